Background: an optimization exercise with open tools, aiming at small area and a short achievable clock period. Do not read the settings as production practice.
The RTL was checked by simulation tests, not by an equivalence proof against the original design.
Order is by start time. A run may have started before the one above it ended, and the first run may already hold edits.
Some runs may be left out. An edit can pass the tests and still lose a function that they never use.
Power is estimated from default activity; no workload was simulated.

### run.sh
#!/bin/bash
# synth_recipe.tcl (not shown) runs the flow's synth.tcl, then flattens the netlist and writes it again
# the make line also repeats each setting of config.mk as NAME=value (left out here)
make -C /OpenROAD-flow-scripts/flow DESIGN_CONFIG=/design/flow/config.mk WORK_HOME=/design/flow/orfs CLKGATE_MAP_FILE= SYNTH_SCRIPT=/design/flow/synth_recipe.tcl finish
### config.mk
export PLATFORM = sky130hd
export DESIGN_NAME = decode_stage_pipe
export DESIGN_NICKNAME = decode_stage_pipe
export VERILOG_FILES = /design/flow/design.v
export SDC_FILE = /design/flow/constraint.sdc
export NUM_CORES = 4
export LEC_CHECK = 0
export CAP_MARGIN = 20
export CORE_MARGIN = 2
export CORE_UTILIZATION = 40
export SLEW_MARGIN = 20
### constraint.sdc
create_clock -name core_clock -period 5.0 [get_ports {clk}]
set_input_delay 1.0000 -clock core_clock [delete_from_list [all_inputs] [get_ports {clk}]]
set_output_delay 1.0000 -clock core_clock [all_outputs]
set_load 0.01 [all_outputs]
### design.v
module decode_stage_pipe #(
  parameter int unsigned DATA_WIDTH  = 32,
  parameter int unsigned INSTRUCTION = 32,
  parameter int unsigned ALU_CONTROL = 4,
  parameter int unsigned NUM_REGS    = 32
) (
  input  logic                   clk,
  input  logic                   rst,
  input  logic                   flush,
  input  logic                   in_valid,
  output logic                   in_ready,
  input  logic [INSTRUCTION-1:0] in_instr,
  input  logic                   wb_en,
  input  logic [4:0]             wb_rd,
  input  logic [DATA_WIDTH-1:0]  wb_data,
  output logic                   out_valid,
  input  logic                   out_ready,
  output logic [ALU_CONTROL-1:0] out_alu_control,
  output logic [DATA_WIDTH-1:0]  out_opa,
  output logic [DATA_WIDTH-1:0]  out_opb,
  output logic [DATA_WIDTH-1:0]  out_store_data,
  output logic [4:0]             out_rd,
  output logic                   out_reg_write,
  output logic                   out_load,
  output logic                   out_store,
  output logic                   out_mem_en,
  output logic [1:0]             out_mem_to_reg,
  output logic                   out_illegal
);
  localparam int unsigned IDX_W   = $clog2(NUM_REGS);
  localparam bit          FULL_RF = (NUM_REGS == 32);
  localparam logic [3:0] ALU_ADD = 4'b0000, ALU_SUB = 4'b0001, ALU_SLL = 4'b0010,
                         ALU_SLT = 4'b0011, ALU_SLTU = 4'b0100, ALU_XOR = 4'b0101,
                         ALU_SRL = 4'b0110, ALU_SRA = 4'b0111, ALU_OR = 4'b1000,
                         ALU_AND = 4'b1001;
  localparam logic [6:0] OP_R = 7'b0110011, OP_I = 7'b0010011, OP_L = 7'b0000011,
                         OP_S = 7'b0100011, OP_LUI = 7'b0110111;
  logic [DATA_WIDTH-1:0] regs [NUM_REGS];
  logic [4:0]            rs1, rs2;
  logic                  rs1_ok, rs2_ok, wb_ok;
  logic [DATA_WIDTH-1:0] rs1_val, rs2_val;
  assign rs1    = in_instr[19:15];
  assign rs2    = in_instr[24:20];
  assign rs1_ok = (rs1 != 5'd0) && (FULL_RF || ({1'b0, rs1} < 6'(NUM_REGS)));
  assign rs2_ok = (rs2 != 5'd0) && (FULL_RF || ({1'b0, rs2} < 6'(NUM_REGS)));
  assign wb_ok  = wb_en && (wb_rd != 5'd0) &&
                  (FULL_RF || ({1'b0, wb_rd} < 6'(NUM_REGS)));
  always_ff @(posedge clk or negedge rst) begin
    if (!rst) begin
      for (int i = 0; i < int'(NUM_REGS); i++) regs[i] <= '0;
    end else if (wb_ok) begin
      regs[wb_rd[IDX_W-1:0]] <= wb_data;
    end
  end
  always_comb begin
    rs1_val = rs1_ok ? regs[rs1[IDX_W-1:0]] : '0;
    rs2_val = rs2_ok ? regs[rs2[IDX_W-1:0]] : '0;
  end
  logic signed [11:0]    imm_i12, imm_s12;
  logic signed [31:0]    imm_u32;
  logic [DATA_WIDTH-1:0] imm_i, imm_s, imm_u;
  assign imm_i12 = in_instr[31:20];
  assign imm_s12 = {in_instr[31:25], in_instr[11:7]};
  assign imm_u32 = {in_instr[31:12], 12'b0};
  assign imm_i   = DATA_WIDTH'(imm_i12);
  assign imm_s   = DATA_WIDTH'(imm_s12);
  assign imm_u   = DATA_WIDTH'(imm_u32);
  logic [6:0]            opcode;
  logic [2:0]            fun3;
  logic                  bit30;
  logic [3:0]            dec_alu;
  logic [DATA_WIDTH-1:0] dec_opa, dec_opb;
  logic                  dec_rw, dec_load, dec_store, dec_mem_en, dec_illegal;
  logic [1:0]            dec_m2r;
  logic                  rs1_used, rs2_used;
  assign opcode = in_instr[6:0];
  assign fun3   = in_instr[14:12];
  assign bit30  = in_instr[30];
  always_comb begin
    dec_alu     = ALU_ADD;
    dec_opa     = rs1_val;
    dec_opb     = '0;
    dec_rw      = 1'b0;
    dec_load    = 1'b0;
    dec_store   = 1'b0;
    dec_mem_en  = 1'b0;
    dec_m2r     = 2'b00;
    dec_illegal = 1'b0;
    rs1_used    = 1'b0;
    rs2_used    = 1'b0;
    case (opcode)
      OP_R, OP_I: begin
        unique case (fun3)
          3'b000: dec_alu = (opcode == OP_R && bit30) ? ALU_SUB : ALU_ADD;
          3'b001: dec_alu = ALU_SLL;
          3'b010: dec_alu = ALU_SLT;
          3'b011: dec_alu = ALU_SLTU;
          3'b100: dec_alu = ALU_XOR;
          3'b101: dec_alu = bit30 ? ALU_SRA : ALU_SRL;
          3'b110: dec_alu = ALU_OR;
          3'b111: dec_alu = ALU_AND;
        endcase
        dec_opb  = (opcode == OP_R) ? rs2_val : imm_i;
        dec_rw   = 1'b1;
        rs1_used = 1'b1;
        rs2_used = (opcode == OP_R);
      end
      OP_L: begin
        dec_opb    = imm_i;
        dec_load   = 1'b1;
        dec_mem_en = 1'b1;
        dec_m2r    = 2'b01;
        dec_rw     = 1'b1;
        rs1_used   = 1'b1;
      end
      OP_S: begin
        dec_opb    = imm_s;
        dec_store  = 1'b1;
        dec_mem_en = 1'b1;
        rs1_used   = 1'b1;
        rs2_used   = 1'b1;
      end
      OP_LUI: begin
        dec_opa = '0;
        dec_opb = imm_u;
        dec_rw  = 1'b1;
      end
      default: dec_illegal = 1'b1;
    endcase
  end
  logic                  valid_q, rw_q, load_q, store_q, mem_en_q, illegal_q;
  logic [3:0]            alu_q;
  logic [DATA_WIDTH-1:0] opa_q, opb_q, sdata_q;
  logic [4:0]            rd_q;
  logic [1:0]            m2r_q;
  logic                  stall, accept;
  assign stall  = valid_q && load_q && (rd_q != 5'd0) &&
                  (((rd_q == rs1) && rs1_used) || ((rd_q == rs2) && rs2_used));
  assign in_ready = (!valid_q || out_ready) && !stall && !flush;
  assign accept = in_valid && in_ready;
  always_ff @(posedge clk or negedge rst) begin
    if (!rst) begin
      valid_q   <= 1'b0;
      alu_q     <= '0;
      opa_q     <= '0;
      opb_q     <= '0;
      sdata_q   <= '0;
      rd_q      <= '0;
      rw_q      <= 1'b0;
      load_q    <= 1'b0;
      store_q   <= 1'b0;
      mem_en_q  <= 1'b0;
      m2r_q     <= '0;
      illegal_q <= 1'b0;
    end else if (flush) begin
      valid_q <= 1'b0;
    end else if (accept) begin
      valid_q   <= 1'b1;
      alu_q     <= dec_alu;
      opa_q     <= dec_opa;
      opb_q     <= dec_opb;
      sdata_q   <= rs2_val;
      rd_q      <= in_instr[11:7];
      rw_q      <= dec_rw;
      load_q    <= dec_load;
      store_q   <= dec_store;
      mem_en_q  <= dec_mem_en;
      m2r_q     <= dec_m2r;
      illegal_q <= dec_illegal;
    end else if (out_ready) begin
      valid_q <= 1'b0;
    end
  end
  assign out_valid       = valid_q;
  assign out_alu_control = ALU_CONTROL'(alu_q);
  assign out_opa         = opa_q;
  assign out_opb         = opb_q;
  assign out_store_data  = sdata_q;
  assign out_rd          = rd_q;
  assign out_reg_write   = rw_q;
  assign out_load        = load_q;
  assign out_store       = store_q;
  assign out_mem_en      = mem_en_q;
  assign out_mem_to_reg  = m2r_q;
  assign out_illegal     = illegal_q;
endmodule
==> flow_summary.ini, run 1 <==
[timing]
finalHoldViolCount = 0
finalSetupViolations = 0
rsz0062_at_grt = false
tns_ns = 0
worstMarginPinSlew_ns = 1.40
finalCriticalPeriod_ns = 4.27
fmax_mhz = 234
fin_skew_ns = 0.0666
maxSlewViolCount = 0
fin_crit_sh_pct = 85.5
timing.slew.headroom_pct = 5.62

[worst_setup_path]
crit_chain = buf_4, buf_4, xnor2_1, nand4_1, o32ai_1, nand4_1, and2_1, clkdlybuf4s50_1
cp_slowest_cell = clkdlybuf4s50_1
crit_required_ns = 4.00
critPathLaunchType = input port
max_stage_delay_ns = 0.48
critPathArrivalTime_ns = 3.27
crit_type = input port to output port
cp-end-kind = output port
cp_max_fo = 24

[cts]
cts_tree = done
cts_made_buffers = 120
post_cts_buffers = 0
cts_htree_levels = 3
clk_latency_ns = 0.84
clockBufferDepth = 3
cts.sinks = 1103
path_clk_slew_ns = 0.06
clockRootBuffer = clkbuf_16
cts_hold_buf = 0
postCtsResizedCells = 0

[logic_synthesis]
netlist_top_cells_area = dfrtp_1 (50%), mux2_2 (21%), a22oi_1 (7.4%)
async_reset_ff_share_pct = 100
synth_top_area_cell = dfrtp_1
synth_area_sq_mm = 0.0556
synth_most_common_cell = dfrtp_1
synth_edf_count = 0
yosysTopAreaCellShare_pct = 49.6
synth.yosys.warnings = 2
ys_seq_elements = 1103
avgSynthCellArea_sq_um = 11.7
yosysSeqAreaShare_pct = 49.6
synth_flop_cell = dfrtp_1
synth_nets = 4813
synthesis.instances = 4738
synth_cell_type_count = 77
synthTopCellsByCount = dfrtp_1 (1103), mux2_2 (1045), a22oi_1 (550), clkbuf_1 (271), nand2_1 (214)

[routing]
drtIter0Drc = 10100
drc = 0
first_pass_iters = 12
ant_nets = 0
drt-total-wl_um = 323000
vias = 51500
viasPerCell = 7.54
post_drt_wl_per_cell_um = 47.3

[grt]
grt.total_usage_pct = 44.5
antenna_found_initial = 26
grt.overflow.total = 0
grt_pass1_vias = 48000
grt_pass1_wl_um = 430000
grt_max_degree = 131

[power_and_ir_drop]
p_switching_mw = 8.63
seqPwrFrac_pct = 47.0
power_per_cell_area_mw_per_mm2 = 412
p_comb_share_pct = 16.8
leakage_nw = 28.2
p_clk_share_pct = 36.2
p_int_mw = 18.4
peakVddDrop_mv = 0.314
swShare_pct = 31.9

[floorplan]
initial_core_util_pct = 40.4
die_h_um = 377
coreArea_sq_mm = 0.138
row_count = 136
dieArea_sq_mm = 0.142
ioPinCount = 189
dieWidth_um = 377

[outcome]
status = complete, no violations

[layout]
fin_cells = 6822
final_nets = 4985
syn2layout_area_growth_pct = 18.0
layout-drive-gt1-share_pct = 34.7

[worst_hold_path]
hp-class = input port to asynchronous set/reset pin

[placed_design]
gp_congestion = 1.09
port_buffers = 187
place_inst = 6581
hpwl_um = 211000

[job]
cap_violations = 0
## final cells by class
type                    count  area (sq um)
fillers                 12400         72200
well taps                1794          2240
inverters                  11          41.3
diodes                     14          35.0
clock inverters            71           900
clock buffers             155          3380
multi-input cells        3153         26500
flip-flops and latches   1103         27600
repair buffers            521          4940
## per-stage QoR
stage	hold WS, ns	setup WS [ns]	utilization (%)	power, mW	area, sq um
2_1_floorplan	0.492	1.93	-	14.3	55600
3_3_place_gp	0.462	0.644	44.5	17.0	61300
3_5_place_dp	0.460	0.646	44.5	17.0	61300
4_1_cts	0.202	0.778	47.6	26.7	65600
5_1_grt	0.228	0.733	47.6	27.6	65600
6_report	0.199	0.726	47.6	27.0	65700
## placed cells by master, fill, tap and decap left out, types with 16 or more instances in the layout
cell	instances
a32oi_1	24
a222oi_1	21
and3_1	37
nor3_1	102
a22o_1	111
nor2b_1	17
nand2_1	202
a32o_1	21
a221oi_1	77
clkinv_2	33
nand4_1	106
a2111oi_0	22
nand2b_1	25
o22ai_1	19
dfrtp_1	1103
bufinv_16	16
a21oi_1	72
clkdlybuf4s50_1	164
buf_2	16
clkbuf_16	120
a31oi_1	16
mux2i_1	118
clkbuf_8	25
nand3_1	69
nor4_1	23
nor2_2	20
o21ai_0	82
a22oi_1	550
nor2_1	77
nor2_4	40
mux2_2	1045
buf_12	50
buf_4	288
## worst max-delay path: cells and delay by family
| kind | cells | cell delay, ns |
|---|---|---|
| AO/OA/AOI/OAI | 1 | 0.31 |
| XOR/XNOR | 1 | 0.15 |
| buffers and inverters | 3 | 1.26 |
| AND/OR/NAND/NOR | 3 | 0.55 |
## flip-flops by register name, summed over array words and instances (netlist names)
name and flops:
alu_q 4, illegal_q 1, m2r_q 1, mem_en_q 1, opa_q 32, opb_q 32
rd_q 5, regs 992, rw_q 1, sdata_q 32, store_q 1, valid_q 1
## routing by layer
| metal | GRT usage [%] | share of wire (%) | up-vias | wire length [um] |
|---|---|---|---|---|
| li1 | - | - | 18600 | - |
| met1 | 56.3 | 37 | 26200 | 119000 |
| met2 | 59.9 | 39 | 5109 | 125000 |
| met3 | 21.1 | 16 | 1621 | 50800 |
| met4 | 29.0 | 8.6 | 20 | 27900 |
| met5 | 0 | 0.051 | - | 164 |
## kinds of logic (layout without fill, tap and decap cells)
group,count (synthesis),count (layout),synth area share [%]
buf+inv,482,758,3.72
flops,1103,1103,49.6
simple gates,865,865,8.07
mux,1163,1163,23.3
compound gates,1113,1113,15.2
other cells,1,15,0.00674
xor+xnor,11,11,0.173
## path summary, 6_finish.rpt
kind | slack, ns | cells after the start | from | endpoint
max in group asynchronous | 3.54 | 2 | rst | regs[29][4]$_DFFE_PN0P_
min | 0.20 | 1 | rst | sdata_q[17]$_DFFE_PN0P_
max | 0.73 | 8 | in_instr[24] | in_ready
min reg2reg | 0.47 | 2 | alu_q[0]$_DFFE_PN0P_ | alu_q[0]$_DFFE_PN0P_
max reg2reg | 2.01 | 7 | regs[2][17]$_DFFE_PN0P_ | opb_q[17]$_DFFE_PN0P_
min in group core_clock | 0.47 | 2 | alu_q[0]$_DFFE_PN0P_ | alu_q[0]$_DFFE_PN0P_
## power groups by stage
| stage | logic, mW | clock network, mW | registers [mW] |
|---|---|---|---|
| 2_1_floorplan | 2.52 | 0 | 11.8 |
| 3_3_place_gp | 4.27 | 0 | 12.7 |
| 3_5_place_dp | 4.36 | 0 | 12.7 |
| 4_1_cts | 4.38 | 9.76 | 12.5 |
| 5_1_grt | 4.72 | 10.1 | 12.7 |
| 6_report | 4.55 | 9.77 | 12.7 |
==> inputs of run 2 (changes only) <==
==> design.v (replaced) <==
module decode_stage_pipe #(
  parameter int unsigned DATA_WIDTH  = 32,
  parameter int unsigned INSTRUCTION = 32,
  parameter int unsigned ALU_CONTROL = 4,
  parameter int unsigned NUM_REGS    = 32
) (
  input  logic                   clk,
  input  logic                   rst,
  input  logic                   flush,
  input  logic                   in_valid,
  output logic                   in_ready,
  input  logic [INSTRUCTION-1:0] in_instr,
  input  logic                   wb_en,
  input  logic [4:0]             wb_rd,
  input  logic [DATA_WIDTH-1:0]  wb_data,
  output logic                   out_valid,
  input  logic                   out_ready,
  output logic [ALU_CONTROL-1:0] out_alu_control,
  output logic [DATA_WIDTH-1:0]  out_opa,
  output logic [DATA_WIDTH-1:0]  out_opb,
  output logic [DATA_WIDTH-1:0]  out_store_data,
  output logic [4:0]             out_rd,
  output logic                   out_reg_write,
  output logic                   out_load,
  output logic                   out_store,
  output logic                   out_mem_en,
  output logic [1:0]             out_mem_to_reg,
  output logic                   out_illegal
);
  localparam logic [3:0] ALU_ADD = 4'b0000, ALU_SUB = 4'b0001, ALU_SLL = 4'b0010,
                         ALU_SLT = 4'b0011, ALU_SLTU = 4'b0100, ALU_XOR = 4'b0101,
                         ALU_SRL = 4'b0110, ALU_SRA = 4'b0111, ALU_OR = 4'b1000,
                         ALU_AND = 4'b1001;
  localparam logic [6:0] OP_R = 7'b0110011, OP_I = 7'b0010011, OP_L = 7'b0000011,
                         OP_S = 7'b0100011, OP_LUI = 7'b0110111;
  logic [31:0] regs [1:31];
  logic [31:1] written;
  logic [4:0]  rs1, rs2;
  assign rs1 = in_instr[19:15];
  assign rs2 = in_instr[24:20];
  always_ff @(posedge clk or negedge rst) begin
    if (!rst) written <= '0;
    else if (wb_en && wb_rd != 5'd0) written[wb_rd] <= 1'b1;
  end
  always_ff @(posedge clk) begin
    for (int i = 1; i < 32; i++)
      if (wb_en && wb_rd == 5'(i)) regs[i] <= wb_data;
  end
  logic [31:0] rs1_val, rs2_val;
  always_comb begin
    rs1_val = '0;
    rs2_val = '0;
    for (int i = 1; i < 32; i++) begin
      if (rs1 == 5'(i) && written[i]) rs1_val = rs1_val | regs[i];
      if (rs2 == 5'(i) && written[i]) rs2_val = rs2_val | regs[i];
    end
  end
  logic [6:0] opcode;
  logic [2:0] fun3;
  logic       bit30;
  logic       is_r, is_i, is_l, is_s, is_lui, is_ill;
  logic [3:0] dec_alu;
  logic [31:0] dec_opa, dec_opb;
  logic       rs1_used, rs2_used;
  assign opcode = in_instr[6:0];
  assign fun3   = in_instr[14:12];
  assign bit30  = in_instr[30];
  assign is_r   = (opcode == OP_R);
  assign is_i   = (opcode == OP_I);
  assign is_l   = (opcode == OP_L);
  assign is_s   = (opcode == OP_S);
  assign is_lui = (opcode == OP_LUI);
  assign is_ill = !(is_r || is_i || is_l || is_s || is_lui);
  assign rs1_used = is_r || is_i || is_l || is_s;
  assign rs2_used = is_r || is_s;
  always_comb begin
    dec_alu = ALU_ADD;
    if (is_r || is_i) begin
      unique case (fun3)
        3'b000: dec_alu = (is_r && bit30) ? ALU_SUB : ALU_ADD;
        3'b001: dec_alu = ALU_SLL;
        3'b010: dec_alu = ALU_SLT;
        3'b011: dec_alu = ALU_SLTU;
        3'b100: dec_alu = ALU_XOR;
        3'b101: dec_alu = bit30 ? ALU_SRA : ALU_SRL;
        3'b110: dec_alu = ALU_OR;
        3'b111: dec_alu = ALU_AND;
      endcase
    end
  end
  assign dec_opa = is_lui ? 32'd0 : rs1_val;
  always_comb begin
    dec_opb = '0;
    if (is_r)               dec_opb = rs2_val;
    else if (is_i || is_l)  dec_opb = {{20{in_instr[31]}}, in_instr[31:20]};
    else if (is_s)          dec_opb = {{20{in_instr[31]}}, in_instr[31:25], in_instr[11:7]};
    else if (is_lui)        dec_opb = {in_instr[31:12], 12'b0};
  end
  logic        valid_q, rw_q, load_q, store_q, illegal_q;
  logic [3:0]  alu_q;
  logic [31:0] opa_q, opb_q, sdata_q;
  logic [4:0]  rd_q;
  logic        stall, free, accept;
  assign stall    = valid_q && load_q && (rd_q != 5'd0) &&
                    (((rd_q == rs1) && rs1_used) || ((rd_q == rs2) && rs2_used));
  assign free     = !valid_q || out_ready;
  assign in_ready = free && !stall && !flush;
  assign accept   = in_valid && in_ready;
  always_ff @(posedge clk or negedge rst) begin
    if (!rst)             valid_q <= 1'b0;
    else if (flush)       valid_q <= 1'b0;
    else if (accept)      valid_q <= 1'b1;
    else if (out_ready)   valid_q <= 1'b0;
  end
  always_ff @(posedge clk) begin
    if (free) begin
      alu_q     <= dec_alu;
      opa_q     <= dec_opa;
      opb_q     <= dec_opb;
      sdata_q   <= rs2_val;
      rd_q      <= in_instr[11:7];
      rw_q      <= is_r || is_i || is_l || is_lui;
      load_q    <= is_l;
      store_q   <= is_s;
      illegal_q <= is_ill;
    end
  end
  assign out_valid       = valid_q;
  assign out_alu_control = alu_q;
  assign out_opa         = opa_q;
  assign out_opb         = opb_q;
  assign out_store_data  = sdata_q;
  assign out_rd          = rd_q;
  assign out_reg_write   = rw_q;
  assign out_load        = load_q;
  assign out_store       = store_q;
  assign out_mem_en      = load_q || store_q;
  assign out_mem_to_reg  = {1'b0, load_q};
  assign out_illegal     = illegal_q;
endmodule
==> flow_summary.ini, run 2 <==
[outcome]
status = complete, no violations

[routing]
vias = 44200
ant_nets = 0
post_drt_wl_per_cell_um = 49.6
drt-total-wl_um = 281000
drc = 0
first_pass_iters = 9
drtIter0Drc = 10800
viasPerCell = 7.80

[layout]
final_cell_mix = edfxtp_1 (1101), a22oi_1 (533), nand2_1 (362), nor3_1 (292), buf_4 (234)
largest_reg_flops = 992
final_nets = 3982
layout_commonest_cell = edfxtp_1
layout-drive-gt1-share_pct = 14.7
fin_util_pct = 47.8
syn2layout_area_growth_pct = 19.1
fin_cells = 5666
top_register = regs

[grt]
top_usage_layer = met2
grt_pass1_wl_um = 366000
met1_usage_pct = 53.8
grt.total_usage_pct = 43.4
grt.overflow.total = 0
grt_pass1_vias = 39900
grtUsageMet2_pct = 61.0
grt_max_degree = 61
antenna_found_initial = 31
grtUsageMet3_pct = 18.3

[timing]
whs_ns = 0.390
fin_skew_ns = 0.0431
finalHoldViolCount = 0
tns_ns = 0
maxSlewViolCount = 0
timing.slew.headroom_pct = 6.89
rsz0062_at_grt = false
finalSetupViolations = 0
finalCriticalPeriod_ns = 4.34
worstMarginPinSlew_ns = 1.40
fin_crit_sh_pct = 86.8
fmax_mhz = 230

[worst_setup_path]
cp_max_fo = 20
cp-end-kind = output port
critPathLaunchType = input port
critPathArrivalTime_ns = 3.34
crit_required_ns = 4.00
crit_type = input port to output port

[cts]
path_clk_slew_ns = 0.06
clk_latency_ns = 0.77
clockRootBuffer = clkbuf_16
cts_htree_levels = 3
clockBufferDepth = 3
cts.sinks = 1133
cts_hold_buf = 0
postCtsResizedCells = 0
post_cts_buffers = 0
cts_made_buffers = 115
cts_tree = done

[logic_synthesis]
synth_nets = 3733
synthTopCellsByCount = edfxtp_1 (1101), a22oi_1 (533), nand2_1 (363), nor3_1 (293), clkbuf_1 (220)
netlist_top_cells_area = edfxtp_1 (67%), a22oi_1 (8.1%), nor3_1 (3.0%)
synth_cell_type_count = 63
yosysTopAreaCellShare_pct = 66.9
synth_top_area_cell = edfxtp_1
avgSynthCellArea_sq_um = 13.6
synth.yosys.warnings = 2
synthesis.instances = 3646
ys_seq_elements = 1133
synth_flop_cell = edfxtp_1
synth_edf_count = 1101
async_reset_ff_share_pct = 2.82
yosysSeqAreaShare_pct = 68.5
synth_area_sq_mm = 0.0495
synth_most_common_cell = edfxtp_1

[floorplan]
dieArea_sq_mm = 0.126
row_count = 129
ioPinCount = 189
coreArea_sq_mm = 0.123
dieWidth_um = 356
initial_core_util_pct = 40.2
die_h_um = 356

[power_and_ir_drop]
p_total_mw = 23.7
peakVddDrop_mv = 0.278
power_per_cell_area_mw_per_mm2 = 403
leakage_nw = 19.2

[placed_design]
port_buffers = 187
hpwl_um = 171000
place_inst = 5414
gp_congestion = 1.01

[worst_hold_path]
hp-class = input port to asynchronous set/reset pin

[job]
cap_violations = 0
==> run 2: worst paths after layout <==
kind | start | slack [ns] | to | cells after the start
max | in_instr[22] | 0.66 | in_ready | 9
min | rst | 0.39 | valid_q$_DFFE_PN0P_ | 1
max reg2reg | written[17]$_DFFE_PN0P_ | 1.22 | opb_q[28]$_DFFE_PN_ | 6
min reg2reg | written[7]$_DFFE_PN0P_ | 0.58 | written[7]$_DFFE_PN0P_ | 1
max in group asynchronous | rst | 3.88 | written[6]$_DFFE_PN0P_ | 1
min in group core_clock | written[7]$_DFFE_PN0P_ | 0.58 | written[7]$_DFFE_PN0P_ | 1
==> run 2: logic make-up after synthesis <==
| logic type | after synthesis | synth area share, % |
|---|---|---|
| AO/OA/AOI/OAI | 965 | 15.6 |
| XOR/XNOR | 16 | 0.283 |
| adder cells (fa/ha/maj) | 12 | 0.304 |
| buffers and inverters | 346 | 3.05 |
| flip-flops | 1133 | 68.5 |
| other | 1 | 0.00758 |
| AND/OR/NAND/NOR | 1173 | 12.3 |
==> run 2: metal layers <==
metal,wire length (um),part of all wire (%)
met1,94800,34
met2,113000,40
met3,47000,17
met4,25900,9.2
met5,312,0.11
==> run 2: worst max-delay path: stages <==
cell and delay [ns]:
buf_2 0.41, buf_4 0.29, buf_4 0.41, xnor2_1 0.17
nand2_1 0.06, o22ai_1 0.15, nand4_1 0.14, and3b_1 0.20
clkdlybuf4s50_1 0.47
==> run 2: cell type report <==
cell class              instances  area (sq um)
repair buffers                470          4540
diodes                         37          92.6
fillers                     10700         64200
well taps                    1637          2050
clock buffers                 135          3040
clock inverters                79           847
flip-flops and latches       1133         33900
inverters                       8          30.0
multi-input cells            2167         14500
==> run 2: power by group <==
part	internal (mW)	switching, mW	leakage [nW]
Combinational	0.896	2.26	6.80
Sequential	10.8	0.744	10.6
Clock	5.09	3.94	1.86
Total	16.8	6.94	19.2
==> run 2: per-stage QoR <==
| step | cell area, sq um | setup WS [ns] |
|---|---|---|
| floorplan | 49500 | 1.05 |
| global placement | 55000 | 0.416 |
| detailed placement | 55000 | 0.428 |
| CTS | 58900 | 0.750 |
| global route | 58800 | 0.611 |
| finish | 58900 | 0.661 |
==> inputs of run 3 (changes only) <==
--- a/design.v
+++ b/design.v
@@ -46,14 +46,21 @@
     for (int i = 1; i < 32; i++)
       if (wb_en && wb_rd == 5'(i)) regs[i] <= wb_data;
   end
+  logic [31:1] sel1, sel2;
   logic [31:0] rs1_val, rs2_val;
   always_comb begin
-    rs1_val = '0;
-    rs2_val = '0;
     for (int i = 1; i < 32; i++) begin
-      if (rs1 == 5'(i) && written[i]) rs1_val = rs1_val | regs[i];
-      if (rs2 == 5'(i) && written[i]) rs2_val = rs2_val | regs[i];
+      sel1[i] = (rs1 == 5'(i)) && written[i];
+      sel2[i] = (rs2 == 5'(i)) && written[i];
     end
+  end
+  for (genvar b = 0; b < 32; b++) begin : g_rd
+    logic [31:1] col;
+    for (genvar i = 1; i < 32; i++) begin : g_col
+      assign col[i] = regs[i][b];
+    end
+    decode_stage_pipe_rdbit u_rd1 (.sel(sel1), .d(col), .y(rs1_val[b]));
+    decode_stage_pipe_rdbit u_rd2 (.sel(sel2), .d(col), .y(rs2_val[b]));
   end
   logic [6:0] opcode;
   logic [2:0] fun3;
@@ -138,3 +145,22 @@
   assign out_mem_to_reg  = {1'b0, load_q};
   assign out_illegal     = illegal_q;
 endmodule
+module decode_stage_pipe_rdbit (
+  input  logic [31:1] sel,
+  input  logic [31:1] d,
+  output logic        y
+);
+  logic [10:0] n;
+  for (genvar g = 0; g < 10; g++) begin : g_aoi
+    decode_stage_pipe_aoi3 u_aoi (.s(sel[3*g+3:3*g+1]), .d(d[3*g+3:3*g+1]), .yn(n[g]));
+  end
+  assign n[10] = !(sel[31] && d[31]);
+  assign y = !(&n);
+endmodule
+module decode_stage_pipe_aoi3 (
+  input  logic [2:0] s,
+  input  logic [2:0] d,
+  output logic       yn
+);
+  assign yn = !(|(s & d));
+endmodule
--- a/config.mk
+++ b/config.mk
@@ -9,3 +9,4 @@
 export CORE_MARGIN = 2
 export CORE_UTILIZATION = 40
 export SLEW_MARGIN = 20
+export SYNTH_HIERARCHICAL = 1
==> flow_summary.ini, run 3 <==
[placed_design]
hpwl_um = 107000
port_buffers = 187
gp_congestion = 0.942

[power_and_ir_drop]
p_total_mw = 21.2
p_switching_mw = 5.00
p_comb_share_pct = 8.5
swShare_pct = 23.6
seqPwrFrac_pct = 52.4
p_int_mw = 16.2
power_per_cell_area_mw_per_mm2 = 394
peakVddDrop_mv = 0.280
leakage_nw = 17.9
p_clk_share_pct = 39.1

[timing]
rsz0062_at_grt = false
finalHoldViolCount = 0
fmax_mhz = 226
timing.slew.headroom_pct = 17.7
maxSlewViolCount = 0
fin_crit_sh_pct = 88.4
tns_ns = 0
fin_skew_ns = 0.0304
worstMarginPinSlew_ns = 1.23
finalSetupViolations = 0
finalCriticalPeriod_ns = 4.42

[cts]
post_cts_buffers = 0
cts.sinks = 1133
cts_made_buffers = 114
clockBufferDepth = 3
postCtsResizedCells = 0
clk_latency_ns = 0.71
cts_hold_buf = 0
cts_tree = done
path_clk_slew_ns = 0.06
cts_htree_levels = 3
clockRootBuffer = clkbuf_16

[outcome]
status = complete, no violations

[logic_synthesis]
yosysSeqAreaShare_pct = 75.7
synth_most_common_cell = edfxtp_1
synth_flop_cell = edfxtp_1
synth.yosys.warnings = 8
netlist_top_cells_area = edfxtp_1 (74%), a222oi_1 (14%), nand4_1 (1.8%)
synth_nets = 2528
yosysTopAreaCellShare_pct = 73.9
synth_top_area_cell = edfxtp_1
synth_edf_count = 1101
ys_seq_elements = 1133
synthesis.instances = 2440
synth_area_sq_mm = 0.0447
avgSynthCellArea_sq_um = 18.3
synth_cell_type_count = 52
synthTopCellsByCount = edfxtp_1 (1101), a222oi_1 (640), nand4_1 (131), nand2_1 (97), and3_1 (65)
async_reset_ff_share_pct = 2.82

[routing]
drt-total-wl_um = 175000
ant_nets = 0
viasPerCell = 7.44
drc = 0
met2RoutedLength_um = 75500
vias = 33200
wl_met3_um = 29400
post_drt_wl_per_cell_um = 39.2
drtIter0Drc = 8453
first_pass_iters = 30
drt-met1-wl_um = 59900
highest_layer = met5

[grt]
grt_pass1_vias = 32500
antenna_found_initial = 12
grt_pass1_wl_um = 241000
grt.total_usage_pct = 29.4
grt_max_degree = 55
grt.overflow.total = 0

[floorplan]
initial_core_util_pct = 40.4
row_count = 122
coreArea_sq_mm = 0.111
dieWidth_um = 338
ioPinCount = 189
dieArea_sq_mm = 0.115
die_h_um = 338

[layout]
layout-drive-gt1-share_pct = 13.9
final_cell_mix = edfxtp_1 (1101), a222oi_1 (640), clkdlybuf4s50_1 (174), buf_4 (136), nand4_1 (131)
largest_reg_flops = 992
multi_input_area_sq_mm = 0.0109
layout_commonest_cell = edfxtp_1
top_register = regs
regArea_sq_mm = 0.0339
final_nets = 2962
syn2layout_area_growth_pct = 20.3
fillers = 9225

[worst_setup_path]
crit_type = input port to output port
timing.rr.start = written[21]$_DFFE_PN0P_
critPathLaunch = in_instr[17]
cp-end-kind = output port
critPathArrivalTime_ns = 3.42
cp_max_fo = 10
crit_required_ns = 4.00
critPathLaunchType = input port

[job]
cap_violations = 0

[worst_hold_path]
hp-class = flip-flop to flip-flop
hp-start = written[14]$_DFFE_PN0P_
==> run 3: cell types whose count changed after synthesis, sizes merged, moves of 60 or more <==
| cell | previous run | this run |
|---|---|---|
| clkbuf | 220 | 18 |
| nand2 | 363 | 97 |
| a22oi | 533 | 0 |
| nor3 | 293 | 10 |
| a2111oi | 103 | 0 |
| buf | 118 | 21 |
| nand3 | 93 | 10 |
| a2111o | 0 | 64 |
| a221oi | 73 | 0 |
| a222oi | 59 | 640 |
| and3 | 125 | 65 |
| a22o | 70 | 0 |
==> run 3: worst paths after layout <==
check	slack, ns	end	cells after the start
worst max-delay path	0.58	in_ready	7
worst min-delay path	0.49	written[14]$_DFFE_PN0P_	1
worst max register to register	1.72	opb_q[18]$_DFFE_PN_	5
worst min register to register	0.49	written[14]$_DFFE_PN0P_	1
max in group asynchronous	3.95	written[6]$_DFFE_PN0P_	2
min in group asynchronous	0.72	valid_q$_DFFE_PN0P_	2
==> run 3: critical path, cell delays in order <==
cell             delay [ns]
clkdlybuf4s50_1        0.97
xnor2_1                0.19
nand4_1                0.14
or3_1                  0.36
a21oi_1                0.21
nor2_1                 0.07
clkdlybuf4s50_1        0.47
==> run 3: cell type report <==
cell class,count,area share (%)
sequential,1133,63.0
multi-input combinational,1264,20.3
timing repair buffer,357,6.51
clock buffer,151,5.78
tap,1488,3.46
clock inverter,60,0.889
inverter,4,0.0279
antenna,6,0.0279
==> run 3: kinds of logic after synthesis <==
| logic type | share of synthesized area, % |
|---|---|
| flops | 75.7 |
| buf+inv | 0.478 |
| other cells | 0.00838 |
| fa+ha+maj | 0.364 |
| mux | 0.112 |
| simple gates | 5.48 |
| xor+xnor | 0.417 |
| compound gates | 17.4 |
==> run 3: per-module statistics from Yosys, one instance, submodules excluded <==
module / cell area, sq um / cells inside
decode_stage_pipe_aoi3: 10.0 / 1
decode_stage_pipe_rdbit: 27.5 / 4
decode_stage_pipe: 36600 / 1544
==> run 3: metrics by stage <==
stage          setup slack, ns  area, sq um  hold WS [ns]  instances  util, %
2_1_floorplan             1.24        44700         0.442       2440        -
5_1_grt                  0.543        53800         0.503       4462     48.5
3_3_place_gp             0.219        50200         0.467       4245     45.3
6_report                 0.580        53800         0.487       4463     48.5
4_1_cts                  0.611        53800         0.482       4456     48.6
3_5_place_dp             0.235        50200         0.467       4245     45.3
==> run 3: power by group through the flow <==
stage                     Clock, mW  Combinational (mW)  Sequential [mW]
after global placement            0                1.71             11.3
after CTS                      8.34                1.75             11.1
after global routing           8.68                1.86             11.1
after detailed placement          0                1.74             11.3
after floorplan                   0               0.640             11.2
final                          8.28                1.80             11.1
==> run 3: metal layers <==
| metal | vias to the layer above | global-route usage [%] |
|---|---|---|
| met3 | 621 | 11.1 |
| met1 | 16400 | 37.4 |
| met4 | 10 | 15.0 |
| met2 | 3368 | 43.9 |
| li1 | 12800 | - |
| met5 | - | 0 |
==> inputs of run 4 (changes only) <==
--- a/design.v
+++ b/design.v
@@ -42,9 +42,22 @@
     if (!rst) written <= '0;
     else if (wb_en && wb_rd != 5'd0) written[wb_rd] <= 1'b1;
   end
+  logic [31:1] we, keep;
+  logic [31:0] regs_d [1:31];
+  always_comb begin
+    for (int i = 1; i < 32; i++) begin
+      we[i]   = wb_en && (wb_rd == 5'(i));
+      keep[i] = !we[i];
+    end
+  end
+  for (genvar i = 1; i < 32; i++) begin : g_wr
+    for (genvar b = 0; b < 32; b++) begin : g_bit
+      decode_stage_pipe_ld u_ld (.q(regs[i][b]), .keep(keep[i]), .d(wb_data[b]), .ld(we[i]),
+                                 .y(regs_d[i][b]));
+    end
+  end
   always_ff @(posedge clk) begin
-    for (int i = 1; i < 32; i++)
-      if (wb_en && wb_rd == 5'(i)) regs[i] <= wb_data;
+    for (int i = 1; i < 32; i++) regs[i] <= regs_d[i];
   end
   logic [31:1] sel1, sel2;
   logic [31:0] rs1_val, rs2_val;
@@ -95,7 +108,7 @@
       endcase
     end
   end
-  assign dec_opa = is_lui ? 32'd0 : rs1_val;
+  assign dec_opa = rs1_val;   
   always_comb begin
     dec_opb = '0;
     if (is_r)               dec_opb = rs2_val;
@@ -103,7 +116,7 @@
     else if (is_s)          dec_opb = {{20{in_instr[31]}}, in_instr[31:25], in_instr[11:7]};
     else if (is_lui)        dec_opb = {in_instr[31:12], 12'b0};
   end
-  logic        valid_q, rw_q, load_q, store_q, illegal_q;
+  logic        valid_q, load_q, store_q, illegal_q;
   logic [3:0]  alu_q;
   logic [31:0] opa_q, opb_q, sdata_q;
   logic [4:0]  rd_q;
@@ -119,26 +132,23 @@
     else if (accept)      valid_q <= 1'b1;
     else if (out_ready)   valid_q <= 1'b0;
   end
-  always_ff @(posedge clk) begin
-    if (free) begin
-      alu_q     <= dec_alu;
-      opa_q     <= dec_opa;
-      opb_q     <= dec_opb;
-      sdata_q   <= rs2_val;
-      rd_q      <= in_instr[11:7];
-      rw_q      <= is_r || is_i || is_l || is_lui;
-      load_q    <= is_l;
-      store_q   <= is_s;
-      illegal_q <= is_ill;
-    end
+  localparam int unsigned FW = 4 + 32 + 32 + 32 + 5 + 3;
+  logic [FW-1:0] fld_q, fld_d, fld_in, fld_ld;
+  assign fld_in = {dec_alu, dec_opa, dec_opb, rs2_val, in_instr[11:7], is_l, is_s, is_ill};
+  assign fld_ld = {{4{free}}, {32{free && !is_lui}}, {(FW-36){free}}};
+  for (genvar b = 0; b < FW; b++) begin : g_fld
+    decode_stage_pipe_ld u_ld (.q(fld_q[b]), .keep(!free), .d(fld_in[b]), .ld(fld_ld[b]),
+                               .y(fld_d[b]));
   end
+  always_ff @(posedge clk) fld_q <= fld_d;
+  assign {alu_q, opa_q, opb_q, sdata_q, rd_q, load_q, store_q, illegal_q} = fld_q;
   assign out_valid       = valid_q;
   assign out_alu_control = alu_q;
   assign out_opa         = opa_q;
   assign out_opb         = opb_q;
   assign out_store_data  = sdata_q;
   assign out_rd          = rd_q;
-  assign out_reg_write   = rw_q;
+  assign out_reg_write   = !(store_q || illegal_q);
   assign out_load        = load_q;
   assign out_store       = store_q;
   assign out_mem_en      = load_q || store_q;
@@ -164,3 +174,12 @@
 );
   assign yn = !(|(s & d));
 endmodule
+module decode_stage_pipe_ld (
+  input  logic q,
+  input  logic keep,
+  input  logic d,
+  input  logic ld,
+  output logic y
+);
+  assign y = (q && keep) || (d && ld);
+endmodule
--- a/config.mk
+++ b/config.mk
@@ -7,6 +7,9 @@
 export LEC_CHECK = 0
 export CAP_MARGIN = 20
 export CORE_MARGIN = 2
-export CORE_UTILIZATION = 40
+export CORE_UTILIZATION = 60
+export CTS_CLUSTER_DIAMETER = 100
+export CTS_CLUSTER_SIZE = 30
+export SETUP_SLACK_MARGIN = 2.5
 export SLEW_MARGIN = 20
 export SYNTH_HIERARCHICAL = 1
==> flow_summary.ini, run 4 <==
[timing]
fin_crit_sh_pct = 71.2
finalSetupViolations = 0
rsz0062_at_grt = true
fmax_mhz = 281
timing.slew.headroom_pct = 31.6
maxSlewViolCount = 0
worstMarginPinSlew_ns = 1.03
finalHoldViolCount = 0
finalCriticalPeriod_ns = 3.56
tns_ns = 0
fin_skew_ns = 0.0534

[logic_synthesis]
avgSynthCellArea_sq_um = 12.2
synth_cell_type_count = 56
synth_xor_area_share_pct = 0.482
yosysSeqAreaShare_pct = 52.7
synth_flop_cell = dfxtp_1
yosys.area_share.simple_pct = 5.32
synth_area_sq_mm = 0.0433
synthAdderAreaFrac_pct = 0.375
yosysTopAreaCellShare_pct = 50.8
synth.yosys.warnings = 10
ys_seq_elements = 1132
synth_compound_area_share_pct = 40.3
synthMuxAreaShare_pct = 0.116
synth_nets = 3639
synth_top_area_cell = dfxtp_1
netlist_top_cells_area = dfxtp_1 (51%), a22o_1 (22%), a222oi_1 (15%)
synth_edf_count = 0
synth_comb_area_leader = compound AO/OA/AOI/OAI gates
synthTopCellsByCount = a22o_1 (1100), dfxtp_1 (1100), a222oi_1 (640), nand2_1 (138), nand4_1 (130)
async_reset_ff_share_pct = 2.83
synthesis.instances = 3551

[worst_setup_path]
crit_buf_inv = 3
crit_type = input port to flip-flop
rr_worst_depth = 7
crit_required_ns = 5.56
critPathArrivalTime_ns = 4.12
cp_max_fo = 9
cpLargestDelayFamily = compound AO/OA/AOI/OAI gates
max_stage_delay_ns = 0.73
crit_chain = buf_8, and3_4, and3_4, buf_8, buf_4, a222oi_1, nand4_1, a2111o_1, a2bb2oi_2, a22o_1
worst-path-stages = 10
cp_slowest_cell = nand4_1
critPathLaunchType = input port
cp-end-kind = flip-flop

[grt]
grt.total_usage_pct = 56.3
grt_max_degree = 78
grt_pass1_wl_um = 308000
grt.overflow.total = 0
grt_pass1_vias = 43500
antenna_found_initial = 16

[routing]
drc = 0
vias = 47400
ant_nets = 0
post_drt_wl_per_cell_um = 42.9
drtIter0Drc = 13700
viasPerCell = 9.07
drt-total-wl_um = 224000
first_pass_iters = 20

[layout]
fin_cells = 5224
final_cell_mix = a22o_1 (1100), dfxtp_1 (1082), a222oi_1 (640), buf_4 (259), nand4_1 (130)
layout-drive-gt1-share_pct = 18.4
largest_reg_flops = 992
top_register = regs
postLayoutCellArea_sq_mm = 0.0544
layout_commonest_cell = a22o_1
final_nets = 4342
syn2layout_area_growth_pct = 25.6
top_regs = regs (992), fld_q (108), written (31)

[job]
cap_violations = 0

[floorplan]
dieArea_sq_mm = 0.0744
ioPinCount = 189
die_h_um = 273
dieWidth_um = 273
row_count = 98
initial_core_util_pct = 60.6
coreArea_sq_mm = 0.0715

[cts]
path_clk_slew_ns = 0.12
cts_htree_levels = 2
cts.sinks = 1132
cts_hold_buf = 0
clk_latency_ns = 0.69
cts_tree = done
cts_made_buffers = 43
clockBufferDepth = 3
clockRootBuffer = clkbuf_16

[placed_design]
gp_congestion = 1.02
place_inst = 4856
hpwl_um = 123000
port_buffers = 187
place_area_sq_mm = 0.0484

[power_and_ir_drop]
p_total_mw = 20.7
leakage_nw = 22.0
peakVddDrop_mv = 0.355
power_per_cell_area_mw_per_mm2 = 380

[worst_hold_path]
hp-class = input port to asynchronous set/reset pin

[outcome]
status = complete, no violations
## run 4: layer usage
metal	GRT usage (%)	vias up	routed length (um)
li1	-	17700	-
met1	65.8	22500	69500
met2	75.9	5411	84900
met3	29.9	1775	43400
met4	44.8	22	25600
met5	3.15	-	468
## run 4: repair_timing
item / in CTS / in global routing
cloned: 37 / 11
setup buffers: 128 / 127
hold endpoints to repair: 0 / 0
resized for setup: 576 / 138
pin swaps: 245 / 220
setup endpoints to repair: 1238 / 656
## run 4: cell families (layout without fill, tap and decap cells)
kind of cell / after synthesis / in the layout
other cells: 1 / 13
fa+ha+maj: 13 / 13
flops: 1132 / 1132
buf+inv: 69 / 771
xor+xnor: 17 / 17
compound gates: 1882 / 1882
simple gates: 432 / 441
mux: 5 / 5
## run 4: worst paths after layout
kind | from | end | slack (ns)
setup / recovery | in_instr[24] | fld_q[61]$_DFF_P_ | 1.44
hold / removal | rst | written[1]$_DFFE_PN0P_ | 0.47
setup reg to reg | written[30]$_DFFE_PN0P_ | fld_q[61]$_DFF_P_ | 1.68
hold reg to reg | fld_q[14]$_DFF_P_ | fld_q[14]$_DFF_P_ | 0.49
max in group asynchronous | rst | valid_q$_DFFE_PN0P_ | 3.91
min in group core_clock | fld_q[14]$_DFF_P_ | fld_q[14]$_DFF_P_ | 0.49
## run 4: layout make-up
cell class	instances	area, sq um
Sequential cell	1132	22900
Multi-Input combinational cell	2359	21400
Fill cell	4635	17100
Timing Repair Buffer	672	7480
Tap cell	950	1190
Clock buffer	50	1120
Inverter	36	239
Timing Repair inverter	10	75.1
Clock inverter	3	33.8
Antenna cell	12	30.0
## run 4: per-module statistics from Yosys (local to each module, per instance)
module,flops+latches,times used
decode_stage_pipe_ld,0,1100
decode_stage_pipe,1132,1
decode_stage_pipe_rdbit,0,64
decode_stage_pipe_aoi3,0,640
## run 4: where the power goes
group / switching [mW] / internal, mW / total (mW) / leakage, nW
registers: 1.58 / 10.8 / 12.4 / 9.53
clock network: 2.90 / 1.63 / 4.53 / 0.565
logic: 1.69 / 2.08 / 3.77 / 11.9
total: 6.17 / 14.5 / 20.7 / 22.0
## run 4: stage by stage
| step | util [%] | worst slack (ns) | hold slack [ns] |
|---|---|---|---|
| after floorplan | - | 0.856 | 0.442 |
| after global placement | 67.7 | 0.323 | 0.458 |
| after detailed placement | 67.7 | 0.305 | 0.464 |
| after CTS | 73.4 | 1.67 | 0.481 |
| after global routing | 76.1 | 1.57 | 0.510 |
| final | 76.1 | 1.44 | 0.475 |
## run 4: worst register-to-register path, cell delays in order (launching register included)
cell	delay [ns]
dfrtp_1	0.58
and3_4	0.31
buf_12	0.15
a222oi_1	0.34
nand4_1	0.73
a2111o_1	0.75
a2bb2oi_2	0.16
a22o_1	0.20
==> inputs of run 5 (changes only) <==
==> flow/run.sh (new file) <==
#!/bin/bash
set -o pipefail
export BUFFER_PORTS_ARGS="-buffer_cell sky130_fd_sc_hd__buf_2"
cp standard.sh standard_copy.log 2>/dev/null
bash standard.sh > standard.log 2>&1
==> standard.sh (new file) <==
#!/bin/bash
# synth_recipe.tcl (not shown) runs the flow's synth.tcl, then flattens the netlist and writes it again
# the make line also repeats each setting of config.mk as NAME=value (left out here)
make -C /OpenROAD-flow-scripts/flow DESIGN_CONFIG=/design/flow/config.mk WORK_HOME=/design/flow/orfs CLKGATE_MAP_FILE= SYNTH_SCRIPT=/design/flow/synth_recipe.tcl "${@:-finish}"
--- a/config.mk
+++ b/config.mk
@@ -8,8 +8,9 @@
 export CAP_MARGIN = 20
 export CORE_MARGIN = 2
 export CORE_UTILIZATION = 60
-export CTS_CLUSTER_DIAMETER = 100
-export CTS_CLUSTER_SIZE = 30
-export SETUP_SLACK_MARGIN = 2.5
+export CTS_CLUSTER_DIAMETER = 80
+export CTS_CLUSTER_SIZE = 20
+export SETUP_SLACK_MARGIN = 3.0
 export SLEW_MARGIN = 20
 export SYNTH_HIERARCHICAL = 1
+export TNS_END_PERCENT = 0
removed: run.sh
==> flow_summary.ini, run 5 <==
[worst_setup_path]
critPathLaunch = in_instr[19]
critPathArrivalTime_ns = 4.12
rr_worst_depth = 7
crit_type = input port to flip-flop
cp_max_fo = 13
crit_buf_inv = 2
crit_required_ns = 5.62
critPathLaunchType = input port
cp_slowest_cell = and3_1
worst-path-stages = 8
timing.rr.start = written[10]$_DFFE_PN0P_
rr_endpoint = fld_q[68]$_DFF_P_
r2r_setup_slack_ns = 1.83
max_stage_delay_ns = 0.97
endpoint = fld_q[89]$_DFF_P_
cpLargestDelayFamily = simple AND/OR/NAND/NOR gates
crit_chain = buf_2, nor3b_1, and3_1, buf_4, a222oi_1, nand4_1, a2111o_1, a22o_1
cp-end-kind = flip-flop

[timing]
finalCriticalPeriod_ns = 3.50
fmax_mhz = 286
whs_ns = 0.375
tns_ns = 0
worstMarginPinSlew_ns = 1.23
maxSlewViolCount = 0
fin_crit_sh_pct = 70.0
timing.slew.headroom_pct = 18.3
finalSetupViolations = 0
fin_skew_ns = 0.0221
rsz0062_at_grt = true
finalHoldViolCount = 0

[logic_synthesis]
yosysSeqAreaShare_pct = 52.7
avgSynthCellArea_sq_um = 12.2
netlist_top_cells_area = dfxtp_1 (51%), a22o_1 (22%), a222oi_1 (15%)
synth_flop_cell = dfxtp_1
synth_cell_type_count = 56
synth_compound_area_share_pct = 40.3
yosysTopAreaCellShare_pct = 50.8
synthMuxAreaShare_pct = 0.116
synth.yosys.warnings = 10
synth_top_area_cell = dfxtp_1
synth_area_sq_mm = 0.0433
yosys.area_share.simple_pct = 5.32
async_reset_ff_share_pct = 2.83
synth_edf_count = 0
ys_seq_elements = 1132
synthTopCellsByCount = a22o_1 (1100), dfxtp_1 (1100), a222oi_1 (640), nand2_1 (138), nand4_1 (130)
synth_xor_area_share_pct = 0.482
synthAdderAreaFrac_pct = 0.375
synth_comb_area_leader = compound AO/OA/AOI/OAI gates
synth_nets = 3639
synthesis.instances = 3551

[power_and_ir_drop]
p_int_mw = 15.1
seqPwrFrac_pct = 57.9
power_per_cell_area_mw_per_mm2 = 437
p_comb_share_pct = 15.5
swShare_pct = 29.1
peakVddDrop_mv = 0.334
p_switching_mw = 6.22
p_clk_share_pct = 26.5
leakage_nw = 19.9

[worst_hold_path]
hp-class = input port to asynchronous set/reset pin

[placed_design]
gp_congestion = 1.02
hpwl_um = 126000
port_buffers = 187

[layout]
fillers = 5273
top_register = regs
syn2layout_area_growth_pct = 12.7
layout_commonest_cell = a22o_1
layout-drive-gt1-share_pct = 13.0
final_cell_mix = a22o_1 (1100), dfxtp_1 (1099), a222oi_1 (640), buf_2 (182), buf_4 (177)
largest_reg_flops = 992
top_regs = regs (992), fld_q (108), written (31)
final_nets = 4048
fin_util_pct = 68.3

[floorplan]
initial_core_util_pct = 60.6
die_h_um = 273
ioPinCount = 189
dieArea_sq_mm = 0.0744
dieWidth_um = 273
coreArea_sq_mm = 0.0715
row_count = 98

[routing]
drt-total-wl_um = 200000
first_pass_iters = 22
drc = 0
met2RoutedLength_um = 76000
drtIter0Drc = 12100
post_drt_wl_per_cell_um = 40.6
highest_layer = met5
viasPerCell = 8.96
wl_met3_um = 37700
ant_nets = 0
drt-met1-wl_um = 67600
vias = 44100

[grt]
grt.overflow.total = 0
grt.total_usage_pct = 51.2
grt_pass1_vias = 40900
antenna_found_initial = 6
grt_max_degree = 78
grt_pass1_wl_um = 283000

[cts]
clockBufferDepth = 3
cts_hold_buf = 0
cts_htree_levels = 3
cts.sinks = 1132
path_clk_slew_ns = 0.09
cts_tree = done
cts_made_buffers = 67
clk_latency_ns = 0.69
clockRootBuffer = clkbuf_16

[job]
cap_violations = 0

[outcome]
status = complete, no violations
[run 5: cell type report]
type	instances	area (sq um)	area share (%)
Clock buffer	73	1750	3.59
Multi-Input combinational cell	2350	20400	41.7
Timing Repair Buffer	373	2450	5.02
Sequential cell	1132	22800	46.7
Clock inverter	7	91.3	0.187
Inverter	36	143	0.292
Antenna cell	1	2.50	0.00512
Tap cell	950	1190	2.43
[run 5: routing by layer]
metal | vias to the layer above | track usage (%)
li1 | 17100 | -
met1 | 21100 | 65.2
met2 | 4805 | 69.0
met3 | 1153 | 22.9
met4 | 10 | 34.9
met5 | - | 2.05
[run 5: per-module statistics from Yosys (local to each module, per instance)]
| module | area, sq um | flip-flops and latches | copies in the design |
|---|---|---|---|
| decode_stage_pipe_rdbit | 27.5 | 0 | 64 |
| decode_stage_pipe_ld | 8.76 | 0 | 1100 |
| decode_stage_pipe_aoi3 | 10.0 | 0 | 640 |
| decode_stage_pipe | 25500 | 1132 | 1 |
[run 5: worst min path at each step]
stage                                 start                 endpoint  slack [ns]  cells past startpoint
floorplan           written[18]$_DFFE_PN0P_  written[18]$_DFFE_PN0P_        0.44                      1
global placement         fld_q[106]$_DFF_P_       fld_q[106]$_DFF_P_        0.46                      1
detailed placement        fld_q[41]$_DFF_P_        fld_q[41]$_DFF_P_        0.47                      1
CTS                                     rst      valid_q$_DFFE_PN0P_        0.40                      1
global route                            rst   written[1]$_DFFE_PN0P_        0.42                      1
finish                                  rst  written[28]$_DFFE_PN0P_        0.37                      1
[run 5: power by group through the flow]
stage          combinational, mW  clock [mW]  sequential [mW]
3_3_place_gp                3.01           0             12.3
4_1_cts                     3.17        5.59             12.2
2_1_floorplan               2.12           0             12.0
5_1_grt                     3.43        5.92             12.5
3_5_place_dp                3.13           0             12.4
6_report                    3.32        5.67             12.4
[run 5: through the flow]
stage / worst slack, ns / instances / power [mW] / cell area [sq um]
final: 1.50 / 4922 / 21.4 / 48800
after global routing: 1.67 / 4922 / 21.9 / 48800
after CTS: 1.80 / 4919 / 21.0 / 48800
after detailed placement: 0.758 / 4830 / 15.6 / 46600
after global placement: 0.765 / 4829 / 15.3 / 46600
after floorplan: 0.855 / 3551 / 14.1 / 43300
[run 5: repair_timing]
item,in CTS,in global routing
gates resized for setup,73,16
pin swaps,31,15
endpoints found under the setup margin,1232,1232
setup buffers,9,2
[run 5: cells by family after synthesis]
family / after synthesis
AO/OA/AOI/OAI: 1882
XOR/XNOR: 17
adder cells (fa/ha/maj): 13
buffers and inverters: 69
flip-flops: 1132
multiplexers: 5
other: 1
AND/OR/NAND/NOR: 432
==> inputs of run 6 (changes only) <==
==> run.sh (new file) <==
#!/bin/bash
# synth_recipe.tcl (not shown) runs the flow's synth.tcl, then flattens the netlist and writes it again
# the make line also repeats each setting of config.mk as NAME=value (left out here)
make -C /OpenROAD-flow-scripts/flow DESIGN_CONFIG=/design/flow/config.mk WORK_HOME=/design/flow/orfs CLKGATE_MAP_FILE= SYNTH_SCRIPT=/design/flow/synth_recipe.tcl finish
removed: flow/run.sh
removed: standard.sh
==> flow_summary.ini, run 6 <==
[layout]
top_register = regs
layout-drive-gt1-share_pct = 10.5
layout_commonest_cell = a22o_1
final_cell_mix = a22o_1 (1100), dfxtp_1 (1099), a222oi_1 (640), buf_4 (213), clkdlybuf4s50_1 (160)
postLayoutCellArea_sq_mm = 0.0506
final_nets = 4117
top_regs = regs (992), fld_q (108), written (31)
syn2layout_area_growth_pct = 16.9
largest_reg_flops = 992
fillers = 5080

[placed_design]
port_buffers = 187
place_area_sq_mm = 0.0482
hpwl_um = 128000
gp_congestion = 1.03

[grt]
grt_max_degree = 78
grt.overflow.total = 0
antenna_found_initial = 10
grt_pass1_vias = 42400
grt_pass1_wl_um = 294000
grt.total_usage_pct = 53.3

[worst_setup_path]
crit_chain = buf_6, buf_6, buf_4, nor3b_1, and3_1, a222oi_1, nand4_1, a2111o_1, a22o_1
cp-end-kind = flip-flop
critPathLaunch = in_instr[19]
max_stage_delay_ns = 0.99
timing.rr.start = written[10]$_DFFE_PN0P_
rr_endpoint = fld_q[65]$_DFF_P_
crit_type = input port to flip-flop
crit_required_ns = 5.60
cpMostUsedCell = buf_6
critPathLaunchType = input port
critPathArrivalTime_ns = 4.07
rr_worst_depth = 7
cp_max_fo = 12
r2r_setup_slack_ns = 1.89
cp_slowest_cell = and3_1
endpoint = fld_q[74]$_DFF_P_

[logic_synthesis]
yosysTopAreaCellShare_pct = 50.8
synth_cell_type_count = 56
netlist_top_cells_area = dfxtp_1 (51%), a22o_1 (22%), a222oi_1 (15%)
avgSynthCellArea_sq_um = 12.2
yosysSeqAreaShare_pct = 52.7
synth_flop_cell = dfxtp_1
synth_top_area_cell = dfxtp_1
synth_nets = 3639
async_reset_ff_share_pct = 2.83
synth_edf_count = 0
synthesis.instances = 3551
synthTopCellsByCount = a22o_1 (1100), dfxtp_1 (1100), a222oi_1 (640), nand2_1 (138), nand4_1 (130)
synth.yosys.warnings = 10
synth_area_sq_mm = 0.0433
ys_seq_elements = 1132

[power_and_ir_drop]
p_clk_share_pct = 26.2
leakage_nw = 20.2
peakVddDrop_mv = 0.352
power_per_cell_area_mw_per_mm2 = 426
p_comb_share_pct = 16.4
p_int_mw = 15.3
p_switching_mw = 6.25
seqPwrFrac_pct = 57.4
swShare_pct = 29.0

[cts]
clockBufferDepth = 3
clockRootBuffer = clkbuf_16
path_clk_slew_ns = 0.08
cts_hold_buf = 0
clk_latency_ns = 0.67
cts_tree = done
cts_htree_levels = 3
cts.sinks = 1132
cts_made_buffers = 66

[timing]
tns_ns = 0
fmax_mhz = 287
finalSetupViolations = 0
fin_crit_sh_pct = 69.6
fin_skew_ns = 0.0224
maxSlewViolCount = 0
finalHoldViolCount = 0
finalCriticalPeriod_ns = 3.48
timing.slew.headroom_pct = 22.5
rsz0062_at_grt = true
worstMarginPinSlew_ns = 1.16

[routing]
viasPerCell = 9.05
vias = 45200
post_drt_wl_per_cell_um = 41.7
drc = 0
first_pass_iters = 19
drt-total-wl_um = 208000
drtIter0Drc = 13300
ant_nets = 0

[outcome]
status = complete, no violations

[job]
cap_violations = 0

[floorplan]
dieArea_sq_mm = 0.0744
initial_core_util_pct = 60.6
dieWidth_um = 273
coreArea_sq_mm = 0.0715
row_count = 98
die_h_um = 273
ioPinCount = 189

[worst_hold_path]
hp-class = flip-flop to flip-flop
run 6: worst min-delay path by stage:
stage | startpoint | to | slack (ns) | cells past startpoint
4_1_cts | written[21]$_DFFE_PN0P_ | written[21]$_DFFE_PN0P_ | 0.49 | 1
3_5_place_dp | written[21]$_DFFE_PN0P_ | written[21]$_DFFE_PN0P_ | 0.47 | 1
3_3_place_gp | written[19]$_DFFE_PN0P_ | written[19]$_DFFE_PN0P_ | 0.45 | 1
6_report | fld_q[99]$_DFF_P_ | fld_q[99]$_DFF_P_ | 0.49 | 1
5_1_grt | written[20]$_DFFE_PN0P_ | written[20]$_DFFE_PN0P_ | 0.50 | 1
2_1_floorplan | written[18]$_DFFE_PN0P_ | written[18]$_DFFE_PN0P_ | 0.44 | 1
run 6: modules after synthesis (local to each module, per instance):
module	copies in the design	area, sq um	cells inside
decode_stage_pipe_aoi3	640	10.0	1
decode_stage_pipe	1	25500	1555
decode_stage_pipe_rdbit	64	27.5	4
decode_stage_pipe_ld	1100	8.76	1
run 6: routing by layer:
| layer | track usage [%] | vias to the layer above | wire length [um] |
|---|---|---|---|
| met5 | 2.37 | - | 320 |
| met1 | 66.4 | 21500 | 68500 |
| met3 | 26.6 | 1301 | 41400 |
| met4 | 37.4 | 18 | 19600 |
| met2 | 70.8 | 5179 | 78400 |
| li1 | - | 17200 | - |
run 6: critical path, delay by kind of cell:
| kind | cells | cell delay (ns) |
|---|---|---|
| AO/OA/AOI/OAI | 3 | 0.73 |
| AND/OR/NAND/NOR | 3 | 1.96 |
| buffers and inverters | 3 | 0.36 |
run 6: area by class of cell:
type / instances / area [sq um] / area share, %
Timing Repair Buffer: 443 / 4290 / 8.47
Clock inverter: 5 / 62.6 / 0.124
Multi-Input combinational cell: 2350 / 20400 / 40.2
Tap cell: 950 / 1190 / 2.35
Clock buffer: 74 / 1770 / 3.49
Antenna cell: 6 / 15.0 / 0.0296
Sequential cell: 1132 / 22800 / 45.1
Inverter: 36 / 139 / 0.274
run 6: what timing repair did:
item / in CTS / in global routing
gates cloned: 3 / 3
endpoints found under the setup margin: 1239 / 1240
hold endpoints to repair: 0 / 0
setup buffers: 13 / 3
resized for setup: 133 / 27
pin swaps: 30 / 20
run 6: logic make-up (layout without fill, tap and decap cells):
family	count (synthesis)	after routing	share of synthesized area [%]
AOI/OAI and AO/OA	1882	1882	40.3
xor gates and xnor gates	17	17	0.482
adders and majority gates	13	13	0.375
buffers and inverters	69	558	0.757
DFF	1132	1132	52.7
muxes	5	5	0.116
other	1	7	0.00866
and+or+nand+nor	432	432	5.32
run 6: per-stage QoR:
step	total power [mW]	hold slack, ns	setup slack (ns)	instances	util, %
after floorplan	14.1	0.442	0.855	3551	-
after global placement	15.5	0.453	0.249	4888	67.5
after global routing	22.0	0.502	1.66	4994	70.8
after CTS	21.2	0.486	1.79	4983	70.6
after detailed placement	15.7	0.467	0.219	4888	67.5
final	21.6	0.488	1.52	4996	70.8
run 6: power groups by stage:
stage	clock (mW)	sequential [mW]	combinational, mW
CTS	5.57	12.2	3.36
global route	5.90	12.5	3.64
floorplan	0	12.0	2.12
finish	5.66	12.4	3.54
global placement	0	12.3	3.19
detailed placement	0	12.4	3.32
==> inputs of run 7 (changes only) <==
--- a/design.v
+++ b/design.v
@@ -165,7 +165,23 @@
     decode_stage_pipe_aoi3 u_aoi (.s(sel[3*g+3:3*g+1]), .d(d[3*g+3:3*g+1]), .yn(n[g]));
   end
   assign n[10] = !(sel[31] && d[31]);
-  assign y = !(&n);
+  logic [2:0] m;
+  decode_stage_pipe_nand4 u_m0 (.a(n[3:0]), .y(m[0]));
+  decode_stage_pipe_nand4 u_m1 (.a(n[7:4]), .y(m[1]));
+  decode_stage_pipe_nand3 u_m2 (.a(n[10:8]), .y(m[2]));
+  assign y = |m;
+endmodule
+module decode_stage_pipe_nand4 (
+  input  logic [3:0] a,
+  output logic       y
+);
+  assign y = !(&a);
+endmodule
+module decode_stage_pipe_nand3 (
+  input  logic [2:0] a,
+  output logic       y
+);
+  assign y = !(&a);
 endmodule
 module decode_stage_pipe_aoi3 (
   input  logic [2:0] s,
==> flow/run.sh (new file) <==
#!/bin/bash
set -o pipefail
export BUFFER_PORTS_ARGS="-buffer_cell sky130_fd_sc_hd__buf_2"
cp standard.sh standard_copy.log 2>/dev/null
bash standard.sh > standard.log 2>&1
==> standard.sh (new file) <==
#!/bin/bash
# synth_recipe.tcl (not shown) runs the flow's synth.tcl, then flattens the netlist and writes it again
# the make line also repeats each setting of config.mk as NAME=value (left out here)
make -C /OpenROAD-flow-scripts/flow DESIGN_CONFIG=/design/flow/config.mk WORK_HOME=/design/flow/orfs CLKGATE_MAP_FILE= SYNTH_SCRIPT=/design/flow/synth_recipe.tcl "${@:-finish}"
--- a/config.mk
+++ b/config.mk
@@ -8,8 +8,9 @@
 export CAP_MARGIN = 20
 export CORE_MARGIN = 2
 export CORE_UTILIZATION = 60
-export CTS_CLUSTER_DIAMETER = 80
-export CTS_CLUSTER_SIZE = 20
+export CTS_BUF_LIST = sky130_fd_sc_hd__clkbuf_8
+export CTS_CLUSTER_DIAMETER = 60
+export CTS_CLUSTER_SIZE = 14
 export SETUP_SLACK_MARGIN = 3.0
 export SLEW_MARGIN = 20
 export SYNTH_HIERARCHICAL = 1
removed: run.sh
==> flow_summary.ini, run 7 <==
[outcome]
status = complete, no violations

[worst_setup_path]
worst-path-stages = 9
cp_slowest_cell = and3_1
crit_required_ns = 5.70
crit_buf_inv = 2
critPathLaunch = in_instr[22]
critPathArrivalTime_ns = 4.33
critPathLaunchType = input port
rr_endpoint = fld_q[80]$_DFF_P_
rr_worst_depth = 6
cpLargestDelayFamily = simple AND/OR/NAND/NOR gates
cp-end-kind = flip-flop
r2r_setup_slack_ns = 1.73
timing.rr.start = written[10]$_DFFE_PN0P_
crit_type = input port to flip-flop
crit_chain = buf_2, nor2b_1, and3_1, buf_4, a222oi_1, nand4_1, or3_1, a2bb2oi_1, a22o_1
max_stage_delay_ns = 0.94
cp_max_fo = 23

[timing]
finalHoldViolCount = 0
worstMarginPinSlew_ns = 1.31
maxSlewViolCount = 0
finalSetupViolations = 0
timing.slew.headroom_pct = 12.5
fin_crit_sh_pct = 72.5
finalCriticalPeriod_ns = 3.63
rsz0062_at_grt = true
fin_skew_ns = 0.0389
fmax_mhz = 276
tns_ns = 0
fin_ws_ns = 1.37

[logic_synthesis]
synth_top_area_cell = dfxtp_1
yosys.area_share.simple_pct = 6.98
synthAdderAreaFrac_pct = 0.375
synthMuxAreaShare_pct = 0.116
synth_cell_type_count = 56
synth_edf_count = 0
yosysSeqAreaShare_pct = 52.7
synth_flop_cell = dfxtp_1
synthesis.instances = 3615
ys_seq_elements = 1132
synth.yosys.warnings = 10
async_reset_ff_share_pct = 2.83
synth_comb_area_leader = compound AO/OA/AOI/OAI gates
synth_area_sq_mm = 0.0433
yosysTopAreaCellShare_pct = 50.8
synthTopCellsByCount = a22o_1 (1100), dfxtp_1 (1100), a222oi_1 (640), nand2_1 (138), nand4_1 (130)
synth_nets = 3703
synth_compound_area_share_pct = 38.6
synth_xor_area_share_pct = 0.482
avgSynthCellArea_sq_um = 12.0
netlist_top_cells_area = dfxtp_1 (51%), a22o_1 (22%), a222oi_1 (15%)

[grt]
grt_max_degree = 78
top_usage_layer = met2
grt_pass1_wl_um = 288000
met1_usage_pct = 65.3
antenna_found_initial = 22
grtUsageMet2_pct = 71.1
grt_pass1_vias = 42200
grtUsageMet3_pct = 22.4
grt.total_usage_pct = 52.1
grt.overflow.total = 0

[cts]
clockBufferDepth = 3
cts_tree = done
clockRootBuffer = clkbuf_8
cts_htree_levels = 3
path_clk_slew_ns = 0.10
cts_made_buffers = 92
clk_latency_ns = 0.78
cts.sinks = 1132
cts_hold_buf = 0

[routing]
post_drt_wl_per_cell_um = 40.5
first_pass_iters = 17
vias = 44900
drtIter0Drc = 11500
drt-total-wl_um = 203000
drc = 0
ant_nets = 0
viasPerCell = 8.95

[placed_design]
preCtsSetupSlack_ns = 0.795
gp_congestion = 1.03
place_inst = 4887
hpwl_um = 124000
port_buffers = 187

[layout]
top_regs = regs (992), fld_q (108), written (31)
largest_reg_flops = 992
syn2layout_area_growth_pct = 11.6
layout_commonest_cell = a22o_1
layout-drive-gt1-share_pct = 12.8
top_register = regs
fin_cells = 5014
final_nets = 4123
final_cell_mix = a22o_1 (1100), dfxtp_1 (1097), a222oi_1 (640), buf_2 (182), buf_4 (160)

[worst_hold_path]
hp-class = input port to asynchronous set/reset pin

[floorplan]
dieWidth_um = 273
row_count = 98
ioPinCount = 189
die_h_um = 273
dieArea_sq_mm = 0.0744
initial_core_util_pct = 60.6
coreArea_sq_mm = 0.0715

[power_and_ir_drop]
power_per_cell_area_mw_per_mm2 = 421
peakVddDrop_mv = 0.277
p_total_mw = 20.4
leakage_nw = 19.4

[job]
cap_violations = 0
-- run 7: changes by cell type in the layout (fill, tap and decap cells not counted), sizes merged, moves of 8 or more --
cell           before  now
clkdlybuf4s50     160    0
buf               268  359
a2111o             64    0
nand3              12   76
or3                 0   64
clkbuf             78   94
diode               6   14
-- run 7: timing repair --
action	4_1_cts	5_1_grt
resized for setup	14	27
endpoints found under the hold margin	0	0
setup endpoints to repair	1200	1242
setup buffers	3	1
pin swaps	4	8
-- run 7: how the worst max path moves through the flow --
stage,endpoint,slack (ns)
finish,fld_q[65]$_DFF_P_,1.37
global route,in_ready,1.59
CTS,in_ready,1.69
detailed placement,fld_q[65]$_DFF_P_,0.80
global placement,fld_q[65]$_DFF_P_,0.86
floorplan,in_ready,0.85
-- run 7: layer usage --
| layer | share of wire [%] | wire length [um] |
|---|---|---|
| met1 | 33 | 67000 |
| met2 | 39 | 78400 |
| met3 | 19 | 38700 |
| met4 | 9.3 | 19000 |
| met5 | 0.16 | 320 |
-- run 7: area by class of cell --
type / count / area, sq um
tap: 950 / 1190
clock inverter: 15 / 95.1
fill: 5456 / 23200
inverter: 36 / 139
clock buffer: 94 / 1290
multi-input combinational: 2414 / 20300
timing repair buffer: 359 / 2430
sequential: 1132 / 22800
antenna: 14 / 35.0
-- run 7: through the flow --
step / cell area [sq um] / util [%] / hold WS, ns
final: 48300 / 67.6 / 0.318
after detailed placement: 46700 / 65.3 / 0.466
after global placement: 46700 / 65.3 / 0.460
after CTS: 48200 / 67.4 / 0.326
after floorplan: 43300 / - / 0.442
after global routing: 48300 / 67.6 / 0.361
-- run 7: where the power goes --
| group | internal [mW] | switching (mW) | total (mW) |
|---|---|---|---|
| sequential | 10.8 | 1.55 | 12.4 |
| clock | 1.71 | 3.07 | 4.78 |
| combinational | 1.78 | 1.43 | 3.22 |
| total | 14.3 | 6.05 | 20.4 |
-- run 7: kinds of logic after synthesis --
kind of cell,after synthesis
AND/OR/NAND/NOR,560
XOR/XNOR,17
multiplexers,5
other,1
flip-flops,1132
buffers and inverters,69
AO/OA/AOI/OAI,1818
adder cells (fa/ha/maj),13
-- run 7: per-module statistics from Yosys, one instance, submodules excluded --
module	area, sq um	flip-flops and latches	cells	copies in the design
decode_stage_pipe	25500	1132	1555	1
decode_stage_pipe_aoi3	10.0	0	1	640
decode_stage_pipe_ld	8.76	0	1	1100
decode_stage_pipe_nand3	5.00	0	1	64
decode_stage_pipe_nand4	6.26	0	1	128
decode_stage_pipe_rdbit	10.0	0	2	64
==> inputs of run 8 (changes only) <==
--- a/design.v
+++ b/design.v
@@ -38,22 +38,33 @@
   logic [4:0]  rs1, rs2;
   assign rs1 = in_instr[19:15];
   assign rs2 = in_instr[24:20];
+  logic [7:0] wpre_lo;
+  logic [3:0] wpre_hi;
+  always_comb begin
+    for (int j = 0; j < 8; j++) wpre_lo[j] = (wb_rd[2:0] == 3'(j));
+    for (int j = 0; j < 4; j++) wpre_hi[j] = wb_en && (wb_rd[4:3] == 2'(j));
+  end
+  logic [31:1] wr_set;
+  for (genvar i = 1; i < 32; i++) begin : g_wrd
+    decode_stage_pipe_and2 u_wd (.a(wpre_lo[i % 8]), .b(wpre_hi[i / 8]), .y(wr_set[i]));
+  end
   always_ff @(posedge clk or negedge rst) begin
     if (!rst) written <= '0;
-    else if (wb_en && wb_rd != 5'd0) written[wb_rd] <= 1'b1;
-  end
-  logic [31:1] we, keep;
+    else      written <= written | wr_set;
+  end
+  logic [31:1] we_lo, we_hi;
   logic [31:0] regs_d [1:31];
-  always_comb begin
-    for (int i = 1; i < 32; i++) begin
-      we[i]   = wb_en && (wb_rd == 5'(i));
-      keep[i] = !we[i];
-    end
-  end
   for (genvar i = 1; i < 32; i++) begin : g_wr
+    decode_stage_pipe_and2 u_wlo (.a(wpre_lo[i % 8]), .b(wpre_hi[i / 8]), .y(we_lo[i]));
+    decode_stage_pipe_and2 u_whi (.a(wpre_lo[i % 8]), .b(wpre_hi[i / 8]), .y(we_hi[i]));
     for (genvar b = 0; b < 32; b++) begin : g_bit
-      decode_stage_pipe_ld u_ld (.q(regs[i][b]), .keep(keep[i]), .d(wb_data[b]), .ld(we[i]),
-                                 .y(regs_d[i][b]));
+      if (b < 16) begin : g_lo
+        decode_stage_pipe_ld u_ld (.q(regs[i][b]), .keep(!we_lo[i]), .d(wb_data[b]),
+                                   .ld(we_lo[i]), .y(regs_d[i][b]));
+      end else begin : g_hi
+        decode_stage_pipe_ld u_ld (.q(regs[i][b]), .keep(!we_hi[i]), .d(wb_data[b]),
+                                   .ld(we_hi[i]), .y(regs_d[i][b]));
+      end
     end
   end
   always_ff @(posedge clk) begin
@@ -80,7 +91,7 @@
   logic       bit30;
   logic       is_r, is_i, is_l, is_s, is_lui, is_ill;
   logic [3:0] dec_alu;
-  logic [31:0] dec_opa, dec_opb;
+  logic [31:0] dec_opa;
   logic       rs1_used, rs2_used;
   assign opcode = in_instr[6:0];
   assign fun3   = in_instr[14:12];
@@ -109,12 +120,12 @@
     end
   end
   assign dec_opa = rs1_val;   
-  always_comb begin
-    dec_opb = '0;
-    if (is_r)               dec_opb = rs2_val;
-    else if (is_i || is_l)  dec_opb = {{20{in_instr[31]}}, in_instr[31:20]};
-    else if (is_s)          dec_opb = {{20{in_instr[31]}}, in_instr[31:25], in_instr[11:7]};
-    else if (is_lui)        dec_opb = {in_instr[31:12], 12'b0};
+  logic [31:0] imm;
+  always_comb begin
+    imm = '0;
+    if (is_i || is_l)  imm = {{20{in_instr[31]}}, in_instr[31:20]};
+    else if (is_s)     imm = {{20{in_instr[31]}}, in_instr[31:25], in_instr[11:7]};
+    else if (is_lui)   imm = {in_instr[31:12], 12'b0};
   end
   logic        valid_q, load_q, store_q, illegal_q;
   logic [3:0]  alu_q;
@@ -124,24 +135,43 @@
   assign stall    = valid_q && load_q && (rd_q != 5'd0) &&
                     (((rd_q == rs1) && rs1_used) || ((rd_q == rs2) && rs2_used));
   assign free     = !valid_q || out_ready;
-  assign in_ready = free && !stall && !flush;
-  assign accept   = in_valid && in_ready;
+  logic hz_q;
+  always_ff @(posedge clk or negedge rst) begin
+    if (!rst)             hz_q <= 1'b0;
+    else if (flush)       hz_q <= 1'b0;
+    else if (accept)      hz_q <= is_l && (in_instr[11:7] != 5'd0);
+    else if (out_ready)   hz_q <= 1'b0;
+  end
+  decode_stage_pipe_rdy u_rdy (.rs1(rs1), .rs2(rs2), .opcode(opcode), .rd(rd_q), .hz(hz_q),
+                               .blk(flush || !free), .rdy(in_ready));
+  assign accept   = in_valid && free && !stall && !flush;
   always_ff @(posedge clk or negedge rst) begin
     if (!rst)             valid_q <= 1'b0;
     else if (flush)       valid_q <= 1'b0;
     else if (accept)      valid_q <= 1'b1;
     else if (out_ready)   valid_q <= 1'b0;
   end
-  localparam int unsigned FW = 4 + 32 + 32 + 32 + 5 + 3;
+  localparam int unsigned FW = 4 + 32 + 32 + 5 + 3;
   logic [FW-1:0] fld_q, fld_d, fld_in, fld_ld;
-  assign fld_in = {dec_alu, dec_opa, dec_opb, rs2_val, in_instr[11:7], is_l, is_s, is_ill};
+  logic [31:0]   opb_d, opb_imm;
+  logic          ld_r;
+  assign fld_in = {dec_alu, dec_opa, rs2_val, in_instr[11:7], is_l, is_s, is_ill};
   assign fld_ld = {{4{free}}, {32{free && !is_lui}}, {(FW-36){free}}};
   for (genvar b = 0; b < FW; b++) begin : g_fld
     decode_stage_pipe_ld u_ld (.q(fld_q[b]), .keep(!free), .d(fld_in[b]), .ld(fld_ld[b]),
                                .y(fld_d[b]));
   end
-  always_ff @(posedge clk) fld_q <= fld_d;
-  assign {alu_q, opa_q, opb_q, sdata_q, rd_q, load_q, store_q, illegal_q} = fld_q;
+  assign ld_r    = free && is_r;
+  assign opb_imm = imm & {32{free && !is_r}};
+  for (genvar b = 0; b < 32; b++) begin : g_opb
+    decode_stage_pipe_ld2 u_ld (.q(opb_q[b]), .keep(!free), .d(rs2_val[b]), .ld(ld_r),
+                                .c(opb_imm[b]), .y(opb_d[b]));
+  end
+  always_ff @(posedge clk) begin
+    fld_q <= fld_d;
+    opb_q <= opb_d;
+  end
+  assign {alu_q, opa_q, sdata_q, rd_q, load_q, store_q, illegal_q} = fld_q;
   assign out_valid       = valid_q;
   assign out_alu_control = alu_q;
   assign out_opa         = opa_q;
@@ -199,3 +229,59 @@
 );
   assign y = (q && keep) || (d && ld);
 endmodule
+module decode_stage_pipe_ld2 (
+  input  logic q,
+  input  logic keep,
+  input  logic d,
+  input  logic ld,
+  input  logic c,
+  output logic y
+);
+  assign y = (q && keep) || (d && ld) || c;
+endmodule
+module decode_stage_pipe_rdy (
+  input  logic [4:0] rs1,
+  input  logic [4:0] rs2,
+  input  logic [6:0] opcode,
+  input  logic [4:0] rd,
+  input  logic       hz,
+  input  logic       blk,
+  output logic       rdy
+);
+  logic [4:0] e1, e2;
+  logic       a1, b1, a2, b2, t, nu1, nu2, m1, m2;
+  for (genvar k = 0; k < 5; k++) begin : g_eq
+    decode_stage_pipe_xnor2 u_e1 (.a(rs1[k]), .b(rd[k]), .y(e1[k]));
+    decode_stage_pipe_xnor2 u_e2 (.a(rs2[k]), .b(rd[k]), .y(e2[k]));
+  end
+  decode_stage_pipe_nand3 u_a1 (.a({e1[2:0]}), .y(a1));
+  decode_stage_pipe_nand3 u_b1 (.a({e1[4:3], hz}), .y(b1));
+  decode_stage_pipe_nand3 u_a2 (.a({e2[2:0]}), .y(a2));
+  decode_stage_pipe_nand3 u_b2 (.a({e2[4:3], hz}), .y(b2));
+  decode_stage_pipe_nor3  u_t  (.a({opcode[6], opcode[3], opcode[2]}), .y(t));
+  decode_stage_pipe_nand3 u_u1 (.a({t, opcode[1], opcode[0]}), .y(nu1));
+  decode_stage_pipe_nand4 u_u2 (.a({t, opcode[1], opcode[0], opcode[5]}), .y(nu2));
+  decode_stage_pipe_nor3  u_m1 (.a({a1, b1, nu1}), .y(m1));
+  decode_stage_pipe_nor3  u_m2 (.a({a2, b2, nu2}), .y(m2));
+  decode_stage_pipe_nor3  u_r  (.a({m1, m2, blk}), .y(rdy));
+endmodule
+module decode_stage_pipe_xnor2 (
+  input  logic a,
+  input  logic b,
+  output logic y
+);
+  assign y = !(a ^ b);
+endmodule
+module decode_stage_pipe_nor3 (
+  input  logic [2:0] a,
+  output logic       y
+);
+  assign y = !(|a);
+endmodule
+module decode_stage_pipe_and2 (
+  input  logic a,
+  input  logic b,
+  output logic y
+);
+  assign y = a && b;
+endmodule
==> flow_summary.ini, run 8 <==
[outcome]
status = complete, no violations

[floorplan]
coreArea_sq_mm = 0.0715
dieWidth_um = 273
dieArea_sq_mm = 0.0743
die_h_um = 273
initial_core_util_pct = 60.6
ioPinCount = 189
row_count = 98

[cts]
cts_tree = done
clockRootBuffer = clkbuf_8
cts_hold_buf = 0
path_clk_slew_ns = 0.10
clk_latency_ns = 0.76
cts_made_buffers = 92
clockBufferDepth = 3
cts.sinks = 1133
cts_htree_levels = 3

[layout]
top_regs = regs (992), fld_q (76), opb_q (32)
syn2layout_area_growth_pct = 12.4
top_register = regs
final_nets = 4143
postLayoutCellArea_sq_mm = 0.0487
multi_input_area_sq_mm = 0.0208
layout_commonest_cell = dfxtp_1
fillers = 5341
final_cell_mix = dfxtp_1 (1095), a22o_1 (1068), a222oi_1 (640), buf_2 (176), buf_4 (134)
layout-drive-gt1-share_pct = 14.2
fin_util_pct = 68.1
fin_cells = 5043
largest_reg_flops = 992
regArea_sq_mm = 0.0229

[logic_synthesis]
synth_area_sq_mm = 0.0433
synth_nets = 3714
synthesis.instances = 3639
ys_seq_elements = 1133
netlist_top_cells_area = dfxtp_1 (51%), a22o_1 (22%), a222oi_1 (15%)
synth_most_common_cell = dfxtp_1
synth_top_area_cell = dfxtp_1
synth_cell_type_count = 44
yosysSeqAreaShare_pct = 52.8
synth_flop_cell = dfxtp_1
synth_edf_count = 0
synthTopCellsByCount = dfxtp_1 (1100), a22o_1 (1068), a222oi_1 (640), nand4_1 (130), nand2_1 (114)
synth.yosys.warnings = 10
yosysTopAreaCellShare_pct = 50.8
async_reset_ff_share_pct = 2.91
avgSynthCellArea_sq_um = 11.9

[routing]
post_drt_wl_per_cell_um = 41.1
drc = 0
first_pass_iters = 15
ant_nets = 0
viasPerCell = 8.85
vias = 44700
drt-total-wl_um = 207000
drtIter0Drc = 12200

[grt]
grt_pass1_wl_um = 292000
grt_pass1_vias = 42100
grt_max_degree = 116
grt.total_usage_pct = 53.3
grt.overflow.total = 0
antenna_found_initial = 22

[timing]
finalSetupViolations = 0
fin_crit_sh_pct = 63.2
timing.slew.headroom_pct = 19.9
finalCriticalPeriod_ns = 3.16
worstMarginPinSlew_ns = 1.19
fin_skew_ns = 0.0472
whs_ns = 0.349
tns_ns = 0
fmax_mhz = 317
rsz0062_at_grt = true
finalHoldViolCount = 0
maxSlewViolCount = 0
fin_ws_ns = 1.84

[placed_design]
place_area_sq_mm = 0.0464
hpwl_um = 118000
place_inst = 4874
gp_congestion = 1.02
preCtsSetupSlack_ns = 0.953
port_buffers = 187

[worst_setup_path]
crit_required_ns = 5.66
cp_max_fo = 8
rr_endpoint = fld_q[56]$_DFF_P_
r2r_setup_slack_ns = 2.07
critPathLaunchType = input port
timing.rr.start = written[13]$_DFF_PN0_
rr_worst_depth = 5
critPathArrivalTime_ns = 3.82
crit_type = input port to flip-flop
cp-end-kind = flip-flop

[power_and_ir_drop]
power_per_cell_area_mw_per_mm2 = 415
peakVddDrop_mv = 0.356
leakage_nw = 19.1
p_total_mw = 20.2

[worst_hold_path]
hp-class = input port to asynchronous set/reset pin

[job]
cap_violations = 0
-- run 8: cell types whose count changed after synthesis, sizes merged, moves of 13 or more --
cell / change
a221o: +32
a22o: -32
a2bb2oi: -20
a41o: -23
and2: +96
clkbuf: -13
ha: -13
inv: +29
nand2: -24
or2: +30
xnor2: +13
-- run 8: per-module statistics from Yosys (local to each module, per instance), excerpt --
| module | area, sq um | copies in the design | flops+latches |
|---|---|---|---|
| decode_stage_pipe_ld2 | 10.0 | 32 | 0 |
| decode_stage_pipe_rdbit | 10.0 | 64 | 0 |
| decode_stage_pipe_ld | 8.76 | 1068 | 0 |
| decode_stage_pipe_xnor2 | 8.76 | 10 | 0 |
| decode_stage_pipe_nand4 | 6.26 | 129 | 0 |
| decode_stage_pipe_nand3 | 5.00 | 69 | 0 |
-- run 8: worst max path at each step --
stage	endpoint	slack [ns]	startpoint	cells past startpoint
6_report	fld_q[56]$_DFF_P_	1.84	in_instr[18]	8
5_1_grt	opb_q[21]$_DFF_P_	1.97	in_instr[23]	7
4_1_cts	in_ready	2.18	fld_q[6]$_DFF_P_	5
3_5_place_dp	fld_q[67]$_DFF_P_	0.95	in_instr[16]	8
3_3_place_gp	fld_q[67]$_DFF_P_	0.98	in_instr[16]	8
2_1_floorplan	opb_q[0]$_DFF_P_	2.14	out_ready	4
-- run 8: power by group --
part	leakage (nW)	switching, mW	internal [mW]
Combinational	8.88	1.39	1.73
Sequential	9.52	1.53	10.8
Clock	0.741	3.03	1.77
-- run 8: layout make-up --
class                   count  share of cell area [%]
flip-flops and latches   1133                    47.0
multi-input cells        2450                    42.6
repair buffers            326                    4.49
clock buffers              95                    2.68
well taps                 950                    2.44
inverters                  65                   0.534
clock inverters            11                   0.190
diodes                     13                  0.0668
-- run 8: timing repair --
action	in CTS	in global routing
setup buffers	21	3
pin swaps	52	15
gates resized for setup	104	13
gates cloned	24	1
setup endpoints to repair	1062	1107
-- run 8: logic make-up (layout without fill, tap and decap cells) --
family	count (synthesis)	in the layout	synth area share (%)
DFF	1133	1133	52.8
xor gates and xnor gates	20	20	0.404
other	1	14	0.00866
muxes	5	5	0.116
buffers and inverters	78	497	0.771
and+or+nand+nor	648	670	8.59
AOI/OAI and AO/OA	1754	1754	37.4
-- run 8: critical path: stages --
cell and delay [ns]:
buf_12 0.13, nor2b_1 0.23, and2_4 0.27, and3_2 0.33
a222oi_1 0.38, nand4_1 0.67, or3_4 0.59, a22o_1 0.20
-- run 8: routing by layer --
layer | track usage, % | part of all wire [%]
met1 | 62.7 | 32
met2 | 72.1 | 39
met4 | 43.7 | 11
met3 | 26.9 | 18
met5 | 3.85 | 0.23
==> inputs of run 9 (changes only) <==
--- a/config.mk
+++ b/config.mk
@@ -11,7 +11,7 @@
 export CTS_BUF_LIST = sky130_fd_sc_hd__clkbuf_8
 export CTS_CLUSTER_DIAMETER = 60
 export CTS_CLUSTER_SIZE = 14
-export SETUP_SLACK_MARGIN = 3.0
+export SETUP_SLACK_MARGIN = 2.1
 export SLEW_MARGIN = 20
 export SYNTH_HIERARCHICAL = 1
-export TNS_END_PERCENT = 0
+export TNS_END_PERCENT = 100
==> flow_summary.ini, run 9 <==
[placed_design]
place_area_sq_mm = 0.0462
port_buffers = 187
gp_congestion = 1.01
hpwl_um = 115000

[cts]
cts_hold_buf = 0
cts_tree = done
cts_made_buffers = 92
path_clk_slew_ns = 0.09
clockBufferDepth = 3
clockRootBuffer = clkbuf_8
cts.sinks = 1133
clk_latency_ns = 0.78
cts_htree_levels = 3

[timing]
rsz0062_at_grt = true
finalCriticalPeriod_ns = 3.06
finalSetupViolations = 0
fin_skew_ns = 0.0352
worstMarginPinSlew_ns = 1.09
fmax_mhz = 327
maxSlewViolCount = 0
finalHoldViolCount = 0
timing.slew.headroom_pct = 27.1
fin_crit_sh_pct = 61.2
tns_ns = 0

[layout]
largest_reg_flops = 992
fin_util_pct = 68.2
final_cell_mix = dfxtp_1 (1095), a22o_1 (1068), a222oi_1 (640), buf_2 (176), nand4_1 (130)
multi_input_area_sq_mm = 0.0208
layout_commonest_cell = dfxtp_1
fillers = 5349
top_regs = regs (992), fld_q (76), opb_q (32)
top_register = regs
regArea_sq_mm = 0.0229
final_nets = 4149
layout-drive-gt1-share_pct = 14.5
syn2layout_area_growth_pct = 12.6
postLayoutCellArea_sq_mm = 0.0488

[logic_synthesis]
synth_edf_count = 0
synth.yosys.warnings = 10
synthMuxAreaShare_pct = 0.116
synth_top_area_cell = dfxtp_1
synth_cell_type_count = 44
synth_flop_cell = dfxtp_1
netlist_top_cells_area = dfxtp_1 (51%), a22o_1 (22%), a222oi_1 (15%)
synth_compound_area_share_pct = 37.4
synth_area_sq_mm = 0.0433
synthAdderAreaFrac_pct = 0
synth_most_common_cell = dfxtp_1
synth_xor_area_share_pct = 0.404
async_reset_ff_share_pct = 2.91
synthesis.instances = 3639
avgSynthCellArea_sq_um = 11.9
synth_nets = 3714
ys_seq_elements = 1133
synth_comb_area_leader = compound AO/OA/AOI/OAI gates
yosys.area_share.simple_pct = 8.59
yosysSeqAreaShare_pct = 52.8
yosysTopAreaCellShare_pct = 50.8
synthTopCellsByCount = dfxtp_1 (1100), a22o_1 (1068), a222oi_1 (640), nand4_1 (130), nand2_1 (114)

[grt]
antenna_found_initial = 11
grt.overflow.total = 0
grt_max_degree = 61
grt_pass1_vias = 41400
grt_pass1_wl_um = 280000
grt.total_usage_pct = 50.4

[worst_setup_path]
r2r_setup_slack_ns = 2.09
endpoint = fld_q[70]$_DFF_P_
crit_required_ns = 5.66
cp_max_fo = 8
cp_slowest_cell = nand4_1
rr_endpoint = opb_q[22]$_DFF_P_
cp-end-kind = flip-flop
crit_chain = buf_4, nor2b_4, and2_4, and3_4, a222oi_1, nand4_1, or3_1, a22o_1
critPathArrivalTime_ns = 3.72
critPathLaunchType = input port
max_stage_delay_ns = 0.63
crit_type = input port to flip-flop
timing.rr.start = valid_q$_DFFE_PN0P_
critPathLaunch = in_instr[18]
rr_worst_depth = 8

[routing]
viasPerCell = 8.89
post_drt_wl_per_cell_um = 40.6
drtIter0Drc = 11400
first_pass_iters = 13
drc = 0
ant_nets = 0
vias = 44900
drt-total-wl_um = 205000

[floorplan]
dieArea_sq_mm = 0.0743
die_h_um = 273
coreArea_sq_mm = 0.0715
ioPinCount = 189
dieWidth_um = 273
row_count = 98
initial_core_util_pct = 60.6

[power_and_ir_drop]
power_per_cell_area_mw_per_mm2 = 414
p_total_mw = 20.2
leakage_nw = 19.2
peakVddDrop_mv = 0.291

[job]
cap_violations = 0

[worst_hold_path]
hp-class = input port to asynchronous set/reset pin

[outcome]
status = complete, no violations
==> run 9: changes by cell type in the layout (fill, tap and decap cells not counted), moves of 3 or more <==
| cell | previous run | this run |
|---|---|---|
| and3_2 | 20 | 29 |
| buf_4 | 134 | 127 |
| diode_2 | 13 | 6 |
| clkbuf_4 | 0 | 5 |
| inv_1 | 70 | 75 |
| clkbuf_8 | 95 | 98 |
| nor2b_4 | 4 | 7 |
| nor3b_4 | 0 | 3 |
==> run 9: where the power goes <==
| part | internal (mW) | total (mW) | switching, mW |
|---|---|---|---|
| registers | 10.8 | 12.3 | 1.55 |
| clock network | 1.76 | 4.80 | 3.04 |
| logic | 1.73 | 3.05 | 1.32 |
| total | 14.3 | 20.2 | 5.91 |
==> run 9: layout make-up <==
type / instances / area share, %
Inverter: 65 / 0.526
Tap cell: 950 / 2.44
Sequential cell: 1133 / 46.9
Clock inverter: 16 / 0.162
Multi-Input combinational cell: 2456 / 42.7
Clock buffer: 98 / 2.77
Timing Repair Buffer: 326 / 4.49
Antenna cell: 6 / 0.0308
==> run 9: cells by family after synthesis <==
kind of cell	after synthesis
and+or+nand+nor	648
buffers and inverters	78
muxes	5
DFF	1133
AOI/OAI and AO/OA	1754
xor gates and xnor gates	20
other	1
==> run 9: how the worst min path moves through the flow <==
stage	start	end
finish	rst	written[18]$_DFF_PN0_
detailed placement	written[10]$_DFF_PN0_	written[10]$_DFF_PN0_
global placement	fld_q[40]$_DFF_P_	fld_q[40]$_DFF_P_
CTS	rst	written[17]$_DFF_PN0_
floorplan	written[10]$_DFF_PN0_	written[10]$_DFF_PN0_
global route	rst	hz_q$_DFFE_PN0P_
==> run 9: timing repair <==
| item | 4_1_cts | 5_1_grt |
|---|---|---|
| setup buffers | 5 | 36 |
| gates cloned | 7 | 24 |
| pin swaps | 25 | 65 |
| endpoints found under the setup margin | 96 | 95 |
| resized for setup | 55 | 81 |
| hold endpoints to repair | 0 | 0 |
==> run 9: Yosys stat by module (local to each module, per instance), excerpt <==
module                   times used  cells
decode_stage_pipe_aoi3          640      1
decode_stage_pipe_rdbit          64      2
decode_stage_pipe_ld           1068      1
decode_stage_pipe                 1   1466
decode_stage_pipe_xnor2          10      1
decode_stage_pipe_nand3          69      1
decode_stage_pipe_ld2            32      1
decode_stage_pipe_nand4         129      1
decode_stage_pipe_nor3            4      1
decode_stage_pipe_and2           93      1
==> run 9: routing by layer <==
metal,routed length (um),GRT usage [%]
met2,79200,70.6
met1,66500,63.0
met3,39200,20.2
met4,19800,35.2
met5,143,0.193
==> run 9: per-stage QoR <==
| step | worst slack [ns] | hold WS, ns | instances |
|---|---|---|---|
| after floorplan | 2.10 | 0.442 | 3639 |
| after global placement | 0.939 | 0.461 | 4858 |
| after detailed placement | 0.904 | 0.466 | 4858 |
| after CTS | 2.06 | 0.330 | 4984 |
| after global routing | 2.00 | 0.371 | 5046 |
| final | 1.94 | 0.327 | 5050 |
==> run 9: critical path, delay by kind of cell <==
family	cells	cell delay, ns
compound gates	2	0.66
buf+inv	1	0.17
simple gates	5	1.87
==> inputs of run 10 (changes only) <==
--- a/design.v
+++ b/design.v
@@ -142,7 +142,11 @@
     else if (accept)      hz_q <= is_l && (in_instr[11:7] != 5'd0);
     else if (out_ready)   hz_q <= 1'b0;
   end
-  decode_stage_pipe_rdy u_rdy (.rs1(rs1), .rs2(rs2), .opcode(opcode), .rd(rd_q), .hz(hz_q),
+  logic [4:0] hrd_q;
+  always_ff @(posedge clk) begin
+    if (accept) hrd_q <= in_instr[11:7];
+  end
+  decode_stage_pipe_rdy u_rdy (.rs1(rs1), .rs2(rs2), .opcode(opcode), .rd(hrd_q), .hz(hz_q),
                                .blk(flush || !free), .rdy(in_ready));
   assign accept   = in_valid && free && !stall && !flush;
   always_ff @(posedge clk or negedge rst) begin
--- a/config.mk
+++ b/config.mk
@@ -11,7 +11,7 @@
 export CTS_BUF_LIST = sky130_fd_sc_hd__clkbuf_8
 export CTS_CLUSTER_DIAMETER = 60
 export CTS_CLUSTER_SIZE = 14
-export SETUP_SLACK_MARGIN = 2.1
+export SETUP_SLACK_MARGIN = 3.0
 export SLEW_MARGIN = 20
 export SYNTH_HIERARCHICAL = 1
-export TNS_END_PERCENT = 100
+export TNS_END_PERCENT = 0
==> flow_summary.ini, run 10 <==
[routing]
drtIter0Drc = 11800
post_drt_wl_per_cell_um = 38.2
drc = 0
drt-total-wl_um = 194000
ant_nets = 0
first_pass_iters = 19
viasPerCell = 8.66
vias = 44000

[logic_synthesis]
avgSynthCellArea_sq_um = 11.9
netlist_top_cells_area = dfxtp_1 (51%), a22o_1 (22%), a222oi_1 (15%)
synth_area_sq_mm = 0.0435
synth_most_common_cell = dfxtp_1
synthesis.instances = 3644
synth_nets = 3719
yosysSeqAreaShare_pct = 52.9
synth.yosys.warnings = 10
synth_edf_count = 5
ys_seq_elements = 1138
synthTopCellsByCount = dfxtp_1 (1100), a22o_1 (1068), a222oi_1 (640), nand4_1 (129), nand2_1 (111)
synth_flop_cell = dfxtp_1
synth_top_area_cell = dfxtp_1
synth_cell_type_count = 50
async_reset_ff_share_pct = 2.90
yosysTopAreaCellShare_pct = 50.7

[grt]
grt_pass1_wl_um = 275000
grtUsageMet2_pct = 69.3
grtUsageMet3_pct = 21.7
top_usage_layer = met2
grt_pass1_vias = 40200
antenna_found_initial = 19
grt.overflow.total = 0
met1_usage_pct = 64.0
grt.total_usage_pct = 49.4
grt_max_degree = 88

[timing]
fin_skew_ns = 0.0456
timing.slew.headroom_pct = 23.2
finalHoldViolCount = 0
fin_ws_ns = 1.78
maxSlewViolCount = 0
finalSetupViolations = 0
finalCriticalPeriod_ns = 3.22
fmax_mhz = 310
worstMarginPinSlew_ns = 1.15
rsz0062_at_grt = true
tns_ns = 0
fin_crit_sh_pct = 64.4
whs_ns = 0.339

[floorplan]
ioPinCount = 189
row_count = 98
die_h_um = 273
coreArea_sq_mm = 0.0716
initial_core_util_pct = 60.7
dieArea_sq_mm = 0.0746
dieWidth_um = 273

[job]
cap_violations = 0

[placed_design]
preCtsSetupSlack_ns = 0.741
port_buffers = 187
gp_congestion = 1.05
hpwl_um = 124000

[layout]
final_cell_mix = dfxtp_1 (1100), a22o_1 (1068), a222oi_1 (640), buf_4 (179), buf_2 (178)
top_register = regs
layout-drive-gt1-share_pct = 14.9
top_regs = regs (992), fld_q (76), opb_q (32)
final_nets = 4185
largest_reg_flops = 992
syn2layout_area_growth_pct = 12.8
layout_commonest_cell = dfxtp_1

[power_and_ir_drop]
leakage_nw = 19.4
p_total_mw = 20.2
peakVddDrop_mv = 0.283
power_per_cell_area_mw_per_mm2 = 412

[cts]
cts_made_buffers = 92
cts_tree = done
cts_hold_buf = 0
clockRootBuffer = clkbuf_8
path_clk_slew_ns = 0.10
clk_latency_ns = 0.78
cts.sinks = 1138
cts_htree_levels = 3
clockBufferDepth = 3

[worst_setup_path]
critPathArrivalTime_ns = 3.87
critPathLaunchType = input port
crit_chain = buf_6, nor2b_1, buf_4, and3_4, a222oi_1, nand4_1, or3_4, a221o_1
cp_max_fo = 9
crit_required_ns = 5.64
crit_type = input port to flip-flop
cp-end-kind = flip-flop
cp_slowest_cell = a222oi_1
max_stage_delay_ns = 0.71

[worst_hold_path]
hp-class = input port to asynchronous set/reset pin

[outcome]
status = complete, no violations
==> run 10: cell types whose count changed after synthesis, moves of 2 or more <==
cell / delta
nand2b_1: +3
and3_1: +2
xor2_1: +9
xnor2_1: -9
edfxtp_1: +5
buf_6: +3
nor4b_4: -2
nand2_1: -3
a211oi_1: -2
o21ai_2: +2
==> run 10: path summary, 6_finish.rpt <==
kind / from / to / slack (ns) / cells past startpoint
min reg2reg: fld_q[44]$_DFF_P_ / fld_q[44]$_DFF_P_ / 0.48 / 1
max reg2reg: written[21]$_DFF_PN0_ / opb_q[26]$_DFF_P_ / 2.02 / 6
max in group asynchronous: rst / written[30]$_DFF_PN0_ / 4.04 / 1
min: rst / valid_q$_DFFE_PN0P_ / 0.34 / 1
min in group core_clock: flush / valid_q$_DFFE_PN0P_ / 0.42 / 2
max: in_instr[21] / opb_q[26]$_DFF_P_ / 1.78 / 8
==> run 10: repair_timing <==
item | in CTS | in global routing
resized for setup | 99 | 49
setup buffers | 18 | 12
endpoints found under the setup margin | 1122 | 1170
cloned | 5 | 1
pin swaps | 32 | 31
==> run 10: kinds of logic (layout without fill, tap and decap cells) <==
logic type	count (synthesis)	after routing	synth area share, %
buffers and inverters	80	561	0.835
flip-flops	1138	1138	52.9
AND/OR/NAND/NOR	645	647	8.47
XOR/XNOR	20	20	0.403
multiplexers	6	6	0.141
other	1	12	0.00863
AO/OA/AOI/OAI	1754	1754	37.2
==> run 10: critical path, delay by kind of cell <==
family,cells,cell delay (ns)
buffers and inverters,2,0.29
AND/OR/NAND/NOR,4,1.55
AO/OA/AOI/OAI,2,1.00
==> run 10: final cells by class <==
type,count,area [sq um]
clock buffers,98,1350
repair buffers,386,2720
diodes,11,27.5
multi-input cells,2428,20500
clock inverters,13,63.8
flip-flops and latches,1138,23000
fillers,5373,22600
inverters,64,244
well taps,950,1190
==> run 10: metal layers <==
metal  routed length (um)  vias to the layer above
met5                  235                        -
met4                13300                       22
met3                36400                      985
met2                77100                     4670
met1                67400                    21100
li1                     -                    17300
==> run 10: report_power, final <==
| part | switching, mW | internal, mW |
|---|---|---|
| sequential | 1.47 | 10.8 |
| combinational | 1.36 | 1.74 |
| clock | 3.05 | 1.76 |
| total | 5.87 | 14.3 |
==> run 10: stage by stage <==
stage	util (%)	std cells	instance area (sq um)
after floorplan	-	3644	43500
after global routing	68.5	5084	49000
after detailed placement	65.3	4930	46800
final	68.5	5088	49000
after global placement	65.3	4930	46800
after CTS	68.1	5064	48700
==> run 10: per-module statistics from Yosys (local to each module, per instance), a selection <==
module / copies in the design / area, sq um
decode_stage_pipe_aoi3: 640 / 10.0
decode_stage_pipe_ld: 1068 / 8.76
decode_stage_pipe_ld2: 32 / 10.0
decode_stage_pipe: 1 / 24900
decode_stage_pipe_nand3: 69 / 5.00
decode_stage_pipe_xnor2: 10 / 8.76
decode_stage_pipe_rdbit: 64 / 10.0
decode_stage_pipe_nand4: 129 / 6.26
decode_stage_pipe_nor3: 4 / 10.0
decode_stage_pipe_and2: 93 / 6.26
==> inputs of run 11 (changes only) <==
--- a/config.mk
+++ b/config.mk
@@ -11,7 +11,7 @@
 export CTS_BUF_LIST = sky130_fd_sc_hd__clkbuf_8
 export CTS_CLUSTER_DIAMETER = 60
 export CTS_CLUSTER_SIZE = 14
-export SETUP_SLACK_MARGIN = 3.0
+export SETUP_SLACK_MARGIN = 2.1
 export SLEW_MARGIN = 20
 export SYNTH_HIERARCHICAL = 1
-export TNS_END_PERCENT = 0
+export TNS_END_PERCENT = 100
==> flow_summary.ini, run 11 <==
[outcome]
status = complete, no violations

[grt]
grt_pass1_wl_um = 294000
antenna_found_initial = 27
grt_max_degree = 36
grt.overflow.total = 0
grt.total_usage_pct = 53.4
grt_pass1_vias = 41300

[logic_synthesis]
synthTopCellsByCount = dfxtp_1 (1100), a22o_1 (1068), a222oi_1 (640), nand4_1 (129), nand2_1 (111)
synth_cell_type_count = 50
synth_flop_cell = dfxtp_1
synth_top_area_cell = dfxtp_1
synth_most_common_cell = dfxtp_1
synth_area_sq_mm = 0.0435
synth_edf_count = 5
ys_seq_elements = 1138
yosysTopAreaCellShare_pct = 50.7
synthesis.instances = 3644
yosysSeqAreaShare_pct = 52.9
async_reset_ff_share_pct = 2.90
netlist_top_cells_area = dfxtp_1 (51%), a22o_1 (22%), a222oi_1 (15%)
avgSynthCellArea_sq_um = 11.9
synth.yosys.warnings = 10
synth_nets = 3719

[routing]
viasPerCell = 8.92
post_drt_wl_per_cell_um = 41.8
drtIter0Drc = 13400
ant_nets = 0
first_pass_iters = 28
drt-total-wl_um = 214000
drc = 0
vias = 45600

[timing]
worstMarginPinSlew_ns = 1.14
fin_crit_sh_pct = 64.0
tns_ns = 0
finalSetupViolations = 0
timing.slew.headroom_pct = 23.7
finalCriticalPeriod_ns = 3.20
maxSlewViolCount = 0
fmax_mhz = 312
finalHoldViolCount = 0
fin_skew_ns = 0.0501
rsz0062_at_grt = true

[cts]
cts_tree = done
path_clk_slew_ns = 0.09
clockRootBuffer = clkbuf_8
clockBufferDepth = 3
cts_made_buffers = 92
cts_htree_levels = 3
cts.sinks = 1138
clk_latency_ns = 0.82

[worst_setup_path]
cp-end-kind = flip-flop
critPathLaunchType = input port
crit_type = input port to flip-flop
critPathArrivalTime_ns = 3.88
crit_required_ns = 5.68
rr_worst_depth = 6
cp_max_fo = 16

[layout]
top_register = regs
largest_reg_flops = 992
final_cell_mix = dfxtp_1 (1100), a22o_1 (1068), a222oi_1 (640), buf_2 (178), buf_4 (170)
postLayoutCellArea_sq_mm = 0.0495
syn2layout_area_growth_pct = 13.8
fin_cells = 5111
layout-drive-gt1-share_pct = 15.5
final_nets = 4193
top_regs = regs (992), fld_q (76), opb_q (32)
layout_commonest_cell = dfxtp_1

[floorplan]
coreArea_sq_mm = 0.0716
die_h_um = 273
dieArea_sq_mm = 0.0746
row_count = 98
ioPinCount = 189
initial_core_util_pct = 60.7
dieWidth_um = 273

[worst_hold_path]
hp-class = input port to asynchronous set/reset pin

[power_and_ir_drop]
power_per_cell_area_mw_per_mm2 = 417
leakage_nw = 19.5
peakVddDrop_mv = 0.319

[job]
cap_violations = 0

[placed_design]
hpwl_um = 128000
place_inst = 4910
place_area_sq_mm = 0.0467
port_buffers = 187
gp_congestion = 1.09
==> run 11: cell count changes in the layout (fill, tap and decap cells not counted), moves of 7 or more <==
cell / previous run / this run
buf_4: 179 / 170
and3_4: 23 / 43
and3_2: 14 / 21
buf_6: 12 / 4
diode_2: 11 / 20
and3_1: 31 / 19
==> run 11: kinds of logic after synthesis <==
kind of cell           count (synthesis)  share of synthesized area, %
flip-flops                          1138                          52.9
multiplexers                           6                         0.141
XOR/XNOR                              20                         0.403
AO/OA/AOI/OAI                       1754                          37.2
other                                  1                       0.00863
buffers and inverters                 80                         0.835
AND/OR/NAND/NOR                      645                          8.47
==> run 11: timing repair <==
action | 4_1_cts | 5_1_grt
setup buffers | 11 | 28
gates cloned | 15 | 10
gates resized for setup | 95 | 60
hold buffers | 0 | 0
endpoints found under the setup margin | 97 | 74
pin swaps | 37 | 49
==> run 11: metal layers <==
metal / GRT usage, % / vias up / part of all wire, %
met3: 28.4 / 1475 / 20
met5: 6.35 / - / 0.35
li1: - / 17300 / -
met1: 66.1 / 21600 / 32
met2: 72.7 / 5166 / 38
met4: 30.8 / 30 / 9.3
==> run 11: stage by stage <==
step / hold slack [ns] / utilization, % / worst slack [ns] / power (mW)
after floorplan: 0.442 / - / 1.15 / 14.0
after global placement: 0.456 / 65.2 / 0.792 / 15.2
after detailed placement: 0.464 / 65.2 / 0.772 / 15.4
after CTS: 0.341 / 68.1 / 2.02 / 20.1
after global routing: 0.374 / 69.0 / 1.92 / 21.1
final: 0.330 / 69.1 / 1.80 / 20.6
==> run 11: final timing paths <==
check | slack [ns] | endpoint | startpoint
min reg2reg | 0.49 | fld_q[24]$_DFF_P_ | fld_q[24]$_DFF_P_
min | 0.33 | valid_q$_DFFE_PN0P_ | rst
max | 1.80 | fld_q[60]$_DFF_P_ | in_instr[16]
min in group core_clock | 0.39 | valid_q$_DFFE_PN0P_ | flush
max reg2reg | 1.91 | fld_q[60]$_DFF_P_ | written[10]$_DFF_PN0_
max in group asynchronous | 4.05 | valid_q$_DFFE_PN0P_ | rst
==> run 11: worst max-delay path, stage by stage <==
cell and delay, ns:
buf_2 0.20, nor2b_2 0.29, and3_4 0.32, buf_4 0.23
a222oi_1 0.51, nand4_1 0.54, or3_1 0.55, a22o_1 0.21
==> run 11: cell type report <==
cell class,count,area [sq um]
Clock inverter,21,151
Multi-Input combinational cell,2441,20700
Fill cell,5363,22200
Sequential cell,1138,23000
Clock buffer,96,1320
Timing Repair inverter,1,5.00
Antenna cell,20,50.0
Inverter,64,244
Timing Repair Buffer,380,2820
Tap cell,950,1190
==> run 11: power breakdown <==
part / internal (mW) / total [mW] / switching, mW
clock network: 1.80 / 4.93 / 3.13
registers: 10.8 / 12.5 / 1.69
logic: 1.75 / 3.16 / 1.41
total: 14.4 / 20.6 / 6.23
==> run 11: modules after synthesis, one instance, submodules excluded, excerpt <==
| module | cells inside | copies in the design | cell area (sq um) | flip-flops and latches |
|---|---|---|---|---|
| decode_stage_pipe_nand4 | 1 | 129 | 6.26 | 0 |
| decode_stage_pipe_xnor2 | 1 | 10 | 8.76 | 0 |
| decode_stage_pipe_rdbit | 2 | 64 | 10.0 | 0 |
| decode_stage_pipe_nor3 | 1 | 4 | 10.0 | 0 |
| decode_stage_pipe_ld | 1 | 1068 | 8.76 | 0 |
| decode_stage_pipe | 1471 | 1 | 24900 | 1138 |
| decode_stage_pipe_and2 | 1 | 93 | 6.26 | 0 |
| decode_stage_pipe_aoi3 | 1 | 640 | 10.0 | 0 |
| decode_stage_pipe_ld2 | 1 | 32 | 10.0 | 0 |
| decode_stage_pipe_nand3 | 1 | 69 | 5.00 | 0 |

static timing again, ports no longer ideal:
The results above use ideal ports. As a check the final layouts listed here were re-extracted and re-timed, cells and wires unchanged. Step 1: set_driving_cell puts a clkbuf_16 on clk and a buf_2 on each other input, an assumption about the parent block. Step 2, shift: input delay + t, output delay - t, t = (earliest + latest rising clock arrival at the registers) / 2. This alone moves slack from input paths to output paths. Three values: ideal ports, drivers, drivers and shift; two values: the first two.
| run | t, ns | setup slack, ns | clock arrival spread, ns | worst data-port slew with drivers (ns) |
|---|---|---|---|---|
| run 1 | 0.893 | 0.726 / 0.692 / 0.245 | 0.087 / 0.087 | 0.09 |
| run 2 | 0.834 | 0.661 / 0.634 / 0.103 | 0.044 / 0.044 | 0.13 |
| run 3 | 0.765 | 0.580 / 0.550 / 0.030 | 0.038 / 0.038 | 0.13 |
| run 4 | 0.736 | 1.441 / 1.372 / 0.637 | 0.056 / 0.057 | 0.25 |
| run 5 | 0.744 | 1.499 / 1.541 / 0.797 | 0.022 / 0.022 | 0.08 |
| run 6 | 0.735 | 1.521 / 1.544 / 0.809 | 0.024 / 0.024 | 0.07 |
| run 7 | 0.829 | 1.374 / 1.417 / 0.589 | 0.041 / 0.041 | 0.08 |
| run 8 | 0.812 | 1.841 / 1.851 / 1.039 | 0.050 / 0.050 | 0.08 |
| run 9 | 0.837 | 1.938 / 1.905 / 1.068 | 0.038 / 0.038 | 0.15 |
| run 10 | 0.830 | 1.778 / 1.801 / 0.971 | 0.047 / 0.047 | 0.11 |
| run 11 | 0.863 | 1.800 / 1.843 / 0.980 | 0.057 / 0.057 | 0.15 |
After both steps every run listed still meets setup and hold. The setup slack of run 9, which loses most, moves by -0.033 ns with the drivers and by -0.870 ns with both steps.
